What follows belongs to an exercise in optimizing a design on an open flow for small area; a production flow would make more cautious choices. In this exercise RTL edits were held to simulation tests only and were not proved equivalent to the original. Runs are listed by start time; runs that overlapped did not see each other's results, and the first one shown may already differ from the original design. The series may have gaps, and a smaller design here may also do less where the tests do not look.

<file path="design/flow/design.v">
package matrix_io_pkg;
    typedef logic [7:0] elem_t;       
    typedef logic [2:0] dim_t;        
    typedef logic [1:0] slot_t;       
    typedef logic [4:0] elem_idx_t;   
    typedef enum logic [1:0] {
        rx_get_rows,
        rx_get_cols,
        rx_get_data,
        rx_config
    } rx_state_t;
    typedef enum logic [3:0] {
        tx_idle,
        tx_load,
        tx_hundreds, tx_wait_hundreds,
        tx_tens,     tx_wait_tens,
        tx_units,    tx_wait_units,
        tx_space,    tx_wait_space,
        tx_cr,       tx_wait_cr,
        tx_lf,       tx_wait_lf
    } tx_state_t;
    localparam elem_t ascii_zero  = 8'h30;
    localparam elem_t ascii_space = 8'h20;
    localparam elem_t ascii_cr    = 8'h0d;
    localparam elem_t ascii_lf    = 8'h0a;
endpackage
`timescale 1ns/10ps
module ascii_num_parser (
    input  logic                 clk,
    input  logic                 rst_n,
    input  matrix_io_pkg::elem_t rx_data,
    input  logic                 rx_done,
    output matrix_io_pkg::elem_t num_value,
    output logic                 num_valid
);
    matrix_io_pkg::elem_t digit_off;
    logic                 is_digit;
    logic                 is_delim;
    logic                 in_number;    
    assign digit_off = rx_data - matrix_io_pkg::ascii_zero;
    assign is_digit  = (digit_off < 8'd10);
    assign is_delim  = (rx_data == matrix_io_pkg::ascii_space) ||
                       (rx_data == matrix_io_pkg::ascii_cr)    ||
                       (rx_data == matrix_io_pkg::ascii_lf);
    always_ff @(posedge clk or negedge rst_n) begin
        if (!rst_n) begin
            num_value <= '0;
            num_valid <= 1'b0;
            in_number <= 1'b0;
        end else begin
            num_valid <= 1'b0;    
            if (rx_done) begin
                if (is_digit) begin
                    in_number <= 1'b1;
                    if (in_number)
                        num_value <= num_value * 8'd10 + digit_off;   
                    else
                        num_value <= digit_off;                       
                end else if (is_delim && in_number) begin
                    num_valid <= 1'b1;
                    in_number <= 1'b0;
                end
            end
        end
    end
endmodule
`timescale 1ns/10ps
module matrix_store #(
    parameter int max_slots = 4,
    parameter int max_dim   = 5
) (
    input  logic                     clk,
    input  logic                     rst_n,
    input  matrix_io_pkg::elem_t     num_value,
    input  logic                     num_valid,
    input  logic                     config_en,
    input  matrix_io_pkg::slot_t     rd_slot,
    input  matrix_io_pkg::elem_idx_t rd_idx,
    output matrix_io_pkg::elem_t     rd_elem,
    output matrix_io_pkg::dim_t      rd_rows,
    output matrix_io_pkg::dim_t      rd_cols,
    output logic [3:0]               slot_valid
);
    localparam int depth       = max_dim * max_dim;
    localparam int default_cnt = (max_slots < 2) ? max_slots : 2;
    matrix_io_pkg::elem_t slot_mem  [max_slots][depth];
    matrix_io_pkg::dim_t  slot_rows [max_slots];
    matrix_io_pkg::dim_t  slot_cols [max_slots];
    matrix_io_pkg::rx_state_t rx_state;
    matrix_io_pkg::slot_t     wr_ptr;
    logic [2:0]               slot_cnt;     
    matrix_io_pkg::dim_t      cur_rows;
    matrix_io_pkg::dim_t      cur_cols;
    matrix_io_pkg::elem_idx_t data_cnt;
    matrix_io_pkg::elem_idx_t last_idx;
    logic                     dim_ok;
    logic                     wr_en;
    logic                     last_elem;
    assign dim_ok    = (num_value >= 8'd1) && (num_value <= 8'(max_dim));
    assign last_idx  = matrix_io_pkg::elem_idx_t'(cur_rows) *
                       matrix_io_pkg::elem_idx_t'(cur_cols) - 5'd1;
    assign wr_en     = num_valid && !config_en && (rx_state == matrix_io_pkg::rx_get_data);
    assign last_elem = wr_en && (data_cnt == last_idx);
    always_ff @(posedge clk) begin
        if (wr_en)
            slot_mem[wr_ptr][data_cnt] <= num_value;
        if (last_elem) begin
            slot_rows[wr_ptr] <= cur_rows;    
            slot_cols[wr_ptr] <= cur_cols;
        end
    end
    assign rd_elem = slot_mem[rd_slot][rd_idx];
    assign rd_rows = slot_rows[rd_slot];
    assign rd_cols = slot_cols[rd_slot];
    always_ff @(posedge clk or negedge rst_n) begin
        if (!rst_n) begin
            rx_state   <= matrix_io_pkg::rx_get_rows;
            wr_ptr     <= '0;
            slot_cnt   <= 3'(default_cnt);
            slot_valid <= '0;
            cur_rows   <= '0;
            cur_cols   <= '0;
            data_cnt   <= '0;
        end else if (config_en && rx_state != matrix_io_pkg::rx_config) begin
            rx_state <= matrix_io_pkg::rx_config;    
        end else if (!config_en && rx_state == matrix_io_pkg::rx_config) begin
            rx_state <= matrix_io_pkg::rx_get_rows;
        end else if (num_valid) begin
            case (rx_state)
                matrix_io_pkg::rx_get_rows: begin
                    cur_rows <= matrix_io_pkg::dim_t'(num_value);
                    if (dim_ok)
                        rx_state <= matrix_io_pkg::rx_get_cols;
                end
                matrix_io_pkg::rx_get_cols: begin
                    cur_cols <= matrix_io_pkg::dim_t'(num_value);
                    data_cnt <= '0;
                    rx_state <= dim_ok ? matrix_io_pkg::rx_get_data
                                       : matrix_io_pkg::rx_get_rows;
                end
                matrix_io_pkg::rx_get_data: begin
                    if (last_elem) begin
                        slot_valid[wr_ptr] <= 1'b1;
                        if ({1'b0, wr_ptr} >= slot_cnt - 3'd1)
                            wr_ptr <= '0;            
                        else
                            wr_ptr <= wr_ptr + 2'd1;
                        rx_state <= matrix_io_pkg::rx_get_rows;
                    end else begin
                        data_cnt <= data_cnt + 5'd1;
                    end
                end
                matrix_io_pkg::rx_config: begin
                    if (num_value == 8'd0)
                        slot_cnt <= 3'd1;
                    else if (num_value > 8'(max_slots))
                        slot_cnt <= 3'(max_slots);
                    else
                        slot_cnt <= num_value[2:0];
                    wr_ptr     <= '0;
                    slot_valid <= '0;    
                end
                default: rx_state <= matrix_io_pkg::rx_get_rows;
            endcase
        end
    end
endmodule
`timescale 1ns/10ps
module matrix_printer #(
    parameter int max_slots = 4
) (
    input  logic                     clk,
    input  logic                     rst_n,
    input  logic                     print_trigger,
    input  logic [3:0]               sw_select,
    input  logic [3:0]               slot_valid,
    input  matrix_io_pkg::elem_t     rd_elem,
    input  matrix_io_pkg::dim_t      rd_rows,
    input  matrix_io_pkg::dim_t      rd_cols,
    output matrix_io_pkg::slot_t     rd_slot,
    output matrix_io_pkg::elem_idx_t rd_idx,
    output matrix_io_pkg::elem_t     tx_data,
    output logic                     tx_start,
    input  logic                     tx_busy
);
    logic trig_meta, trig_sync, trig_prev;
    logic trig_edge;
    always_ff @(posedge clk or negedge rst_n) begin
        if (!rst_n) begin
            trig_meta <= 1'b0;
            trig_sync <= 1'b0;
            trig_prev <= 1'b0;
        end else begin
            trig_meta <= print_trigger;
            trig_sync <= trig_meta;
            trig_prev <= trig_sync;
        end
    end
    assign trig_edge = trig_sync & ~trig_prev;
    matrix_io_pkg::slot_t sel_slot;
    logic                 sel_found;
    always_comb begin
        sel_slot  = '0;
        sel_found = 1'b0;
        for (int i = 3; i >= 0; i--) begin
            if (i < max_slots && sw_select[i] && slot_valid[i]) begin
                sel_slot  = matrix_io_pkg::slot_t'(i);
                sel_found = 1'b1;
            end
        end
    end
    matrix_io_pkg::elem_t hund_c, tens_c, unit_c;
    assign hund_c = rd_elem / 8'd100;
    assign tens_c = (rd_elem % 8'd100) / 8'd10;
    assign unit_c = rd_elem % 8'd10;
    matrix_io_pkg::tx_state_t tx_state;
    matrix_io_pkg::dim_t      out_rows, out_cols;
    matrix_io_pkg::dim_t      row_cnt, col_cnt;
    logic [3:0]               digit_h, digit_t, digit_u;
    logic                     skip_h, skip_t;
    logic                     char_done;
    assign char_done = !tx_busy && !tx_start;
    always_ff @(posedge clk or negedge rst_n) begin
        if (!rst_n) begin
            tx_state <= matrix_io_pkg::tx_idle;
            tx_start <= 1'b0;
            tx_data  <= '0;
            rd_slot  <= '0;
            rd_idx   <= '0;
            row_cnt  <= '0;
            col_cnt  <= '0;
            out_rows <= '0;
            out_cols <= '0;
            digit_h  <= '0;
            digit_t  <= '0;
            digit_u  <= '0;
            skip_h   <= 1'b0;
            skip_t   <= 1'b0;
        end else begin
            tx_start <= 1'b0;
            case (tx_state)
                matrix_io_pkg::tx_idle: if (trig_edge && sel_found) begin
                    rd_slot  <= sel_slot;
                    rd_idx   <= '0;
                    row_cnt  <= '0;
                    col_cnt  <= '0;
                    tx_state <= matrix_io_pkg::tx_load;
                end
                matrix_io_pkg::tx_load: begin
                    if (rd_idx == '0) begin
                        out_rows <= rd_rows;    
                        out_cols <= rd_cols;
                    end
                    digit_h  <= hund_c[3:0];
                    digit_t  <= tens_c[3:0];
                    digit_u  <= unit_c[3:0];
                    skip_h   <= (rd_elem < 8'd100);
                    skip_t   <= (rd_elem < 8'd10);
                    tx_state <= matrix_io_pkg::tx_hundreds;
                end
                matrix_io_pkg::tx_hundreds: begin
                    if (skip_h) begin
                        tx_state <= matrix_io_pkg::tx_tens;
                    end else begin
                        tx_data  <= matrix_io_pkg::ascii_zero + {4'd0, digit_h};
                        tx_start <= 1'b1;
                        tx_state <= matrix_io_pkg::tx_wait_hundreds;
                    end
                end
                matrix_io_pkg::tx_wait_hundreds:
                    if (char_done) tx_state <= matrix_io_pkg::tx_tens;
                matrix_io_pkg::tx_tens: begin
                    if (skip_t) begin
                        tx_state <= matrix_io_pkg::tx_units;
                    end else begin
                        tx_data  <= matrix_io_pkg::ascii_zero + {4'd0, digit_t};
                        tx_start <= 1'b1;
                        tx_state <= matrix_io_pkg::tx_wait_tens;
                    end
                end
                matrix_io_pkg::tx_wait_tens:
                    if (char_done) tx_state <= matrix_io_pkg::tx_units;
                matrix_io_pkg::tx_units: begin    
                    tx_data  <= matrix_io_pkg::ascii_zero + {4'd0, digit_u};
                    tx_start <= 1'b1;
                    tx_state <= matrix_io_pkg::tx_wait_units;
                end
                matrix_io_pkg::tx_wait_units:
                    if (char_done) tx_state <= matrix_io_pkg::tx_space;
                matrix_io_pkg::tx_space: begin
                    tx_data  <= matrix_io_pkg::ascii_space;
                    tx_start <= 1'b1;
                    tx_state <= matrix_io_pkg::tx_wait_space;
                end
                matrix_io_pkg::tx_wait_space: if (char_done) begin
                    if (col_cnt == out_cols - 3'd1) begin
                        tx_state <= matrix_io_pkg::tx_cr;    
                    end else begin
                        col_cnt  <= col_cnt + 3'd1;
                        rd_idx   <= rd_idx + 5'd1;
                        tx_state <= matrix_io_pkg::tx_load;
                    end
                end
                matrix_io_pkg::tx_cr: begin
                    tx_data  <= matrix_io_pkg::ascii_cr;
                    tx_start <= 1'b1;
                    tx_state <= matrix_io_pkg::tx_wait_cr;
                end
                matrix_io_pkg::tx_wait_cr:
                    if (char_done) tx_state <= matrix_io_pkg::tx_lf;
                matrix_io_pkg::tx_lf: begin
                    tx_data  <= matrix_io_pkg::ascii_lf;
                    tx_start <= 1'b1;
                    tx_state <= matrix_io_pkg::tx_wait_lf;
                end
                matrix_io_pkg::tx_wait_lf: if (char_done) begin
                    if (row_cnt == out_rows - 3'd1) begin
                        tx_state <= matrix_io_pkg::tx_idle;    
                    end else begin
                        row_cnt  <= row_cnt + 3'd1;
                        col_cnt  <= '0;
                        rd_idx   <= rd_idx + 5'd1;
                        tx_state <= matrix_io_pkg::tx_load;
                    end
                end
                default: tx_state <= matrix_io_pkg::tx_idle;
            endcase
        end
    end
endmodule
`timescale 1ns/10ps
module matrix_io_top #(
    parameter int max_slots = 4,
    parameter int max_dim   = 5
) (
    input  logic                 clk,
    input  logic                 rst_n,
    input  matrix_io_pkg::elem_t rx_data,
    input  logic                 rx_done,
    input  logic                 config_en,
    input  logic                 print_trigger,
    input  logic [3:0]           sw_select,
    input  logic                 tx_busy,
    output matrix_io_pkg::elem_t tx_data,
    output logic                 tx_start,
    output logic [3:0]           slot_valid
);
    matrix_io_pkg::elem_t     num_value;
    logic                     num_valid;
    matrix_io_pkg::slot_t     rd_slot;
    matrix_io_pkg::elem_idx_t rd_idx;
    matrix_io_pkg::elem_t     rd_elem;
    matrix_io_pkg::dim_t      rd_rows, rd_cols;
    ascii_num_parser u_parser (
        .clk       (clk),
        .rst_n     (rst_n),
        .rx_data   (rx_data),
        .rx_done   (rx_done),
        .num_value (num_value),
        .num_valid (num_valid)
    );
    matrix_store #(
        .max_slots (max_slots),
        .max_dim   (max_dim)
    ) u_store (
        .clk        (clk),
        .rst_n      (rst_n),
        .num_value  (num_value),
        .num_valid  (num_valid),
        .config_en  (config_en),
        .rd_slot    (rd_slot),
        .rd_idx     (rd_idx),
        .rd_elem    (rd_elem),
        .rd_rows    (rd_rows),
        .rd_cols    (rd_cols),
        .slot_valid (slot_valid)
    );
    matrix_printer #(
        .max_slots (max_slots)
    ) u_printer (
        .clk           (clk),
        .rst_n         (rst_n),
        .print_trigger (print_trigger),
        .sw_select     (sw_select),
        .slot_valid    (slot_valid),
        .rd_elem       (rd_elem),
        .rd_rows       (rd_rows),
        .rd_cols       (rd_cols),
        .rd_slot       (rd_slot),
        .rd_idx        (rd_idx),
        .tx_data       (tx_data),
        .tx_start      (tx_start),
        .tx_busy       (tx_busy)
    );
endmodule
</file>
<file path="design/flow/run.sh">
#!/bin/bash
# synth_recipe.tcl (not shown) runs the flow's synth.tcl, then flattens the netlist and writes it again
# the make line also repeats each setting of config.mk as NAME=value (left out here)
make -C /OpenROAD-flow-scripts/flow DESIGN_CONFIG=/design/flow/config.mk WORK_HOME=/design/flow/orfs CLKGATE_MAP_FILE= SYNTH_SCRIPT=/design/flow/synth_recipe.tcl finish
</file>
<file path="design/flow/constraint.sdc">
create_clock -name core_clock -period 10.0 [get_ports {clk}]
set_input_delay 2.0000 -clock core_clock [delete_from_list [all_inputs] [get_ports {clk}]]
set_output_delay 2.0000 -clock core_clock [all_outputs]
set_load 0.01 [all_outputs]
</file>
<file path="design/flow/config.mk">
export PLATFORM = sky130hd
export DESIGN_NAME = matrix_io_top
export DESIGN_NICKNAME = matrix_io_top
export VERILOG_FILES = /design/flow/design.v
export SDC_FILE = /design/flow/constraint.sdc
export NUM_CORES = 4
export LEC_CHECK = 0
export CAP_MARGIN = 20
export CORE_MARGIN = 2
export CORE_UTILIZATION = 40
export SLEW_MARGIN = 20
</file>
==> results of run 1 <==
-- flip-flops by register name, summed over array words and instances (netlist names), 4 cells and up --
name	count
u_store.slot_rows	12
u_store.slot_valid	4
u_store.slot_cols	12
u_parser.num_value	8
u_printer.digit_u	4
u_printer.digit_t	4
u_store.data_cnt	5
u_store.slot_mem	800
u_printer.rd_idx	5
u_printer.tx_state	4
u_printer.tx_data	6
-- worst max-delay path: cells and delay by family (launching register included) --
family,cells,cell delay (ns)
AO/OA/AOI/OAI,6,2.21
adder cells (fa/ha/maj),1,0.90
buffers and inverters,1,0.84
flip-flops,1,0.58
multiplexers,1,0.65
AND/OR/NAND/NOR,4,1.21
-- logic make-up after synthesis --
kind of cell | Yosys count
other | 1
AND/OR/NAND/NOR | 520
buffers and inverters | 161
multiplexers | 281
adder cells (fa/ha/maj) | 69
XOR/XNOR | 44
flip-flops | 901
AO/OA/AOI/OAI | 238
-- per-layer routing --
metal	track usage (%)	up-vias	share of wire (%)
li1	-	8929	-
met1	26.4	10900	42
met2	29.6	819	48
met3	3.33	143	7.5
met4	5.37	0	2.4
met5	0	-	0
-- placed cells by master, fill, tap and decap left out, types with 18 or more instances in the layout --
cell and count:
a21oi_1 39, buf_4 35, clkbuf_16 94, clkdlybuf4s50_1 27, clkinv_1 18, clkinv_2 19, dfrtp_1 68, edfxtp_1 824
ha_1 59, inv_1 41, mux2i_1 43, mux4_2 209, nand2_1 170, nand3_1 41, nand4_1 34, nor2_1 164
nor3_1 33, o21ai_0 56, xnor2_1 30
-- stage by stage --
step / std cells / hold WS (ns)
6_report: 3602 / 0.353
4_1_cts: 3601 / 0.354
3_5_place_dp: 3428 / 0.341
2_1_floorplan: 2216 / 0.331
3_3_place_gp: 3428 / 0.335
5_1_grt: 3602 / 0.369
-- area by class of cell --
class | count | area [sq um] | share of cell area, %
Clock buffer | 109 | 2410 | 5.56
Clock inverter | 64 | 734 | 1.70
Inverter | 43 | 161 | 0.373
Multi-Input combinational cell | 1154 | 11100 | 25.6
Sequential cell | 901 | 26700 | 61.7
Tap cell | 1265 | 1580 | 3.66
Timing Repair Buffer | 66 | 612 | 1.41
-- worst paths after layout --
check | startpoint | end | slack (ns) | cells after the start
max | u_printer.rd_slot[0] | u_printer.digit_u[2] | 3.46 | 13
min | u_printer.trig_meta | u_printer.trig_sync | 0.35 | 0
max reg2reg | u_printer.rd_slot[0] | u_printer.digit_u[2] | 3.46 | 13
min reg2reg | u_printer.trig_meta | u_printer.trig_sync | 0.35 | 0
max in group asynchronous | rst_n | u_parser.num_value[7] | 8.03 | 1
min in group asynchronous | rst_n | u_printer.row_cnt[1] | 1.40 | 1
==> results.py, run 1 <==
metrics = {
    "yosys": {
        "synth_area_leaders": "edfxtp_1 64%, mux4_2 12%, dfrtp_1 4.9%",
        "syn_area_sq_mm": 0.0386,
        "post_synth_and_or_nand_nor_area_fraction_pct": 6.14,
        "syn_inst": 2215,
        "synthAdderAreaFrac_pct": 2.39,
        "synth_async_sr_flop_share_pct": 8.55,
        "synth_compound_area_share_pct": 4.31,
        "ys_seq_area_share_pct": 69.1,
        "synth_commonest_cells": "824 x edfxtp_1, 209 x mux4_2, 170 x nand2_1",
        "synthXorXnorAreaFrac_pct": 1.02,
        "synth_comb_area_leader": "multiplexers",
        "synth_edf_count": 824,
        "ys_types": 95,
        "synth_top_area_cell": "edfxtp_1",
        "synthFlopType": "edfxtp_1",
        "ys_warn_count": 3,
        "synth_seq_cells": 901,
        "yosysMostFrequentCell": "edfxtp_1",
        "synthMuxAreaShare_pct": 14.7,
        "synth.avg_cell_area_sq_um": 17.4,
        "yosysTopAreaCellShare_pct": 64.1,
    },
    "timing": {
        "finalCriticalPeriod_ns": 6.54,
        "rsz0062_at_grt": "no",
        "maxSlewViolCount": 0,
        "final.setup.tns_ns": 0,
        "skew_ns": 0.0274,
        "fmax_mhz": 153,
        "setup_viol": 0,
        "period_share_pct": 65.4,
        "setup_ws_ns": 3.46,
        "finalHoldViolations": 0,
        "worst_slew_pin_slew_ns": 1.16,
        "slew_headroom_pct": 22.7,
    },
    "place": {
        "hpwl_um": 56000,
        "place.gp.congestion": 0.860,
        "pre_cts_ws_ns": 3.51,
        "placed_cell_area_sq_mm": 0.0401,
        "io_buffer_count": 28,
    },
    "job": {
        "drv_cap": 0,
    },
    "run_status": {
        "status": "no timing/DRC/antenna violations",
    },
    "cells_and_area": {
        "antenna_cells": 0,
        "syn2layout_area_growth_pct": 12.1,
        "nets": 2346,
        "fillers": 8189,
        "postLayoutCoreUtil_pct": 45.4,
        "drive_above_1_share_pct": 18.9,
        "design_area_sq_mm": 0.0433,
    },
    "clock_tree": {
        "cts_resized": 0,
        "cts_hold_buffers": 0,
        "cts_sinks": 901,
        "post_cts_buffers": 0,
        "clk_latency_ns": 0.67,
        "root_buffer": "clkbuf_16",
        "path_clk_slew_ns": 0.06,
        "cts_tree": "built",
        "h-tree-depth": 3,
        "cts_buffers": 93,
        "clock_path_buffers": 3,
    },
    "route": {
        "totalWireLength_um": 91800,
        "vias_per_cell": 5.78,
        "avgRoutedWirePerCell_um": 25.5,
        "num_vias": 20800,
        "drtIter0Drc": 2251,
        "firstDrtPassIters": 6,
        "ant_nets": 0,
        "drc": 0,
    },
    "floorplan": {
        "io_pins": 31,
        "core_area_sq_mm": 0.0953,
        "die_y_um": 315,
        "die_width_um": 315,
        "start_util_pct": 40.5,
        "num_rows": 113,
        "die-area_sq_mm": 0.0990,
    },
    "worst_setup_path": {
        "worstPathRequired_ns": 10.52,
        "path_cells": "ha_4, buf_4, mux4_1, and2_1, a2111oi_0, or4_1, nand4_1, o21ai_1, nor3_1, a311o_1, o311a_2, o221ai_1, o211ai_2",
        "start_kind": "register",
        "critPathKind": "reg -> reg",
        "slowest_stage": "ha_4",
        "cp_max_fo": 45,
        "slowest_delay_ns": 0.90,
        "end_kind": "register",
        "crit_arrival_ns": 7.06,
    },
    "grt": {
        "grt_usage_pct": 18.6,
        "antenna_found_initial": 1,
        "grt-ovfl-total": 0,
        "grt_max_degree": 99,
        "grt_pass1_wl_um": 138000,
        "grt_pass1_vias": 21000,
    },
    "hold_path": {
        "hold_path_class": "reg -> reg",
    },
}
Power of run 1 is not shown: the default activity estimate is doubtful for this run.
==> run 2: changes to the inputs <==
--- a/design/flow/config.mk
+++ b/design/flow/config.mk
@@ -9,3 +9,4 @@
 export CORE_MARGIN = 2
-export CORE_UTILIZATION = 40
+export CORE_UTILIZATION = 65
+export PLACE_DENSITY = 0.75
 export SLEW_MARGIN = 20
==> run 2 against run 1 <==
Compared with the run above:
- still clean on timing, DRC and antenna
- global-route usage is 11 points higher
- hold slack better by 0.00069 ns
- sequential share of layout area is 1.2 points higher
- register-to-register slack better by 0.15 ns
- via count is 0.18% higher
- area after synthesis stayed put
- routed wire length is 5.0% lower
- maximum frequency is 2.4% higher
- cell area is 1.9% lower
==> results.py, run 2 <==
metrics = {
    "worst_setup_path": {
        "regToRegSetupSlack_ns": 3.62,
        "crit_buf_inv": 2,
        "start_kind": "register",
        "slowest_stage": "nor3_1",
        "critPathTopFamily": "simple AND/OR/NAND/NOR gates",
        "end_kind": "register",
        "crit_arrival_ns": 6.89,
        "slowest_delay_ns": 0.88,
        "path_cells": "ha_1, ha_4, fa_2, xor2_4, buf_4, buf_4, mux4_2, nor3_1, or4_1, nand4_1, nor3_1, a311o_1, a211oi_2, a211oi_1, a21oi_1",
        "cp_max_fo": 42,
        "critPathKind": "reg -> reg",
        "worstPathRequired_ns": 10.50,
    },
    "yosys": {
        "synthAdderAreaFrac_pct": 2.39,
        "synth_area_leaders": "edfxtp_1 64%, mux4_2 12%, dfrtp_1 4.9%",
        "syn_inst": 2215,
        "post_synth_and_or_nand_nor_area_fraction_pct": 6.14,
        "yosysMostFrequentCell": "edfxtp_1",
        "ys_warn_count": 3,
        "synth_seq_cells": 901,
        "synth_commonest_cells": "824 x edfxtp_1, 209 x mux4_2, 170 x nand2_1",
        "synth_compound_area_share_pct": 4.31,
        "synth_comb_area_leader": "multiplexers",
        "synthXorXnorAreaFrac_pct": 1.02,
        "synth.avg_cell_area_sq_um": 17.4,
        "synthFlopType": "edfxtp_1",
        "synth_top_area_cell": "edfxtp_1",
        "ys_seq_area_share_pct": 69.1,
        "synth_async_sr_flop_share_pct": 8.55,
        "synthMuxAreaShare_pct": 14.7,
        "syn_area_sq_mm": 0.0386,
        "yosysTopAreaCellShare_pct": 64.1,
        "ys_types": 95,
        "synth_edf_count": 824,
    },
    "clock_tree": {
        "h-tree-depth": 3,
        "path_clk_slew_ns": 0.06,
        "cts_tree": "built",
        "clock_path_buffers": 3,
        "cts_hold_buffers": 0,
        "clk_latency_ns": 0.65,
        "cts_resized": 0,
        "cts_buffers": 90,
        "cts_sinks": 901,
        "post_cts_buffers": 0,
        "root_buffer": "clkbuf_16",
    },
    "place": {
        "place.gp.congestion": 0.834,
        "hpwl_um": 52100,
        "io_buffer_count": 28,
    },
    "floorplan": {
        "die_y_um": 248,
        "die_width_um": 248,
        "num_rows": 89,
        "start_util_pct": 65.5,
        "die-area_sq_mm": 0.0614,
        "core_area_sq_mm": 0.0589,
        "io_pins": 31,
    },
    "route": {
        "drtIter0Drc": 2299,
        "totalWireLength_um": 87200,
        "avgRoutedWirePerCell_um": 28.2,
        "drc": 0,
        "num_vias": 20900,
        "vias_per_cell": 6.75,
        "firstDrtPassIters": 6,
        "ant_nets": 0,
    },
    "grt": {
        "antenna_found_initial": 0,
        "grt_pass1_wl_um": 132000,
        "grt_usage_pct": 29.4,
        "grt_pass1_vias": 21100,
        "grt_max_degree": 106,
        "grt-ovfl-total": 0,
    },
    "job": {
        "drv_cap": 0,
    },
    "cells_and_area": {
        "final_cell_mix": "824 x edfxtp_1, 209 x mux4_2, 170 x nand2_1, 164 x nor2_1, 96 x clkbuf_16",
        "syn2layout_area_growth_pct": 9.98,
        "drive_above_1_share_pct": 18.4,
        "nets": 2337,
        "antenna_cells": 0,
        "final_common_cell": "edfxtp_1",
        "top_regs": "u_store.slot_mem: 800 flops, u_store.slot_cols: 12 flops, u_store.slot_rows: 12 flops",
        "largest_register_ffs": 800,
        "postLayoutCoreUtil_pct": 72.1,
        "largest-register": "u_store.slot_mem",
    },
    "timing": {
        "fmax_mhz": 157,
        "final.setup.tns_ns": 0,
        "skew_ns": 0.0260,
        "finalCriticalPeriod_ns": 6.38,
        "rsz0062_at_grt": "no",
        "worst_slew_pin_slew_ns": 1.18,
        "period_share_pct": 63.8,
        "setup_viol": 0,
        "slew_headroom_pct": 21.4,
        "whs_ns": 0.353,
        "maxSlewViolCount": 0,
        "finalHoldViolations": 0,
    },
    "run_status": {
        "status": "no timing/DRC/antenna violations",
    },
    "hold_path": {
        "hold_path_class": "reg -> reg",
    },
}
==> run 2: final timing paths <==
kind                                 startpoint                     to  depth (start not counted)
setup / recovery           u_printer.rd_slot[1]   u_printer.digit_u[1]                         15
setup reg to reg           u_printer.rd_slot[1]   u_printer.digit_u[1]                         15
hold reg to reg             u_printer.trig_meta    u_printer.trig_sync                          0
min in group asynchronous                 rst_n   u_printer.tx_data[2]                          1
max in group asynchronous                 rst_n  u_parser.num_value[5]                          2
hold / removal              u_printer.trig_meta    u_printer.trig_sync                          0
==> run 2: kinds of logic after synthesis <==
group | count (synthesis)
and+or+nand+nor | 520
other | 1
muxes | 281
adders and majority gates | 69
DFF | 901
buffers and inverters | 161
xor gates and xnor gates | 44
AOI/OAI and AO/OA | 238
==> run 2: area by class of cell <==
type | instances | area, sq um
fillers | 3451 | 16500
repair buffers | 60 | 619
flip-flops and latches | 901 | 26700
clock inverters | 43 | 408
multi-input cells | 1154 | 11100
inverters | 43 | 161
clock buffers | 120 | 2510
well taps | 773 | 967
==> run 2: worst register-to-register path: cells and delay by family (launching register included) <==
kind	cells	cell delay (ns)
adders and majority gates	3	0.95
AOI/OAI and AO/OA	4	0.81
and+or+nand+nor	4	2.00
xor gates and xnor gates	1	0.18
muxes	1	0.59
buffers and inverters	2	1.12
DFF	1	0.61
==> run 2: routing by layer <==
layer	wire length (um)	vias up	global-route usage, %
met3	7710	167	5.81
met2	42000	1068	46.0
met4	2690	0	9.72
li1	-	8907	-
met5	0	-	0
met1	34800	10700	42.4
==> run 2: per-stage QoR <==
stage                     std cells  setup WS, ns  area, sq um
after global placement         2928          3.81        39400
after global routing           3094          3.26        42500
after CTS                      3091          3.68        42400
final                          3094          3.62        42500
after detailed placement       2928          3.76        39400
after floorplan                2216          5.15        38600
Power of run 2 is not shown: the default activity estimate is doubtful for this run.
==> run 3: changes to the inputs <==
--- a/design/flow/design.v
+++ b/design/flow/design.v
@@ -67,6 +67,3 @@
 `timescale 1ns/10ps
-module matrix_store #(
-    parameter int max_slots = 4,
-    parameter int max_dim   = 5
-) (
+module matrix_store (
     input  logic                     clk,
@@ -83,10 +80,7 @@
 );
-    localparam int depth       = max_dim * max_dim;
-    localparam int default_cnt = (max_slots < 2) ? max_slots : 2;
-    matrix_io_pkg::elem_t slot_mem  [max_slots][depth];
-    matrix_io_pkg::dim_t  slot_rows [max_slots];
-    matrix_io_pkg::dim_t  slot_cols [max_slots];
+    matrix_io_pkg::dim_t  slot_rows [4];
+    matrix_io_pkg::dim_t  slot_cols [4];
     matrix_io_pkg::rx_state_t rx_state;
     matrix_io_pkg::slot_t     wr_ptr;
-    logic [2:0]               slot_cnt;     
+    logic [2:0]               slot_cnt;
     matrix_io_pkg::dim_t      cur_rows;
@@ -98,3 +92,3 @@
     logic                     last_elem;
-    assign dim_ok    = (num_value >= 8'd1) && (num_value <= 8'(max_dim));
+    assign dim_ok    = (num_value >= 8'd1) && (num_value <= 8'd5);
     assign last_idx  = matrix_io_pkg::elem_idx_t'(cur_rows) *
@@ -103,7 +97,63 @@
     assign last_elem = wr_en && (data_cnt == last_idx);
+    matrix_io_pkg::elem_t e0 [4];
+    always_ff @(posedge clk) begin
+        if (wr_en && data_cnt == 5'd0)
+            e0[wr_ptr] <= num_value;
+    end
+    logic [4:0] phase;
+    always_ff @(posedge clk or negedge rst_n) begin
+        if (!rst_n) phase <= '0;
+        else        phase <= (phase == 5'd23) ? 5'd0 : phase + 5'd1;
+    end
+    function automatic logic [4:0] add24(input logic [4:0] a, input logic [4:0] b);
+        logic [5:0] s;
+        logic [5:0] d;
+        s = {1'b0, a} + {1'b0, b};
+        d = s - 6'd24;
+        add24 = (s >= 6'd24) ? d[4:0] : s[4:0];
+    endfunction
+    logic [4:0] wpos;
+    logic       ring_wr;
+    assign wpos    = add24(data_cnt, phase);
+    assign ring_wr = wr_en && data_cnt != 5'd0;
+    logic                 pend_v;
+    matrix_io_pkg::slot_t pend_s;
+    logic [4:0]           pend_p;
+    matrix_io_pkg::elem_t pend_d;
+    always_ff @(posedge clk or negedge rst_n) begin
+        if (!rst_n) pend_v <= 1'b0;
+        else        pend_v <= ring_wr && wpos[0];
+    end
+    always_ff @(posedge clk) begin
+        pend_s <= wr_ptr;
+        pend_p <= wpos;
+        pend_d <= num_value;
+    end
+    logic                 c_en;
+    matrix_io_pkg::slot_t c_slot;
+    logic [3:0]           c_idx;      
+    matrix_io_pkg::elem_t c_data;
+    assign c_en   = pend_v || (ring_wr && !wpos[0]);
+    assign c_slot = pend_v ? pend_s : wr_ptr;
+    assign c_idx  = pend_v ? ((pend_p == 5'd23) ? 4'd0 : pend_p[4:1] + 4'd1) : wpos[4:1];
+    assign c_data = pend_v ? pend_d : num_value;
+    logic [7:0] ring [4][24];
+    for (genvar s = 0; s < 4; s++) begin : g_slot
+        for (genvar j = 0; j < 24; j++) begin : g_pos
+            if (j % 2 == 0) begin : g_load
+                always_ff @(posedge clk) begin
+                    if (c_en && c_slot == s && c_idx == j / 2)
+                        ring[s][j] <= c_data;
+                    else
+                        ring[s][j] <= ring[s][(j + 23) % 24];
+                end
+            end else begin : g_shift
+                always_ff @(posedge clk)
+                    ring[s][j] <= ring[s][j - 1];
+            end
+        end
+    end
     always_ff @(posedge clk) begin
-        if (wr_en)
-            slot_mem[wr_ptr][data_cnt] <= num_value;
         if (last_elem) begin
-            slot_rows[wr_ptr] <= cur_rows;    
+            slot_rows[wr_ptr] <= cur_rows;
             slot_cols[wr_ptr] <= cur_cols;
@@ -111,3 +161,18 @@
     end
-    assign rd_elem = slot_mem[rd_slot][rd_idx];
+    logic [4:0]           fpos;
+    logic                 at_tap;
+    matrix_io_pkg::elem_t tap_data;
+    logic                 snoop;
+    matrix_io_pkg::elem_t pf_buf;
+    assign fpos     = add24(rd_idx, phase);
+    assign at_tap   = (fpos[2:0] == 3'd0);
+    assign tap_data = ring[rd_slot][{fpos[4:3], 3'd0}];
+    assign snoop    = wr_en && wr_ptr == rd_slot && data_cnt == rd_idx + 5'd1;
+    always_ff @(posedge clk) begin
+        if (snoop)
+            pf_buf <= num_value;
+        else if (at_tap)
+            pf_buf <= tap_data;
+    end
+    assign rd_elem = (rd_idx == 5'd0) ? e0[rd_slot] : pf_buf;
     assign rd_rows = slot_rows[rd_slot];
@@ -118,9 +183,6 @@
             wr_ptr     <= '0;
-            slot_cnt   <= 3'(default_cnt);
+            slot_cnt   <= 3'd2;
             slot_valid <= '0;
-            cur_rows   <= '0;
-            cur_cols   <= '0;
-            data_cnt   <= '0;
         end else if (config_en && rx_state != matrix_io_pkg::rx_config) begin
-            rx_state <= matrix_io_pkg::rx_config;    
+            rx_state <= matrix_io_pkg::rx_config;
         end else if (!config_en && rx_state == matrix_io_pkg::rx_config) begin
@@ -130,3 +192,2 @@
                 matrix_io_pkg::rx_get_rows: begin
-                    cur_rows <= matrix_io_pkg::dim_t'(num_value);
                     if (dim_ok)
@@ -135,4 +196,2 @@
                 matrix_io_pkg::rx_get_cols: begin
-                    cur_cols <= matrix_io_pkg::dim_t'(num_value);
-                    data_cnt <= '0;
                     rx_state <= dim_ok ? matrix_io_pkg::rx_get_data
@@ -144,3 +203,3 @@
                         if ({1'b0, wr_ptr} >= slot_cnt - 3'd1)
-                            wr_ptr <= '0;            
+                            wr_ptr <= '0;
                         else
@@ -148,4 +207,2 @@
                         rx_state <= matrix_io_pkg::rx_get_rows;
-                    end else begin
-                        data_cnt <= data_cnt + 5'd1;
                     end
@@ -155,4 +212,4 @@
                         slot_cnt <= 3'd1;
-                    else if (num_value > 8'(max_slots))
-                        slot_cnt <= 3'(max_slots);
+                    else if (num_value > 8'd4)
+                        slot_cnt <= 3'd4;
                     else
@@ -160,3 +217,3 @@
                     wr_ptr     <= '0;
-                    slot_valid <= '0;    
+                    slot_valid <= '0;
                 end
@@ -166,7 +223,17 @@
     end
+    always_ff @(posedge clk) begin
+        if (!(config_en ^ (rx_state == matrix_io_pkg::rx_config)) && num_valid) begin
+            if (rx_state == matrix_io_pkg::rx_get_rows)
+                cur_rows <= matrix_io_pkg::dim_t'(num_value);
+            if (rx_state == matrix_io_pkg::rx_get_cols) begin
+                cur_cols <= matrix_io_pkg::dim_t'(num_value);
+                data_cnt <= '0;
+            end
+            if (rx_state == matrix_io_pkg::rx_get_data && !last_elem)
+                data_cnt <= data_cnt + 5'd1;
+        end
+    end
 endmodule
 `timescale 1ns/10ps
-module matrix_printer #(
-    parameter int max_slots = 4
-) (
+module matrix_printer (
     input  logic                     clk,
@@ -199,18 +266,19 @@
     assign trig_edge = trig_sync & ~trig_prev;
+    logic [3:0]           hit;
     matrix_io_pkg::slot_t sel_slot;
     logic                 sel_found;
+    assign hit       = sw_select & slot_valid;
+    assign sel_found = |hit;
+    assign sel_slot  = hit[0] ? 2'd0 : hit[1] ? 2'd1 : hit[2] ? 2'd2 : 2'd3;
+    matrix_io_pkg::elem_t val;
+    logic [3:0]           dig_h, dig_t, dig_u;
     always_comb begin
-        sel_slot  = '0;
-        sel_found = 1'b0;
-        for (int i = 3; i >= 0; i--) begin
-            if (i < max_slots && sw_select[i] && slot_valid[i]) begin
-                sel_slot  = matrix_io_pkg::slot_t'(i);
-                sel_found = 1'b1;
-            end
-        end
+        logic [7:0] r;
+        r     = val;
+        dig_h = 4'd0;
+        if (r >= 8'd200) begin dig_h = 4'd2; r = r - 8'd200; end
+        else if (r >= 8'd100) begin dig_h = 4'd1; r = r - 8'd100; end
+        dig_t = 4'(r[6:0] / 7'd10);
+        dig_u = 4'(r[6:0] % 7'd10);
     end
-    matrix_io_pkg::elem_t hund_c, tens_c, unit_c;
-    assign hund_c = rd_elem / 8'd100;
-    assign tens_c = (rd_elem % 8'd100) / 8'd10;
-    assign unit_c = rd_elem % 8'd10;
     matrix_io_pkg::tx_state_t tx_state;
@@ -218,4 +286,2 @@
     matrix_io_pkg::dim_t      row_cnt, col_cnt;
-    logic [3:0]               digit_h, digit_t, digit_u;
-    logic                     skip_h, skip_t;
     logic                     char_done;
@@ -227,13 +293,2 @@
             tx_data  <= '0;
-            rd_slot  <= '0;
-            rd_idx   <= '0;
-            row_cnt  <= '0;
-            col_cnt  <= '0;
-            out_rows <= '0;
-            out_cols <= '0;
-            digit_h  <= '0;
-            digit_t  <= '0;
-            digit_u  <= '0;
-            skip_h   <= 1'b0;
-            skip_t   <= 1'b0;
         end else begin
@@ -241,26 +296,11 @@
             case (tx_state)
-                matrix_io_pkg::tx_idle: if (trig_edge && sel_found) begin
-                    rd_slot  <= sel_slot;
-                    rd_idx   <= '0;
-                    row_cnt  <= '0;
-                    col_cnt  <= '0;
-                    tx_state <= matrix_io_pkg::tx_load;
-                end
-                matrix_io_pkg::tx_load: begin
-                    if (rd_idx == '0) begin
-                        out_rows <= rd_rows;    
-                        out_cols <= rd_cols;
-                    end
-                    digit_h  <= hund_c[3:0];
-                    digit_t  <= tens_c[3:0];
-                    digit_u  <= unit_c[3:0];
-                    skip_h   <= (rd_elem < 8'd100);
-                    skip_t   <= (rd_elem < 8'd10);
+                matrix_io_pkg::tx_idle:
+                    if (trig_edge && sel_found) tx_state <= matrix_io_pkg::tx_load;
+                matrix_io_pkg::tx_load:
                     tx_state <= matrix_io_pkg::tx_hundreds;
-                end
                 matrix_io_pkg::tx_hundreds: begin
-                    if (skip_h) begin
+                    if (val < 8'd100) begin
                         tx_state <= matrix_io_pkg::tx_tens;
                     end else begin
-                        tx_data  <= matrix_io_pkg::ascii_zero + {4'd0, digit_h};
+                        tx_data  <= {4'h3, dig_h};
                         tx_start <= 1'b1;
@@ -272,6 +312,6 @@
                 matrix_io_pkg::tx_tens: begin
-                    if (skip_t) begin
+                    if (val < 8'd10) begin
                         tx_state <= matrix_io_pkg::tx_units;
                     end else begin
-                        tx_data  <= matrix_io_pkg::ascii_zero + {4'd0, digit_t};
+                        tx_data  <= {4'h3, dig_t};
                         tx_start <= 1'b1;
@@ -282,4 +322,4 @@
                     if (char_done) tx_state <= matrix_io_pkg::tx_units;
-                matrix_io_pkg::tx_units: begin    
-                    tx_data  <= matrix_io_pkg::ascii_zero + {4'd0, digit_u};
+                matrix_io_pkg::tx_units: begin
+                    tx_data  <= {4'h3, dig_u};
                     tx_start <= 1'b1;
@@ -295,9 +335,6 @@
                 matrix_io_pkg::tx_wait_space: if (char_done) begin
-                    if (col_cnt == out_cols - 3'd1) begin
-                        tx_state <= matrix_io_pkg::tx_cr;    
-                    end else begin
-                        col_cnt  <= col_cnt + 3'd1;
-                        rd_idx   <= rd_idx + 5'd1;
+                    if (col_cnt == out_cols - 3'd1)
+                        tx_state <= matrix_io_pkg::tx_cr;
+                    else
                         tx_state <= matrix_io_pkg::tx_load;
-                    end
                 end
@@ -316,10 +353,6 @@
                 matrix_io_pkg::tx_wait_lf: if (char_done) begin
-                    if (row_cnt == out_rows - 3'd1) begin
-                        tx_state <= matrix_io_pkg::tx_idle;    
-                    end else begin
-                        row_cnt  <= row_cnt + 3'd1;
-                        col_cnt  <= '0;
-                        rd_idx   <= rd_idx + 5'd1;
+                    if (row_cnt == out_rows - 3'd1)
+                        tx_state <= matrix_io_pkg::tx_idle;
+                    else
                         tx_state <= matrix_io_pkg::tx_load;
-                    end
                 end
@@ -329,2 +362,29 @@
     end
+    always_ff @(posedge clk) begin
+        case (tx_state)
+            matrix_io_pkg::tx_idle: if (trig_edge && sel_found) begin
+                rd_slot <= sel_slot;
+                rd_idx  <= '0;
+                row_cnt <= '0;
+                col_cnt <= '0;
+            end
+            matrix_io_pkg::tx_load: begin
+                if (rd_idx == '0) begin
+                    out_rows <= rd_rows;
+                    out_cols <= rd_cols;
+                end
+                val <= rd_elem;
+            end
+            matrix_io_pkg::tx_wait_space: if (char_done && col_cnt != out_cols - 3'd1) begin
+                col_cnt <= col_cnt + 3'd1;
+                rd_idx  <= rd_idx + 5'd1;
+            end
+            matrix_io_pkg::tx_wait_lf: if (char_done && row_cnt != out_rows - 3'd1) begin
+                row_cnt <= row_cnt + 3'd1;
+                col_cnt <= '0;
+                rd_idx  <= rd_idx + 5'd1;
+            end
+            default: ;
+        endcase
+    end
 endmodule
@@ -361,6 +421,3 @@
     );
-    matrix_store #(
-        .max_slots (max_slots),
-        .max_dim   (max_dim)
-    ) u_store (
+    matrix_store u_store (
         .clk        (clk),
@@ -377,5 +434,3 @@
     );
-    matrix_printer #(
-        .max_slots (max_slots)
-    ) u_printer (
+    matrix_printer u_printer (
         .clk           (clk),
==> run 3 against run 2 <==
Compared with the run above:
- routed wire length fell by 23%
- non-clock buffer count fell by 15
- final cell count fell by 4.5%
- maximum frequency rose by 32%
- count of clock-buffer cells in the layout fell by 1
- setup slack improved by 1.5 ns
- first-iteration DRC count fell by 49%
- area after synthesis fell by 22%
- global-route usage fell by 1.1 points
- register-to-register slack improved by 1.5 ns
- sequential share of layout area fell by 4.8 points
- hold slack got worse by 0.041 ns
==> results.py, run 3 <==
metrics = {
    "yosys": {
        "syn_area_sq_mm": 0.0302,
        "synth_async_sr_flop_share_pct": 4.43,
        "synth_area_leaders": "dfxtp_1 52%, mux2_2 15%, edfxtp_1 10%",
        "synth_edf_count": 102,
        "synth_commonest_cells": "783 x dfxtp_1, 402 x mux2_2, 110 x nand3_1",
        "synthFlopType": "dfxtp_1",
        "ys_seq_area_share_pct": 65.3,
        "yosysTopAreaCellShare_pct": 51.8,
        "synth_seq_cells": 926,
        "ys_warn_count": 4,
        "syn_inst": 2242,
        "yosysMostFrequentCell": "dfxtp_1",
        "ys_types": 95,
        "synth_top_area_cell": "dfxtp_1",
        "synth.avg_cell_area_sq_um": 13.5,
    },
    "floorplan": {
        "num_rows": 79,
        "io_pins": 31,
        "die-area_sq_mm": 0.0483,
        "die_y_um": 220,
        "die_width_um": 220,
        "start_util_pct": 65.4,
        "core_area_sq_mm": 0.0463,
    },
    "cells_and_area": {
        "fillers": 2937,
        "top_regs": "u_store.ring: 768 flops, u_store.e0: 32 flops",
        "largest_register_ffs": 768,
        "syn2layout_area_growth_pct": 12.5,
        "drive_above_1_share_pct": 26.7,
        "nets": 2380,
        "antenna_cells": 0,
        "final_cell_mix": "783 x dfxtp_1, 400 x mux2_2, 110 x nand3_1, 102 x edfxtp_1, 100 x nand2_1",
        "final_common_cell": "dfxtp_1",
        "largest-register": "u_store.ring",
    },
    "grt": {
        "grt_pass1_vias": 17200,
        "antenna_found_initial": 5,
        "grt_pass1_wl_um": 101000,
        "grt_usage_pct": 28.2,
        "grt_max_degree": 49,
        "grt-ovfl-total": 0,
    },
    "clock_tree": {
        "clock_path_buffers": 3,
        "cts_resized": 0,
        "cts_hold_buffers": 0,
        "cts_sinks": 926,
        "cts_buffers": 86,
        "path_clk_slew_ns": 0.07,
        "h-tree-depth": 3,
        "cts_tree": "built",
        "post_cts_buffers": 0,
        "clk_latency_ns": 0.64,
        "root_buffer": "clkbuf_16",
    },
    "worst_setup_path": {
        "start_kind": "register",
        "crit_arrival_ns": 5.36,
        "worstPathRequired_ns": 10.52,
        "critPathKind": "reg -> reg",
        "end_kind": "register",
        "cp_max_fo": 8,
    },
    "place": {
        "io_buffer_count": 28,
        "hpwl_um": 42700,
        "pre_cts_ws_ns": 5.00,
        "place.gp.congestion": 0.890,
    },
    "route": {
        "drc": 0,
        "avgRoutedWirePerCell_um": 22.6,
        "vias_per_cell": 5.69,
        "drtIter0Drc": 1183,
        "num_vias": 16800,
        "ant_nets": 0,
        "firstDrtPassIters": 5,
        "totalWireLength_um": 66900,
    },
    "timing": {
        "skew_ns": 0.0189,
        "maxSlewViolCount": 0,
        "finalCriticalPeriod_ns": 4.84,
        "setup_ws_ns": 5.16,
        "finalHoldViolations": 0,
        "slew_headroom_pct": 17.0,
        "final.setup.tns_ns": 0,
        "period_share_pct": 48.4,
        "setup_viol": 0,
        "rsz0062_at_grt": "no",
        "worst_slew_pin_slew_ns": 1.24,
        "fmax_mhz": 207,
    },
    "hold_path": {
        "hold_path_class": "reg -> reg",
    },
    "run_status": {
        "status": "no timing/DRC/antenna violations",
    },
    "job": {
        "drv_cap": 0,
    },
}
[run 3: cell count changes in the layout (fill, tap and decap cells not counted), moves of 71 or more]
cell      delta
mux2_2     +384
dfxtp_1    +783
mux4_2     -195
edfxtp_1   -722
nand3_1     +71
nor2_1      -96
[run 3: critical path, cell delays in order, from the launching register on]
cell	delay (ns)
edfxtp_1	0.57
ha_1	0.30
fa_1	0.43
a21o_1	0.18
a21oi_1	0.19
xnor2_1	0.19
nor3b_1	0.10
o31ai_1	0.54
nand2_1	0.20
nor2_1	0.98
nand2_1	0.59
mux2_2	0.44
[run 3: layout make-up]
| cell class | instances | area, sq um | area share, % |
|---|---|---|---|
| Sequential cell | 926 | 19800 | 58.1 |
| Multi-Input combinational cell | 1173 | 9980 | 29.3 |
| Clock buffer | 119 | 2550 | 7.49 |
| Tap cell | 607 | 759 | 2.23 |
| Timing Repair Buffer | 45 | 405 | 1.19 |
| Clock inverter | 35 | 374 | 1.10 |
| Inverter | 50 | 188 | 0.552 |
[run 3: cells by family (layout without fill, tap and decap cells)]
logic type      count (synthesis)  after routing  synth area share, %
flops                         926            926                 65.3
simple gates                  429            429                 7.30
mux                           422            422                 16.2
compound gates                182            182                 4.06
buf+inv                       144            249                 1.84
fa+ha+maj                      81             81                 3.52
xor+xnor                       57             57                 1.70
other cells                     1              2               0.0124
[run 3: path summary, 6_finish.rpt]
| kind | start | to | slack (ns) | cells after the start |
|---|---|---|---|---|
| max | u_store.data_cnt[0] | u_store.ring[12][3] | 5.16 | 11 |
| min | u_store.ring[52][2] | u_store.ring[53][2] | 0.31 | 0 |
| max reg2reg | u_store.data_cnt[0] | u_store.ring[12][3] | 5.16 | 11 |
| min reg2reg | u_store.ring[52][2] | u_store.ring[53][2] | 0.31 | 0 |
| max in group asynchronous | rst_n | u_printer.tx_data[5] | 8.22 | 1 |
| min in group asynchronous | rst_n | u_store.rx_state[0] | 1.35 | 1 |
[run 3: through the flow]
stage	instances	utilization, %	instance area, sq um	hold WS, ns
floorplan	2243	-	30300	0.310
global placement	2800	67.2	31100	0.310
detailed placement	2800	67.2	31100	0.312
CTS	2954	73.5	34000	0.317
global route	2955	73.5	34000	0.324
finish	2955	73.5	34000	0.312
[run 3: per-layer routing]
layer  vias to the layer above  global-route usage [%]  part of all wire (%)
met5                         -                       0                 0.010
met2                       452                    46.6                    48
li1                       7937                       -                     -
met4                         2                    12.9                   4.0
met3                       136                    4.51                   4.6
met1                      8301                    36.8                    44
Power of run 3 is not shown: the default activity estimate is doubtful for this run.
==> run 4: changes to the inputs <==
--- a/design/flow/config.mk
+++ b/design/flow/config.mk
@@ -10,2 +10,5 @@
 export CORE_UTILIZATION = 65
+export CTS_BUF_LIST = sky130_fd_sc_hd__clkbuf_8
+export CTS_CLUSTER_DIAMETER = 50
+export CTS_CLUSTER_SIZE = 16
 export PLACE_DENSITY = 0.75
==> run 4 against run 3 <==
Compared with the run above:
- via count down 2.0%
- sequential cell count did not move
- synthesized cell count stayed put
==> results.py, run 4 <==
metrics = {
    "yosys": {
        "synthFlopType": "dfxtp_1",
        "ys_warn_count": 4,
        "synth_edf_count": 102,
        "synth_area_leaders": "dfxtp_1 52%, mux2_2 15%, edfxtp_1 10%",
        "ys_seq_area_share_pct": 65.3,
        "ys_types": 95,
        "synth_commonest_cells": "783 x dfxtp_1, 402 x mux2_2, 110 x nand3_1",
        "synth_async_sr_flop_share_pct": 4.43,
        "synth.avg_cell_area_sq_um": 13.5,
        "syn_inst": 2242,
        "yosysMostFrequentCell": "dfxtp_1",
        "syn_area_sq_mm": 0.0302,
        "synth_seq_cells": 926,
        "yosysTopAreaCellShare_pct": 51.8,
        "synth_top_area_cell": "dfxtp_1",
    },
    "worst_setup_path": {
        "critPathTopFamily": "simple AND/OR/NAND/NOR gates",
        "critPathCapture": "u_store.ring[6][1]",
        "slowest_delay_ns": 0.94,
        "r2r_cells": 11,
        "worstPathRequired_ns": 10.56,
        "start_kind": "register",
        "regToRegSetupSlack_ns": 5.23,
        "cp.depth": 11,
        "critPathKind": "reg -> reg",
        "crit_arrival_ns": 5.33,
        "slowest_stage": "nor2_1",
        "path_cells": "ha_1, fa_1, a21o_1, a21oi_1, xnor2_1, nor3b_1, o31ai_1, nand2_1, nor2_1, nand2_1, mux2_2",
        "end_kind": "register",
        "startpoint": "u_store.data_cnt[0]",
        "crit_buf_inv": 0,
        "worstReg2RegEnd": "u_store.ring[6][1]",
        "cp_max_fo": 8,
        "regToRegStartpoint": "u_store.data_cnt[0]",
        "crit_top_cell": "nand2_1",
    },
    "clock_tree": {
        "cts_sinks": 926,
        "path_clk_slew_ns": 0.09,
        "cts_hold_buffers": 0,
        "clock_path_buffers": 3,
        "root_buffer": "clkbuf_8",
        "cts_resized": 0,
        "clk_latency_ns": 0.68,
        "cts_tree": "built",
        "cts_buffers": 74,
        "h-tree-depth": 3,
        "post_cts_buffers": 0,
    },
    "cells_and_area": {
        "fillers": 3148,
        "final_cell_mix": "783 x dfxtp_1, 400 x mux2_2, 110 x nand3_1, 102 x edfxtp_1, 100 x nand2_1",
        "drive_above_1_share_pct": 25.3,
        "antenna_cells": 0,
        "largest-register": "u_store.ring",
        "postLayoutCoreUtil_pct": 70.1,
        "largest_register_ffs": 768,
        "stdcell_count": 2904,
        "syn2layout_area_growth_pct": 7.13,
        "nets": 2368,
        "final_common_cell": "dfxtp_1",
        "top_regs": "u_store.ring: 768 flops, u_store.e0: 32 flops",
    },
    "route": {
        "firstDrtPassIters": 7,
        "drc": 0,
        "vias_per_cell": 5.68,
        "num_vias": 16500,
        "totalWireLength_um": 64100,
        "ant_nets": 0,
        "drtIter0Drc": 1061,
        "avgRoutedWirePerCell_um": 22.1,
    },
    "timing": {
        "slew_headroom_pct": 20.9,
        "fmax_mhz": 210,
        "rsz0062_at_grt": "no",
        "finalHoldViolations": 0,
        "skew_ns": 0.0262,
        "worst_slew_pin_slew_ns": 1.18,
        "final.setup.tns_ns": 0,
        "finalCriticalPeriod_ns": 4.77,
        "setup_viol": 0,
        "period_share_pct": 47.7,
        "maxSlewViolCount": 0,
    },
    "place": {
        "io_buffer_count": 28,
        "place_inst": 2800,
        "hpwl_um": 42700,
        "place.gp.congestion": 0.890,
    },
    "grt": {
        "grt_pass1_wl_um": 98500,
        "met1_usage_pct": 36.0,
        "grt-ovfl-total": 0,
        "grt_busiest_layer": "met2",
        "antenna_found_initial": 5,
        "grt_pass1_vias": 16800,
        "grt_usage_pct": 27.4,
        "grt_max_degree": 49,
        "grt_util_met3_pct": 4.32,
        "met2_usage_pct": 45.7,
    },
    "job": {
        "drv_cap": 0,
    },
    "floorplan": {
        "io_pins": 31,
        "die_y_um": 220,
        "num_rows": 79,
        "start_util_pct": 65.4,
        "core_area_sq_mm": 0.0463,
        "die_width_um": 220,
        "die-area_sq_mm": 0.0483,
    },
    "run_status": {
        "status": "no timing/DRC/antenna violations",
    },
    "hold_path": {
        "hold_path_class": "reg -> reg",
    },
}
==> run 4: cell types whose count changed in the layout (fill, tap and decap cells not counted), sizes merged <==
cell / change
clkbuf: -43
clkinvlp: +2
bufinv: -3
clkinv: -19
inv: +12
==> run 4: layout make-up <==
type                       count  area (sq um)  area share [%]
clock buffer                  76          1050            3.23
sequential                   926         19800            61.0
clock inverter                27           264           0.815
timing repair buffer          45           405            1.25
multi-input combinational   1173          9980            30.8
tap                          607           759            2.34
inverter                      50           188           0.579
==> run 4: per-stage QoR <==
stage                     setup WS, ns  instance area, sq um  hold WS (ns)
final                             5.23                 32400         0.325
after global routing              4.89                 32400         0.330
after CTS                         4.98                 32400         0.325
after detailed placement          5.00                 31100         0.312
after global placement            4.99                 31100         0.310
after floorplan                   5.78                 30300         0.310
==> run 4: cells by family after synthesis <==
family / after synthesis / share of synthesized area, %
AO/OA/AOI/OAI: 182 / 4.06
other: 1 / 0.0124
buffers and inverters: 144 / 1.84
multiplexers: 422 / 16.2
adder cells (fa/ha/maj): 81 / 3.52
XOR/XNOR: 57 / 1.70
flip-flops: 926 / 65.3
AND/OR/NAND/NOR: 429 / 7.30
==> run 4: worst min path at each step <==
stage               cells after the start                 from                  end  slack, ns
global placement                        0  u_store.ring[92][7]  u_store.ring[93][7]       0.31
detailed placement                      0  u_store.ring[20][7]  u_store.ring[21][7]       0.31
CTS                                     0  u_store.ring[42][6]  u_store.ring[43][6]       0.32
finish                                  0  u_store.ring[42][6]  u_store.ring[43][6]       0.33
global route                            0  u_store.ring[46][6]  u_store.ring[47][6]       0.33
floorplan                               0  u_store.ring[10][0]  u_store.ring[11][0]       0.31
==> run 4: per-layer routing <==
| metal | vias to the layer above | part of all wire [%] |
|---|---|---|
| li1 | 7864 | - |
| met1 | 8152 | 45 |
| met2 | 362 | 48 |
| met3 | 112 | 3.9 |
| met4 | 0 | 3.2 |
| met5 | - | 0 |
==> run 4: worst reg2reg max path: stages, from the launching register on <==
cell	delay (ns)
edfxtp_1	0.57
ha_1	0.30
fa_1	0.41
a21o_1	0.17
a21oi_1	0.20
xnor2_1	0.19
nor3b_1	0.10
o31ai_1	0.56
nand2_1	0.22
nor2_1	0.94
nand2_1	0.56
mux2_2	0.43
Power of run 4 is not shown: the default activity estimate is doubtful for this run.
==> run 5: changes to the inputs <==
--- a/design/flow/design.v
+++ b/design/flow/design.v
@@ -115,26 +115,51 @@
     logic [4:0] wpos;
+    logic [1:0] wdly;
+    logic [2:0] wtgt;
     logic       ring_wr;
     assign wpos    = add24(data_cnt, phase);
+    assign wdly    = 2'd0 - wpos[1:0];
+    assign wtgt    = (wdly == 2'd0) ? wpos[4:2] :
+                     (wpos[4:2] == 3'd5) ? 3'd0 : wpos[4:2] + 3'd1;
     assign ring_wr = wr_en && data_cnt != 5'd0;
-    logic                 pend_v;
-    matrix_io_pkg::slot_t pend_s;
-    logic [4:0]           pend_p;
-    matrix_io_pkg::elem_t pend_d;
+    logic                 pv1, pv2, pv3;
+    logic [1:0]           pd1;
+    logic                 pd2;
+    logic [2:0]           pt1, pt2, pt3;
+    matrix_io_pkg::elem_t pq1, pq2, pq3;
+    matrix_io_pkg::slot_t ps;
     always_ff @(posedge clk or negedge rst_n) begin
-        if (!rst_n) pend_v <= 1'b0;
-        else        pend_v <= ring_wr && wpos[0];
+        if (!rst_n) begin
+            pv1 <= 1'b0;
+            pv2 <= 1'b0;
+            pv3 <= 1'b0;
+        end else begin
+            pv1 <= ring_wr && wdly != 2'd0;
+            pv2 <= pv1 && pd1 != 2'd1;
+            pv3 <= pv2 && !pd2;
+        end
     end
     always_ff @(posedge clk) begin
-        pend_s <= wr_ptr;
-        pend_p <= wpos;
-        pend_d <= num_value;
+        pd1 <= wdly;
+        pd2 <= (pd1 == 2'd2);
+        pt1 <= wtgt;
+        pt2 <= pt1;
+        pt3 <= pt2;
+        pq1 <= num_value;
+        pq2 <= pq1;
+        pq3 <= pq2;
+        if (ring_wr)
+            ps <= wr_ptr;
     end
+    logic                 c0, c1, c2;
     logic                 c_en;
     matrix_io_pkg::slot_t c_slot;
-    logic [3:0]           c_idx;      
+    logic [2:0]           c_idx;
     matrix_io_pkg::elem_t c_data;
-    assign c_en   = pend_v || (ring_wr && !wpos[0]);
-    assign c_slot = pend_v ? pend_s : wr_ptr;
-    assign c_idx  = pend_v ? ((pend_p == 5'd23) ? 4'd0 : pend_p[4:1] + 4'd1) : wpos[4:1];
-    assign c_data = pend_v ? pend_d : num_value;
+    assign c0     = ring_wr && wdly == 2'd0;
+    assign c1     = pv1 && pd1 == 2'd1;
+    assign c2     = pv2 && pd2;
+    assign c_en   = c0 || c1 || c2 || pv3;
+    assign c_slot = c0 ? wr_ptr : ps;
+    assign c_idx  = c0 ? wtgt : c1 ? pt1 : c2 ? pt2 : pt3;
+    assign c_data = c0 ? num_value : c1 ? pq1 : c2 ? pq2 : pq3;
     logic [7:0] ring [4][24];
@@ -142,5 +167,5 @@
         for (genvar j = 0; j < 24; j++) begin : g_pos
-            if (j % 2 == 0) begin : g_load
+            if (j % 4 == 0) begin : g_load
                 always_ff @(posedge clk) begin
-                    if (c_en && c_slot == s && c_idx == j / 2)
+                    if (c_en && c_slot == s && c_idx == j / 4)
                         ring[s][j] <= c_data;
==> run 5 against run 4 <==
Compared with the run above:
- still clean on timing, DRC and antenna
- count of clock-buffer cells in the layout fell by 1
- sequential share of layout area rose by 5.0 points
- clock skew rose by 0.0036 ns
- sequential cell count rose by 25
- die area fell by 5.6%
- area after synthesis fell by 5.7%
- synthesized cell count fell by 11%
- non-clock buffer count fell by 1
- hold slack got worse by 0.0060 ns
- utilization rose by 1.2 points
==> results.py, run 5 <==
metrics = {
    "timing": {
        "worst_slew_pin_slew_ns": 1.04,
        "period_share_pct": 50.7,
        "rsz0062_at_grt": "no",
        "finalCriticalPeriod_ns": 5.07,
        "skew_ns": 0.0298,
        "fmax_mhz": 197,
        "final.setup.tns_ns": 0,
        "maxSlewViolCount": 0,
        "slew_headroom_pct": 30.3,
        "setup_viol": 0,
        "finalHoldViolations": 0,
    },
    "floorplan": {
        "die-area_sq_mm": 0.0456,
        "die_y_um": 214,
        "num_rows": 76,
        "io_pins": 31,
        "die_width_um": 214,
        "core_area_sq_mm": 0.0432,
        "start_util_pct": 66.1,
    },
    "worst_setup_path": {
        "regToRegStartpoint": "u_printer.rd_idx[0]",
        "cp_max_fo": 8,
        "start_kind": "register",
        "worstReg2RegEnd": "u_store.pf_buf[3]",
        "end_kind": "register",
        "crit_arrival_ns": 5.57,
        "critPathKind": "reg -> reg",
        "r2r_cells": 19,
        "regToRegSetupSlack_ns": 4.93,
        "worstPathRequired_ns": 10.50,
        "startpoint": "u_printer.rd_idx[0]",
    },
    "route": {
        "drc": 0,
        "ant_nets": 0,
        "totalWireLength_um": 54600,
        "drtIter0Drc": 1178,
        "vias_per_cell": 5.59,
        "avgRoutedWirePerCell_um": 20.5,
        "firstDrtPassIters": 5,
        "num_vias": 14900,
    },
    "yosys": {
        "synth_async_sr_flop_share_pct": 4.52,
        "syn_area_sq_mm": 0.0285,
        "syn_inst": 1990,
        "yosysMostFrequentCell": "dfxtp_1",
        "synth.avg_cell_area_sq_um": 14.3,
        "ys_warn_count": 4,
        "synth_commonest_cells": "804 x dfxtp_1, 182 x mux2_2, 104 x edfxtp_1",
        "synthFlopType": "dfxtp_1",
        "synth_seq_cells": 951,
        "synth_area_leaders": "dfxtp_1 56%, edfxtp_1 11%, mux2_2 7.2%",
        "ys_types": 90,
        "synth_edf_count": 104,
        "ys_seq_area_share_pct": 71.1,
        "yosysTopAreaCellShare_pct": 56.4,
        "synth_top_area_cell": "dfxtp_1",
    },
    "cells_and_area": {
        "seqCellArea_sq_mm": 0.0203,
        "nets": 2154,
        "syn2layout_area_growth_pct": 7.75,
        "final_common_cell": "dfxtp_1",
        "fillers": 2918,
        "multi_input_comb_area_sq_mm": 0.00784,
        "largest-register": "u_store.ring",
        "top_regs": "u_store.ring: 768 flops, u_store.e0: 32 flops",
        "design_area_sq_mm": 0.0307,
        "final_cell_mix": "804 x dfxtp_1, 182 x mux2_2, 104 x edfxtp_1, 99 x nand2_1, 75 x clkbuf_8",
        "largest_register_ffs": 768,
        "drive_above_1_share_pct": 18.1,
    },
    "place": {
        "io_buffer_count": 28,
        "place.gp.congestion": 0.911,
        "placed_cell_area_sq_mm": 0.0294,
        "hpwl_um": 36800,
    },
    "clock_tree": {
        "cts_resized": 0,
        "cts_buffers": 74,
        "cts_tree": "built",
        "clock_path_buffers": 3,
        "clk_latency_ns": 0.67,
        "path_clk_slew_ns": 0.10,
        "post_cts_buffers": 0,
        "cts_hold_buffers": 0,
        "root_buffer": "clkbuf_8",
        "cts_sinks": 951,
        "h-tree-depth": 3,
    },
    "hold_path": {
        "min_to": "u_store.ring[82][7]",
        "hold_path_class": "reg -> reg",
        "hold_start": "u_store.ring[81][7]",
        "min_path_cells": 0,
    },
    "grt": {
        "antenna_found_initial": 5,
        "grt_pass1_wl_um": 84000,
        "grt_util_met3_pct": 3.91,
        "met1_usage_pct": 33.1,
        "grt_pass1_vias": 14800,
        "grt_busiest_layer": "met2",
        "grt_usage_pct": 24.6,
        "grt_max_degree": 44,
        "grt-ovfl-total": 0,
        "met2_usage_pct": 40.6,
    },
    "run_status": {
        "status": "no timing/DRC/antenna violations",
    },
    "job": {
        "drv_cap": 0,
    },
}
run 5: cell count changes in the layout (fill, tap and decap cells not counted), moves of 8 or more:
cell / delta
a221oi_1: +9
a22o_1: +10
a22oi_1: +17
dfxtp_1: +21
mux2_2: -218
mux2_4: +14
nand3_1: -70
nand4_1: -13
nor2_1: -23
nor2_4: +9
o22ai_1: +8
or3_1: -12
run 5: layout make-up:
type / count / area share, %
Sequential cell: 951 / 66.0
Multi-Input combinational cell: 933 / 25.5
Clock buffer: 75 / 3.36
Tap cell: 585 / 2.38
Timing Repair Buffer: 44 / 1.29
Clock inverter: 22 / 0.814
Inverter: 51 / 0.623
Antenna cell: 1 / 0.00814
run 5: worst max path at each step:
stage	to	slack, ns	depth (start not counted)
after CTS	u_store.pf_buf[3]	5.03	19
after floorplan	u_store.pf_buf[7]	5.87	19
final	u_store.pf_buf[3]	4.93	19
after global routing	u_store.pf_buf[2]	4.57	19
after detailed placement	u_store.ring[76][4]	4.43	8
after global placement	u_store.ring[76][0]	4.52	8
run 5: cells by family after synthesis:
logic type	after synthesis	synth area share (%)
adder cells (fa/ha/maj)	81	3.74
AO/OA/AOI/OAI	236	5.80
XOR/XNOR	56	1.75
flip-flops	951	71.1
buffers and inverters	107	1.69
AND/OR/NAND/NOR	332	6.24
other	1	0.0131
multiplexers	226	9.64
run 5: critical path: stages, from the launching register on:
cell      delay [ns]
edfxtp_1        0.49
ha_1            0.21
inv_1           0.05
fa_1            0.40
inv_1           0.07
a21o_1          0.12
a21oi_1         0.08
xnor2_1         0.25
nor2_1          0.07
mux2_2          0.31
ha_1            0.30
a21o_1          0.16
a21boi_1        0.41
nor2_1          0.22
nor3_1          0.88
a22o_1          0.27
a221oi_1        0.07
nand4_1         0.24
o22ai_1         0.13
o21ai_0         0.18
run 5: layer usage:
metal / up-vias / share of wire (%)
li1: 7019 / -
met1: 7386 / 45
met2: 357 / 48
met3: 118 / 4.3
met4: 0 / 3.5
met5: - / 0
run 5: metrics by stage:
step                instances  setup slack (ns)  hold WS [ns]  util, %
floorplan                1991              5.87         0.310        -
global placement         2564              4.52         0.310     68.2
detailed placement       2564              4.43         0.312     68.2
CTS                      2661              5.03         0.316     71.2
global route             2662              4.57         0.327     71.2
finish                   2662              4.93         0.319     71.2
Power of run 5 is not shown: the default activity estimate is doubtful for this run.
==> run 6: changes to the inputs <==
--- a/design/flow/config.mk
+++ b/design/flow/config.mk
@@ -12,3 +12,3 @@
 export CTS_CLUSTER_DIAMETER = 50
-export CTS_CLUSTER_SIZE = 16
+export CTS_CLUSTER_SIZE = 22
 export PLACE_DENSITY = 0.75
==> run 6 against run 5 <==
Compared with the run above:
- utilization is 0.47 points lower
- non-clock buffer count unchanged
- area after synthesis stayed put
- clock skew up 0.0087 ns
- highest routed layer unchanged
==> results.py, run 6 <==
metrics = {
    "cells_and_area": {
        "largest-register": "u_store.ring",
        "final_common_cell": "dfxtp_1",
        "top_regs": "u_store.ring: 768 flops, u_store.e0: 32 flops",
        "postLayoutCoreUtil_pct": 70.7,
        "design_area_sq_mm": 0.0305,
        "drive_above_1_share_pct": 17.7,
        "final_cell_mix": "804 x dfxtp_1, 182 x mux2_2, 104 x edfxtp_1, 99 x nand2_1, 74 x ha_1",
        "syn2layout_area_growth_pct": 7.04,
        "nets": 2138,
        "largest_register_ffs": 768,
    },
    "route": {
        "num_vias": 14800,
        "firstDrtPassIters": 5,
        "drc": 0,
        "drtIter0Drc": 1211,
        "avgRoutedWirePerCell_um": 20.5,
        "vias_per_cell": 5.57,
        "ant_nets": 0,
        "totalWireLength_um": 54400,
    },
    "grt": {
        "met2_usage_pct": 40.8,
        "grt_usage_pct": 24.5,
        "grt_pass1_vias": 14600,
        "antenna_found_initial": 7,
        "grt_pass1_wl_um": 83600,
        "grt-ovfl-total": 0,
        "met1_usage_pct": 33.1,
        "grt_max_degree": 44,
        "grt_util_met3_pct": 3.88,
        "grt_busiest_layer": "met2",
    },
    "clock_tree": {
        "clk_latency_ns": 0.71,
        "path_clk_slew_ns": 0.12,
        "root_buffer": "clkbuf_8",
        "cts_sinks": 951,
        "cts_buffers": 58,
        "post_cts_buffers": 0,
        "cts_hold_buffers": 0,
        "cts_tree": "built",
        "cts_resized": 0,
        "h-tree-depth": 2,
        "clock_path_buffers": 3,
    },
    "yosys": {
        "synth_async_sr_flop_share_pct": 4.52,
        "synth_edf_count": 104,
        "ys_types": 90,
        "synth_seq_cells": 951,
        "ys_warn_count": 4,
        "yosysTopAreaCellShare_pct": 56.4,
        "synth_commonest_cells": "804 x dfxtp_1, 182 x mux2_2, 104 x edfxtp_1",
        "synth_top_area_cell": "dfxtp_1",
        "syn_inst": 1990,
        "ys_seq_area_share_pct": 71.1,
        "synth_area_leaders": "dfxtp_1 56%, edfxtp_1 11%, mux2_2 7.2%",
        "yosysMostFrequentCell": "dfxtp_1",
        "synth.avg_cell_area_sq_um": 14.3,
        "syn_area_sq_mm": 0.0285,
        "synthFlopType": "dfxtp_1",
    },
    "timing": {
        "slew_headroom_pct": 26.8,
        "worst_slew_pin_slew_ns": 1.09,
        "final.setup.tns_ns": 0,
        "fmax_mhz": 197,
        "setup_viol": 0,
        "period_share_pct": 50.7,
        "finalCriticalPeriod_ns": 5.07,
        "skew_ns": 0.0384,
        "maxSlewViolCount": 0,
        "setup_ws_ns": 4.93,
        "finalHoldViolations": 0,
        "rsz0062_at_grt": "no",
    },
    "place": {
        "io_buffer_count": 28,
        "placed_cell_area_sq_mm": 0.0294,
        "pre_cts_ws_ns": 4.43,
        "place.gp.congestion": 0.911,
        "hpwl_um": 36800,
    },
    "floorplan": {
        "die-area_sq_mm": 0.0456,
        "start_util_pct": 66.1,
        "num_rows": 76,
        "io_pins": 31,
        "die_width_um": 214,
        "die_y_um": 214,
        "core_area_sq_mm": 0.0432,
    },
    "worst_setup_path": {
        "start_kind": "register",
        "worstPathRequired_ns": 10.55,
        "slowest_delay_ns": 0.90,
        "critPathKind": "reg -> reg",
        "crit_arrival_ns": 5.62,
        "crit_buf_inv": 2,
        "slowest_stage": "nor3_1",
        "path_cells": "ha_1, inv_1, fa_1, inv_1, a21o_1, a21oi_1, xnor2_1, nor2_1, mux2_2, ha_1, a21o_1, a21boi_1, nor2_1, nor3_1, a22o_1, a221oi_1, nand4_1, o22ai_1, o21ai_0",
        "end_kind": "register",
        "cp_max_fo": 8,
        "critPathTopFamily": "simple AND/OR/NAND/NOR gates",
    },
    "run_status": {
        "status": "no timing/DRC/antenna violations",
    },
    "hold_path": {
        "hold_path_class": "reg -> reg",
    },
    "job": {
        "drv_cap": 0,
    },
}
[run 6: worst reg2reg max path: stages, from the launching register on]
cell	delay, ns
edfxtp_1	0.50
ha_1	0.21
inv_1	0.05
fa_1	0.40
inv_1	0.07
a21o_1	0.12
a21oi_1	0.08
xnor2_1	0.24
nor2_1	0.07
mux2_2	0.30
ha_1	0.30
a21o_1	0.16
a21boi_1	0.42
nor2_1	0.23
nor3_1	0.90
a22o_1	0.27
a221oi_1	0.07
nand4_1	0.24
o22ai_1	0.13
o21ai_0	0.17
[run 6: layer usage]
| metal | part of all wire [%] | up-vias |
|---|---|---|
| li1 | - | 7000 |
| met1 | 44 | 7303 |
| met2 | 48 | 364 |
| met3 | 4.6 | 90 |
| met4 | 3.1 | 0 |
| met5 | 0 | - |
[run 6: cell families after synthesis]
kind of cell | synth area share (%)
compound gates | 5.80
xor+xnor | 1.75
fa+ha+maj | 3.74
buf+inv | 1.69
flops | 71.1
mux | 9.64
other cells | 0.0131
simple gates | 6.24
[run 6: path summary, 6_finish.rpt]
check	to	from	cells after the start	slack, ns
min in group asynchronous	u_printer.tx_state[1]	rst_n	1	1.31
min reg2reg	u_store.ring[45][3]	u_store.ring[44][3]	0	0.30
max in group asynchronous	u_parser.num_value[5]	rst_n	1	8.28
min	u_store.ring[45][3]	u_store.ring[44][3]	0	0.30
max	u_store.pf_buf[3]	u_printer.rd_idx[0]	19	4.93
max reg2reg	u_store.pf_buf[3]	u_printer.rd_idx[0]	19	4.93
[run 6: final cells by class]
type                    instances  area, sq um
flip-flops and latches        951        20300
fillers                      2956        12600
multi-input cells             933         7840
clock buffers                  59          812
well taps                     585          732
repair buffers                 44          398
clock inverters                25          267
inverters                      51          191
diodes                          2         5.00
[run 6: through the flow]
step           hold slack (ns)  cells
2_1_floorplan            0.310   1991
6_report                 0.304   2650
3_5_place_dp             0.312   2564
3_3_place_gp             0.310   2564
4_1_cts                  0.295   2648
5_1_grt                  0.298   2649
Power of run 6 is not shown: the default activity estimate is doubtful for this run.
==> run 7: changes to the inputs <==
==> design/flow/flow/run.sh (new file) <==
#!/bin/bash
# Standard layout, unchanged.
cd "$(dirname "$0")/.."
bash standard.sh > standard.log 2>&1
==> design/flow/standard.sh (new file) <==
#!/bin/bash
# synth_recipe.tcl (not shown) runs the flow's synth.tcl, then flattens the netlist and writes it again
# the make line also repeats each setting of config.mk as NAME=value (left out here)
make -C /OpenROAD-flow-scripts/flow DESIGN_CONFIG=/design/flow/config.mk WORK_HOME=/design/flow/orfs CLKGATE_MAP_FILE= SYNTH_SCRIPT=/design/flow/synth_recipe.tcl "${@:-finish}"
--- a/design/flow/config.mk
+++ b/design/flow/config.mk
@@ -12,3 +12,3 @@
 export CTS_CLUSTER_DIAMETER = 50
-export CTS_CLUSTER_SIZE = 22
+export CTS_CLUSTER_SIZE = 16
 export PLACE_DENSITY = 0.75
removed: design/flow/run.sh
==> run 7 against run 6 <==
Compared with the run above:
- register-to-register slack hardly changed
- setup slack did not move
- non-clock buffer count is the same
- final cell count rose by 0.45%
- cell area up 0.66%
- via count rose by 0.83%
- routed wire length up 0.38%
- utilization up 0.47 points
- hold slack gained 0.015 ns
- maximum frequency about the same
- area after synthesis did not move
- highest routed layer unchanged
==> results.py, run 7 <==
metrics = {
    "place": {
        "pre_cts_ws_ns": 4.43,
        "placed_cell_area_sq_mm": 0.0294,
        "io_buffer_count": 28,
        "place.gp.congestion": 0.911,
        "hpwl_um": 36800,
    },
    "timing": {
        "setup_ws_ns": 4.93,
        "worst_slew_pin_slew_ns": 1.04,
        "finalHoldViolations": 0,
        "setup_viol": 0,
        "fmax_mhz": 197,
        "finalCriticalPeriod_ns": 5.07,
        "maxSlewViolCount": 0,
        "period_share_pct": 50.7,
        "slew_headroom_pct": 30.3,
        "final.setup.tns_ns": 0,
        "skew_ns": 0.0298,
        "rsz0062_at_grt": "no",
    },
    "worst_setup_path": {
        "start_kind": "register",
        "crit_arrival_ns": 5.57,
        "worstPathRequired_ns": 10.50,
        "slowest_delay_ns": 0.88,
        "critPathKind": "reg -> reg",
        "end_kind": "register",
        "slowest_stage": "nor3_1",
        "cp_max_fo": 8,
        "path_cells": "ha_1, inv_1, fa_1, inv_1, a21o_1, a21oi_1, xnor2_1, nor2_1, mux2_2, ha_1, a21o_1, a21boi_1, nor2_1, nor3_1, a22o_1, a221oi_1, nand4_1, o22ai_1, o21ai_0",
    },
    "cells_and_area": {
        "seqCellArea_sq_mm": 0.0203,
        "largest_register_ffs": 768,
        "design_area_sq_mm": 0.0307,
        "nets": 2154,
        "top_regs": "u_store.ring: 768 flops, u_store.e0: 32 flops",
        "drive_above_1_share_pct": 18.1,
        "fillers": 2918,
        "syn2layout_area_growth_pct": 7.75,
        "final_cell_mix": "804 x dfxtp_1, 182 x mux2_2, 104 x edfxtp_1, 99 x nand2_1, 75 x clkbuf_8",
        "final_common_cell": "dfxtp_1",
        "multi_input_comb_area_sq_mm": 0.00784,
        "largest-register": "u_store.ring",
    },
    "floorplan": {
        "die-area_sq_mm": 0.0456,
        "start_util_pct": 66.1,
        "io_pins": 31,
        "core_area_sq_mm": 0.0432,
        "num_rows": 76,
        "die_y_um": 214,
        "die_width_um": 214,
    },
    "route": {
        "totalWireLength_um": 54600,
        "drc": 0,
        "firstDrtPassIters": 5,
        "ant_nets": 0,
        "drtIter0Drc": 1178,
        "avgRoutedWirePerCell_um": 20.5,
        "num_vias": 14900,
        "vias_per_cell": 5.59,
    },
    "grt": {
        "grt_pass1_wl_um": 84000,
        "grt_max_degree": 44,
        "grt_pass1_vias": 14800,
        "grt_usage_pct": 24.6,
        "antenna_found_initial": 5,
        "grt-ovfl-total": 0,
    },
    "clock_tree": {
        "root_buffer": "clkbuf_8",
        "clock_path_buffers": 3,
        "cts_resized": 0,
        "cts_buffers": 74,
        "cts_sinks": 951,
        "path_clk_slew_ns": 0.10,
        "h-tree-depth": 3,
        "post_cts_buffers": 0,
        "cts_hold_buffers": 0,
        "cts_tree": "built",
        "clk_latency_ns": 0.67,
    },
    "hold_path": {
        "hold_path_class": "reg -> reg",
    },
    "yosys": {
        "synth_seq_cells": 951,
        "ys_warn_count": 4,
        "syn_inst": 1990,
        "ys_seq_area_share_pct": 71.1,
        "synth_commonest_cells": "804 x dfxtp_1, 182 x mux2_2, 104 x edfxtp_1",
        "ys_types": 90,
        "yosysMostFrequentCell": "dfxtp_1",
        "yosysTopAreaCellShare_pct": 56.4,
        "synthFlopType": "dfxtp_1",
        "synth_edf_count": 104,
        "synth_area_leaders": "dfxtp_1 56%, edfxtp_1 11%, mux2_2 7.2%",
        "synth_async_sr_flop_share_pct": 4.52,
        "syn_area_sq_mm": 0.0285,
        "synth_top_area_cell": "dfxtp_1",
        "synth.avg_cell_area_sq_um": 14.3,
    },
    "run_status": {
        "status": "no timing/DRC/antenna violations",
    },
    "job": {
        "drv_cap": 0,
    },
}
[run 7: cell counts after synthesis]
No cell type changed its count.
[run 7: final cells by class]
| cell class | instances | share of cell area (%) |
|---|---|---|
| well taps | 585 | 2.38 |
| flip-flops and latches | 951 | 66.0 |
| repair buffers | 44 | 1.29 |
| clock inverters | 22 | 0.814 |
| inverters | 51 | 0.623 |
| diodes | 1 | 0.00814 |
| multi-input cells | 933 | 25.5 |
| clock buffers | 75 | 3.36 |
[run 7: final timing paths]
| check | from | to | slack [ns] | depth (start not counted) |
|---|---|---|---|---|
| worst min-delay path | u_store.ring[81][7] | u_store.ring[82][7] | 0.32 | 0 |
| worst min register to register | u_store.ring[81][7] | u_store.ring[82][7] | 0.32 | 0 |
| min in group asynchronous | rst_n | u_printer.tx_state[1] | 1.35 | 1 |
| worst max-delay path | u_printer.rd_idx[0] | u_store.pf_buf[3] | 4.93 | 19 |
| max in group asynchronous | rst_n | u_store.phase[4] | 8.24 | 1 |
| worst max register to register | u_printer.rd_idx[0] | u_store.pf_buf[3] | 4.93 | 19 |
[run 7: cell families after synthesis]
| group | after synthesis | share of synthesized area (%) |
|---|---|---|
| muxes | 226 | 9.64 |
| buffers and inverters | 107 | 1.69 |
| AOI/OAI and AO/OA | 236 | 5.80 |
| other | 1 | 0.0131 |
| and+or+nand+nor | 332 | 6.24 |
| xor gates and xnor gates | 56 | 1.75 |
| DFF | 951 | 71.1 |
| adders and majority gates | 81 | 3.74 |
[run 7: critical path, delay by kind of cell, from the launching register on]
family          cells  cell delay (ns)
simple gates        4             1.41
xor+xnor            1             0.25
compound gates      8             1.42
fa+ha+maj           3             0.91
buf+inv             2             0.12
mux                 1             0.31
flops               1             0.49
[run 7: routing by layer]
metal | vias to the layer above | GRT usage, % | wire length [um]
li1 | 7019 | - | -
met1 | 7386 | 33.1 | 24300
met2 | 357 | 40.6 | 26000
met3 | 118 | 3.91 | 2340
met4 | 0 | 9.36 | 1910
met5 | - | 0 | 0
[run 7: through the flow]
stage / hold WS [ns] / std cells / util, %
floorplan: 0.310 / 1991 / -
global placement: 0.310 / 2564 / 68.2
detailed placement: 0.312 / 2564 / 68.2
CTS: 0.316 / 2661 / 71.2
global route: 0.327 / 2662 / 71.2
finish: 0.319 / 2662 / 71.2
Power of run 7 is not shown: the default activity estimate is doubtful for this run.
==> run 8: changes to the inputs <==
--- a/design/flow/design.v
+++ b/design/flow/design.v
@@ -168,7 +168,9 @@
             if (j % 4 == 0) begin : g_load
+                logic sel;
+                assign sel = c_en && c_slot == s && c_idx == j / 4;
                 always_ff @(posedge clk) begin
-                    if (c_en && c_slot == s && c_idx == j / 4)
-                        ring[s][j] <= c_data;
+                    if (j % 8 == 0)
+                        ring[s][j] <= sel ? c_data : ~ring[s][(j + 23) % 24];
                     else
-                        ring[s][j] <= ring[s][(j + 23) % 24];
+                        ring[s][j] <= sel ? ~c_data : ~ring[s][(j + 23) % 24];
                 end
@@ -299,16 +301,34 @@
     logic [3:0]           dig_h, dig_t, dig_u;
+    function automatic logic [3:0] div5_step(input logic [2:0] r, input logic b);
+        logic       q;
+        logic [2:0] n;
+        q    = r[2] | (r[1] & (r[0] | b));
+        n[0] = (~r[2] & ~r[1] & b) | ((r[2] | (r[1] & r[0])) & ~b);
+        n[1] = (~r[2] & ~r[1] & r[0]) | (r[1] & r[0] & b) | (r[2] & ~b);
+        n[2] = (r[1] & ~r[0] & ~b) | (r[2] & b);
+        div5_step = {q, n};
+    endfunction
+    logic [3:0] s1, s2, s3, s4, s5, s6, s7;
+    logic [4:0] quo;
     always_comb begin
-        logic [7:0] r;
-        r     = val;
-        dig_h = 4'd0;
-        if (r >= 8'd200) begin dig_h = 4'd2; r = r - 8'd200; end
-        else if (r >= 8'd100) begin dig_h = 4'd1; r = r - 8'd100; end
-        dig_t = 4'(r[6:0] / 7'd10);
-        dig_u = 4'(r[6:0] % 7'd10);
+        s1    = div5_step({1'b0, val[7], val[6]}, val[5]);
+        s2    = div5_step(s1[2:0], val[4]);
+        s3    = div5_step(s2[2:0], val[3]);
+        s4    = div5_step(s3[2:0], val[2]);
+        s5    = div5_step(s4[2:0], val[1]);
+        quo   = {s1[3], s2[3], s3[3], s4[3], s5[3]};
+        s6    = div5_step({1'b0, quo[4], quo[3]}, quo[2]);
+        s7    = div5_step(s6[2:0], quo[1]);
+        dig_h = {2'b00, s6[3], s7[3]};
+        dig_t = {s7[2:0], quo[0]};
+        dig_u = {s5[2:0], val[0]};
     end
     matrix_io_pkg::tx_state_t tx_state;
-    matrix_io_pkg::dim_t      out_rows, out_cols;
-    matrix_io_pkg::dim_t      row_cnt, col_cnt;
+    matrix_io_pkg::dim_t      cols_m1;             
+    matrix_io_pkg::dim_t      row_left, col_left;  
+    logic                     row_end, mat_end;
     logic                     char_done;
     assign char_done = !tx_busy && !tx_start;
+    assign row_end   = (col_left == 3'd0);
+    assign mat_end   = (row_left == 3'd0);
     always_ff @(posedge clk or negedge rst_n) begin
@@ -360,3 +380,3 @@
                 matrix_io_pkg::tx_wait_space: if (char_done) begin
-                    if (col_cnt == out_cols - 3'd1)
+                    if (row_end)
                         tx_state <= matrix_io_pkg::tx_cr;
@@ -378,3 +398,3 @@
                 matrix_io_pkg::tx_wait_lf: if (char_done) begin
-                    if (row_cnt == out_rows - 3'd1)
+                    if (mat_end)
                         tx_state <= matrix_io_pkg::tx_idle;
@@ -392,4 +412,2 @@
                 rd_idx  <= '0;
-                row_cnt <= '0;
-                col_cnt <= '0;
             end
@@ -397,4 +415,5 @@
                 if (rd_idx == '0) begin
-                    out_rows <= rd_rows;
-                    out_cols <= rd_cols;
+                    row_left <= rd_rows - 3'd1;
+                    col_left <= rd_cols - 3'd1;
+                    cols_m1  <= rd_cols - 3'd1;
                 end
@@ -402,10 +421,10 @@
             end
-            matrix_io_pkg::tx_wait_space: if (char_done && col_cnt != out_cols - 3'd1) begin
-                col_cnt <= col_cnt + 3'd1;
-                rd_idx  <= rd_idx + 5'd1;
-            end
-            matrix_io_pkg::tx_wait_lf: if (char_done && row_cnt != out_rows - 3'd1) begin
-                row_cnt <= row_cnt + 3'd1;
-                col_cnt <= '0;
-                rd_idx  <= rd_idx + 5'd1;
+            matrix_io_pkg::tx_wait_space: if (char_done && !row_end) begin
+                col_left <= col_left - 3'd1;
+                rd_idx   <= rd_idx + 5'd1;
+            end
+            matrix_io_pkg::tx_wait_lf: if (char_done && !mat_end) begin
+                row_left <= row_left - 3'd1;
+                col_left <= cols_m1;
+                rd_idx   <= rd_idx + 5'd1;
             end
==> design/flow/flow/run.sh (replaced) <==
#!/bin/bash
# Own layout flow: the standard ORFS flow (standard.sh), with
#  - synthesis unchanged except for the ABC script, which maps for area
#    (amap) instead of the default delay-oriented mapping; registers are
#    mapped before ABC runs, so they are exactly the standard synthesis's;
#  - CTS without dummy loads;
#  - port buffers of the smallest buffer cell;
#  - no full/half-adder cell extraction before ABC.
# Every tool's output goes to the ORFS logs under orfs/logs; make's own
# output goes to flow_make.log in the work folder.
set -euo pipefail
cd "$(dirname "$0")/.."
W=$PWD

# synth.tcl with the ABC script replaced
python3 - "$FLOW_HOME/scripts/synth.tcl" "$W/flow/synth_area.tcl" "$W/flow/area.abc" <<'PY'
import sys
src, dst, abc = sys.argv[1:4]
t = open(src).read()
anchor = "source $::env(SCRIPTS_DIR)/synth_preamble.tcl\n"
assert anchor in t
t = t.replace(anchor, anchor +
    "set abc_args [list -script %s {*}$lib_args {*}$lib_dont_use_args]\n" % abc)
open(dst, "w").write(t)
PY
sed "s|source \$::env(SCRIPTS_DIR)/synth.tcl|source $W/flow/synth_area.tcl|" synth_recipe.tcl > flow/synth_recipe_area.tcl
grep -q "synth_area.tcl" flow/synth_recipe_area.tcl

# standard.sh with the synthesis script swapped
sed "s|SYNTH_SCRIPT=[^ ]*|SYNTH_SCRIPT=$W/flow/synth_recipe_area.tcl|" standard.sh > flow/standard_area.sh
grep -q "synth_recipe_area.tcl" flow/standard_area.sh

CTS_BUF=$(sed -n 's/.*CTS_BUF_LIST=\([^ ]*\).*/\1/p' standard.sh)
CTS_SIZE=$(sed -n 's/.*CTS_CLUSTER_SIZE=\([^ ]*\).*/\1/p' standard.sh)
CTS_DIAM=$(sed -n 's/.*CTS_CLUSTER_DIAMETER=\([^ ]*\).*/\1/p' standard.sh)
export CTS_ARGS="-sink_clustering_enable -repair_clock_nets -dont_use_dummy_load -sink_clustering_size $CTS_SIZE -sink_clustering_max_diameter $CTS_DIAM -buf_list $CTS_BUF"
export BUFFER_PORTS_ARGS="-buffer_cell sky130_fd_sc_hd__buf_1"
# leave adders to ABC instead of extracting full/half-adder cells
export ADDER_MAP_FILE=
if [[ -f flow/extra.env ]]; then source flow/extra.env; fi

bash flow/standard_area.sh > flow_make.log 2>&1
==> design/flow/flow/area.abc (new file) <==
strash
dc2
dch -f
amap
strash
dch -f
amap
topo
==> run 8 against run 7 <==
Compared with the run above:
- cell area decreased by 10%
- die area is 9.6% lower
- utilization is essentially flat
- critical endpoint is now u_store.ring[16][4]
==> results.py, run 8 <==
metrics = {
    "cells_and_area": {
        "drive_above_1_share_pct": 4.52,
        "top_regs": "u_store.ring: 768 flops, u_store.e0: 32 flops",
        "largest_register_ffs": 768,
        "syn2layout_area_growth_pct": 7.34,
        "nets": 2121,
        "antenna_cells": 0,
        "final_cell_mix": "804 x dfxtp_1, 216 x o22ai_1, 205 x nor2_1, 149 x clkinv_1, 101 x edfxtp_1",
        "final_common_cell": "dfxtp_1",
        "largest-register": "u_store.ring",
    },
    "grt": {
        "grt-ovfl-total": 0,
        "grt_util_met3_pct": 4.49,
        "grt_pass1_wl_um": 87600,
        "antenna_found_initial": 1,
        "met1_usage_pct": 37.4,
        "grt_busiest_layer": "met2",
        "met2_usage_pct": 47.2,
        "grt_pass1_vias": 15000,
        "grt_usage_pct": 28.8,
        "grt_max_degree": 44,
    },
    "route": {
        "vias_per_cell": 5.97,
        "ant_nets": 0,
        "firstDrtPassIters": 8,
        "drc": 0,
        "drtIter0Drc": 1340,
        "avgRoutedWirePerCell_um": 22.4,
        "num_vias": 15600,
        "totalWireLength_um": 58700,
    },
    "yosys": {
        "synth_compound_area_share_pct": 13.2,
        "ys_warn_count": 4,
        "ys_seq_area_share_pct": 78.5,
        "post_synth_and_or_nand_nor_area_fraction_pct": 6.07,
        "synthAdderAreaFrac_pct": 0,
        "synth_top_area_cell": "dfxtp_1",
        "yosysMostFrequentCell": "dfxtp_1",
        "synth_edf_count": 101,
        "synthMuxAreaShare_pct": 0,
        "synthXorXnorAreaFrac_pct": 0.0340,
        "yosysTopAreaCellShare_pct": 62.5,
        "synth_async_sr_flop_share_pct": 4.54,
        "synthFlopType": "dfxtp_1",
        "synth_commonest_cells": "804 x dfxtp_1, 217 x o22ai_1, 205 x nor2_1",
        "syn_area_sq_mm": 0.0257,
        "synth_seq_cells": 948,
        "synth_comb_area_leader": "compound AO/OA/AOI/OAI gates",
        "ys_types": 44,
        "synth.avg_cell_area_sq_um": 13.0,
        "syn_inst": 1985,
        "synth_area_leaders": "dfxtp_1 63%, edfxtp_1 12%, o22ai_1 5.3%",
    },
    "job": {
        "drv_cap": 0,
    },
    "worst_setup_path": {
        "slowest_delay_ns": 0.86,
        "worstPathRequired_ns": 10.53,
        "end_kind": "register",
        "start_kind": "primary input",
        "cp_max_fo": 16,
        "slowest_stage": "nor2_1",
        "critPathKind": "in -> reg",
        "path_cells": "buf_1, nor2_1, nand4_1, nor2_1, clkinv_1, o22ai_1, clkinv_1, or3_1, nor2_1, clkinv_1, o22ai_1",
        "crit_arrival_ns": 6.69,
    },
    "timing": {
        "fmax_mhz": 162,
        "setup_ws_ns": 3.84,
        "finalCriticalPeriod_ns": 6.16,
        "rsz0062_at_grt": "no",
        "worst_slew_pin_slew_ns": 1.13,
        "skew_ns": 0.0778,
        "maxSlewViolCount": 0,
        "finalHoldViolations": 0,
        "slew_headroom_pct": 24.3,
        "period_share_pct": 61.6,
        "final.setup.tns_ns": 0,
        "setup_viol": 0,
        "whs_ns": 0.283,
    },
    "floorplan": {
        "start_util_pct": 66.3,
        "die_width_um": 203,
        "core_area_sq_mm": 0.0388,
        "die_y_um": 203,
        "num_rows": 72,
        "io_pins": 31,
        "die-area_sq_mm": 0.0412,
    },
    "clock_tree": {
        "post_cts_buffers": 0,
        "cts_buffers": 73,
        "cts_tree": "built",
        "h-tree-depth": 3,
        "clock_path_buffers": 3,
        "cts_sinks": 948,
        "cts_resized": 0,
        "clk_latency_ns": 0.66,
        "cts_hold_buffers": 0,
        "root_buffer": "clkbuf_8",
        "path_clk_slew_ns": 0.10,
    },
    "place": {
        "hpwl_um": 39700,
        "place.gp.congestion": 0.915,
        "io_buffer_count": 28,
        "pre_cts_ws_ns": 3.38,
    },
    "run_status": {
        "status": "no timing/DRC/antenna violations",
    },
    "hold_path": {
        "hold_path_class": "reg -> reg",
    },
}
## run 8: cell types whose count changed after synthesis, moves of 17 or more
cell / delta
nor2_1: +160
mux2_2: -182
ha_1: -74
clkbuf_1: -35
xor2_1: -23
o22ai_1: +208
inv_1: -51
a21oi_1: +31
clkinv_1: +149
nand2_1: -23
xnor2_1: -31
nand3_1: -27
o22a_1: +17
## run 8: metal layers
metal  vias up  part of all wire [%]
met4         0                   5.0
met5         -                     0
met1      7536                    42
li1       7285                     -
met2       643                    47
met3       164                   6.0
## run 8: layout make-up
class | count | area (sq um)
inverters | 149 | 559
repair buffers | 44 | 226
clock buffers | 73 | 1000
fillers | 2620 | 11200
multi-input cells | 887 | 4990
flip-flops and latches | 948 | 20200
well taps | 518 | 648
## run 8: through the flow
step,cell area (sq um),std cells,util [%]
after floorplan,25700,1986,-
after global placement,26600,2546,68.5
after detailed placement,26600,2546,68.6
after CTS,27600,2619,71.2
after global routing,27600,2619,71.2
final,27600,2619,71.2
## run 8: critical path: cells and delay by family
kind	cells	cell delay, ns
AO/OA/AOI/OAI	2	0.75
buffers and inverters	4	1.36
AND/OR/NAND/NOR	5	2.56
## run 8: worst paths after layout
kind                       slack (ns)  cells after the start                    end           startpoint
hold reg to reg                  0.28                      0    u_store.ring[94][2]  u_store.ring[93][2]
min in group asynchronous        1.43                      2  u_parser.num_value[1]                rst_n
hold / removal                   0.28                      0    u_store.ring[94][2]  u_store.ring[93][2]
setup / recovery                 3.84                     11    u_store.ring[16][4]            config_en
max in group asynchronous        8.11                      2   u_printer.tx_data[2]                rst_n
setup reg to reg                 4.61                     21      u_store.pf_buf[0]     u_store.phase[1]
## run 8: kinds of logic (layout without fill, tap and decap cells)
family | count (synthesis) | in the layout
AOI/OAI and AO/OA | 516 | 516
buffers and inverters | 151 | 266
and+or+nand+nor | 368 | 368
xor gates and xnor gates | 1 | 1
other | 1 | 2
DFF | 948 | 948
Power of run 8 is not shown: the default activity estimate is doubtful for this run.
==> run 9: changes to the inputs <==
--- a/design/flow/design.v
+++ b/design/flow/design.v
@@ -74,3 +74,5 @@
     input  matrix_io_pkg::slot_t     rd_slot,
-    input  matrix_io_pkg::elem_idx_t rd_idx,
+    input  logic                     rd_first,   
+    input  logic                     rd_start,   
+    input  logic                     rd_adv,     
     output matrix_io_pkg::elem_t     rd_elem,
@@ -84,3 +86,3 @@
     matrix_io_pkg::slot_t     wr_ptr;
-    logic [2:0]               slot_cnt;
+    matrix_io_pkg::slot_t     last_slot;    
     matrix_io_pkg::dim_t      cur_rows;
@@ -102,6 +104,11 @@
     end
+    function automatic logic [4:0] inc24(input logic [4:0] a);
+        inc24 = (a == 5'd23) ? 5'd0 : a + 5'd1;
+    endfunction
     logic [4:0] phase;
+    logic [4:0] phase_nxt;
+    assign phase_nxt = inc24(phase);
     always_ff @(posedge clk or negedge rst_n) begin
         if (!rst_n) phase <= '0;
-        else        phase <= (phase == 5'd23) ? 5'd0 : phase + 5'd1;
+        else        phase <= phase_nxt;
     end
@@ -189,2 +196,3 @@
     logic [4:0]           fpos;
+    logic [4:0]           fpos_nxt;
     logic                 at_tap;
@@ -193,6 +201,14 @@
     matrix_io_pkg::elem_t pf_buf;
-    assign fpos     = add24(rd_idx, phase);
+    assign fpos_nxt = inc24(fpos);
+    always_ff @(posedge clk) begin
+        if (rd_start)
+            fpos <= phase_nxt;              
+        else if (rd_adv)
+            fpos <= inc24(fpos_nxt);
+        else
+            fpos <= fpos_nxt;
+    end
     assign at_tap   = (fpos[2:0] == 3'd0);
     assign tap_data = ring[rd_slot][{fpos[4:3], 3'd0}];
-    assign snoop    = wr_en && wr_ptr == rd_slot && data_cnt == rd_idx + 5'd1;
+    assign snoop    = ring_wr && wr_ptr == rd_slot && wpos == fpos_nxt;
     always_ff @(posedge clk) begin
@@ -203,3 +219,3 @@
     end
-    assign rd_elem = (rd_idx == 5'd0) ? e0[rd_slot] : pf_buf;
+    assign rd_elem = rd_first ? e0[rd_slot] : pf_buf;
     assign rd_rows = slot_rows[rd_slot];
@@ -210,3 +226,3 @@
             wr_ptr     <= '0;
-            slot_cnt   <= 3'd2;
+            last_slot  <= 2'd1;
             slot_valid <= '0;
@@ -229,3 +245,3 @@
                         slot_valid[wr_ptr] <= 1'b1;
-                        if ({1'b0, wr_ptr} >= slot_cnt - 3'd1)
+                        if (wr_ptr >= last_slot)
                             wr_ptr <= '0;
@@ -238,7 +254,7 @@
                     if (num_value == 8'd0)
-                        slot_cnt <= 3'd1;
+                        last_slot <= 2'd0;
                     else if (num_value > 8'd4)
-                        slot_cnt <= 3'd4;
+                        last_slot <= 2'd3;
                     else
-                        slot_cnt <= num_value[2:0];
+                        last_slot <= 2'(num_value[2:0] - 3'd1);
                     wr_ptr     <= '0;
@@ -274,3 +290,5 @@
     output matrix_io_pkg::slot_t     rd_slot,
-    output matrix_io_pkg::elem_idx_t rd_idx,
+    output logic                     rd_first,
+    output logic                     rd_start,
+    output logic                     rd_adv,
     output matrix_io_pkg::elem_t     tx_data,
@@ -333,2 +351,6 @@
     assign mat_end   = (row_left == 3'd0);
+    assign rd_start  = (tx_state == matrix_io_pkg::tx_idle) && trig_edge && sel_found;
+    assign rd_adv    = char_done &&
+                       (((tx_state == matrix_io_pkg::tx_wait_space) && !row_end) ||
+                        ((tx_state == matrix_io_pkg::tx_wait_lf) && !mat_end));
     always_ff @(posedge clk or negedge rst_n) begin
@@ -410,7 +432,8 @@
             matrix_io_pkg::tx_idle: if (trig_edge && sel_found) begin
-                rd_slot <= sel_slot;
-                rd_idx  <= '0;
+                rd_slot  <= sel_slot;
+                rd_first <= 1'b1;
             end
             matrix_io_pkg::tx_load: begin
-                if (rd_idx == '0) begin
+                rd_first <= 1'b0;
+                if (rd_first) begin
                     row_left <= rd_rows - 3'd1;
@@ -423,3 +446,2 @@
                 col_left <= col_left - 3'd1;
-                rd_idx   <= rd_idx + 5'd1;
             end
@@ -428,3 +450,2 @@
                 col_left <= cols_m1;
-                rd_idx   <= rd_idx + 5'd1;
             end
@@ -454,3 +475,3 @@
     matrix_io_pkg::slot_t     rd_slot;
-    matrix_io_pkg::elem_idx_t rd_idx;
+    logic                     rd_first, rd_start, rd_adv;
     matrix_io_pkg::elem_t     rd_elem;
@@ -472,3 +493,5 @@
         .rd_slot    (rd_slot),
-        .rd_idx     (rd_idx),
+        .rd_first   (rd_first),
+        .rd_start   (rd_start),
+        .rd_adv     (rd_adv),
         .rd_elem    (rd_elem),
@@ -488,3 +511,5 @@
         .rd_slot       (rd_slot),
-        .rd_idx        (rd_idx),
+        .rd_first      (rd_first),
+        .rd_start      (rd_start),
+        .rd_adv        (rd_adv),
         .tx_data       (tx_data),
--- a/design/flow/config.mk
+++ b/design/flow/config.mk
@@ -11,4 +11,4 @@
 export CTS_BUF_LIST = sky130_fd_sc_hd__clkbuf_8
-export CTS_CLUSTER_DIAMETER = 50
-export CTS_CLUSTER_SIZE = 16
+export CTS_CLUSTER_DIAMETER = 60
+export CTS_CLUSTER_SIZE = 20
 export PLACE_DENSITY = 0.75
==> run 9 against run 8 <==
Compared with the run above:
- register-to-register slack better by 0.38 ns
- sequential cell count stayed put
- utilization is 0.80 points lower
- hold slack better by 0.0043 ns
- die area is 0.62% lower
- area after synthesis is 0.64% lower
==> results.py, run 9 <==
metrics = {
    "run_status": {
        "status": "no timing/DRC/antenna violations",
    },
    "cells_and_area": {
        "final_cell_mix": "809 x dfxtp_1, 228 x o22ai_1, 174 x nor2_1, 145 x clkinv_1, 97 x edfxtp_1",
        "final_common_cell": "dfxtp_1",
        "syn2layout_area_growth_pct": 6.56,
        "nets": 2072,
        "largest-register": "u_store.ring",
        "drive_above_1_share_pct": 3.95,
        "top_regs": "u_store.ring: 768 flops, u_store.e0: 32 flops",
        "fillers": 2684,
        "largest_register_ffs": 768,
    },
    "route": {
        "totalWireLength_um": 56500,
        "ant_nets": 0,
        "firstDrtPassIters": 6,
        "vias_per_cell": 5.93,
        "drtIter0Drc": 1556,
        "num_vias": 15300,
        "avgRoutedWirePerCell_um": 22.0,
        "drc": 0,
    },
    "worst_setup_path": {
        "r2r_cells": 17,
        "cp_max_fo": 14,
        "start_kind": "primary input",
        "end_kind": "register",
        "regToRegSetupSlack_ns": 4.99,
        "worstReg2RegEnd": "u_store.pf_buf[0]",
        "critPathKind": "in -> reg",
        "crit_arrival_ns": 5.79,
        "regToRegStartpoint": "u_printer.rd_slot[0]",
        "worstPathRequired_ns": 10.55,
    },
    "floorplan": {
        "die-area_sq_mm": 0.0410,
        "num_rows": 72,
        "die_width_um": 202,
        "die_y_um": 202,
        "core_area_sq_mm": 0.0387,
        "start_util_pct": 66.0,
        "io_pins": 31,
    },
    "grt": {
        "grt_usage_pct": 27.6,
        "grt-ovfl-total": 0,
        "grt_max_degree": 43,
        "grt_pass1_vias": 14600,
        "antenna_found_initial": 3,
        "grt_pass1_wl_um": 84200,
    },
    "clock_tree": {
        "root_buffer": "clkbuf_8",
        "cts_tree": "built",
        "cts_hold_buffers": 0,
        "cts_resized": 0,
        "post_cts_buffers": 0,
        "clk_latency_ns": 0.66,
        "cts_buffers": 55,
        "clock_path_buffers": 3,
        "path_clk_slew_ns": 0.10,
        "cts_sinks": 948,
        "h-tree-depth": 2,
    },
    "timing": {
        "slew_headroom_pct": 24.8,
        "fmax_mhz": 191,
        "final.setup.tns_ns": 0,
        "worst_slew_pin_slew_ns": 1.12,
        "maxSlewViolCount": 0,
        "skew_ns": 0.0462,
        "finalCriticalPeriod_ns": 5.24,
        "finalHoldViolations": 0,
        "setup_viol": 0,
        "rsz0062_at_grt": "no",
        "period_share_pct": 52.4,
    },
    "yosys": {
        "synthFlopType": "dfxtp_1",
        "synth_seq_cells": 948,
        "ys_warn_count": 4,
        "synth_commonest_cells": "809 x dfxtp_1, 229 x o22ai_1, 174 x nor2_1",
        "synth_top_area_cell": "dfxtp_1",
        "synth_edf_count": 97,
        "syn_inst": 1952,
        "yosysMostFrequentCell": "dfxtp_1",
        "syn_area_sq_mm": 0.0256,
        "yosysTopAreaCellShare_pct": 63.3,
        "ys_seq_area_share_pct": 78.8,
        "synth_area_leaders": "dfxtp_1 63%, edfxtp_1 11%, o22ai_1 5.6%",
        "ys_types": 46,
        "synth_async_sr_flop_share_pct": 4.43,
        "synth.avg_cell_area_sq_um": 13.1,
    },
    "hold_path": {
        "min_to": "u_store.ring[30][4]",
        "hold_path_class": "reg -> reg",
        "min_path_cells": 0,
        "hold_start": "u_store.ring[29][4]",
    },
    "job": {
        "drv_cap": 0,
    },
    "place": {
        "hpwl_um": 39300,
        "io_buffer_count": 28,
        "place.gp.congestion": 0.909,
    },
}
==> run 9: cell count changes in the layout (fill, tap and decap cells not counted), moves of 7 or more <==
cell / delta
nor2_1: -31
clkbuf_8: -18
o22ai_1: +12
a222oi_1: +11
a21oi_1: -10
nand3_1: +7
nand4_1: -7
o32ai_1: -7
==> run 9: kinds of logic (layout without fill, tap and decap cells) <==
logic type | count (synthesis) | count (layout) | synth area share (%)
simple gates | 341 | 341 | 5.68
buf+inv | 147 | 246 | 2.19
other cells | 1 | 4 | 0.0147
xor+xnor | 1 | 1 | 0.0342
compound gates | 514 | 514 | 13.3
flops | 948 | 948 | 78.8
==> run 9: cell type report <==
| type | count | area [sq um] | share of cell area [%] |
|---|---|---|---|
| Antenna cell | 2 | 5.00 | 0.0184 |
| Tap cell | 518 | 648 | 2.38 |
| Sequential cell | 948 | 20200 | 74.0 |
| Timing Repair Buffer | 46 | 244 | 0.895 |
| Clock buffer | 55 | 757 | 2.78 |
| Inverter | 145 | 544 | 2.00 |
| Multi-Input combinational cell | 858 | 4900 | 18.0 |
==> run 9: worst max-delay path by stage <==
stage | start | endpoint | slack [ns]
final | config_en | u_store.ring[44][7] | 4.76
after floorplan | config_en | u_store.pf_buf[0] | 5.09
after detailed placement | config_en | u_store.ring[44][7] | 4.13
after global routing | config_en | u_store.ring[36][7] | 4.45
after global placement | config_en | u_store.ring[60][7] | 4.33
after CTS | config_en | u_store.ring[44][7] | 4.83
==> run 9: routing by layer <==
metal | GRT usage, % | share of wire, % | vias to the layer above
li1 | - | - | 7178
met1 | 37.4 | 42 | 7260
met2 | 44.0 | 46 | 668
met3 | 4.71 | 7.2 | 153
met4 | 12.4 | 4.2 | 0
met5 | 0 | 0 | -
==> run 9: per-stage QoR <==
step	setup slack (ns)	hold slack, ns	utilization (%)	instance area (sq um)	cells
2_1_floorplan	5.09	0.310	-	25600	1953
5_1_grt	4.45	0.289	70.4	27300	2570
4_1_cts	4.83	0.289	70.3	27200	2570
3_5_place_dp	4.13	0.312	68.4	26500	2515
3_3_place_gp	4.33	0.310	68.4	26500	2515
6_report	4.76	0.288	70.4	27300	2572
==> run 9: critical path, stage by stage <==
cell	delay [ns]
buf_1	0.14
nor2_1	0.13
nand3_1	0.20
clkinv_1	0.17
nand2_1	0.38
clkinv_1	0.43
o22ai_1	0.45
nand3_1	0.52
nor2_1	0.67
clkinv_1	0.44
nor2_1	0.21
a21oi_1	0.06
Power of run 9 is not shown: the default activity estimate is doubtful for this run.
==> run 10: changes to the inputs <==
--- a/design/flow/config.mk
+++ b/design/flow/config.mk
@@ -11,4 +11,4 @@
 export CTS_BUF_LIST = sky130_fd_sc_hd__clkbuf_8
-export CTS_CLUSTER_DIAMETER = 60
-export CTS_CLUSTER_SIZE = 20
+export CTS_CLUSTER_DIAMETER = 50
+export CTS_CLUSTER_SIZE = 18
 export PLACE_DENSITY = 0.75
==> run 10 against run 9 <==
Compared with the run above:
- die area stayed put
- sequential share of layout area is 0.44 points lower
- maximum frequency is 0.99% lower
- first-iteration DRC count is 2.9% higher
- critical path depth is 1 lower
- count of clock-buffer cells in the layout is 12 higher
- critical path type unchanged
- area after synthesis stayed put
- cell area is 0.60% higher
- sequential cell count stayed put
- final cell count is 0.43% higher
- setup slack worse by 0.052 ns
- clock skew is 0.022 ns higher
- largest cell class unchanged
==> results.py, run 10 <==
metrics = {
    "timing": {
        "rsz0062_at_grt": "no",
        "maxSlewViolCount": 0,
        "setup_viol": 0,
        "skew_ns": 0.0687,
        "period_share_pct": 53.0,
        "worst_slew_pin_slew_ns": 1.16,
        "fmax_mhz": 189,
        "finalCriticalPeriod_ns": 5.30,
        "slew_headroom_pct": 21.9,
        "finalHoldViolations": 0,
        "final.setup.tns_ns": 0,
    },
    "clock_tree": {
        "cts_resized": 0,
        "post_cts_buffers": 0,
        "cts_buffers": 67,
        "root_buffer": "clkbuf_8",
        "clk_latency_ns": 0.65,
        "path_clk_slew_ns": 0.11,
        "cts_tree": "built",
        "clock_path_buffers": 3,
        "cts_sinks": 948,
        "cts_hold_buffers": 0,
        "h-tree-depth": 3,
    },
    "cells_and_area": {
        "syn2layout_area_growth_pct": 7.19,
        "final_common_cell": "dfxtp_1",
        "largest_register_ffs": 768,
        "top_regs": "u_store.ring: 768 flops, u_store.e0: 32 flops",
        "largest-register": "u_store.ring",
        "nets": 2084,
        "final_cell_mix": "809 x dfxtp_1, 228 x o22ai_1, 174 x nor2_1, 145 x clkinv_1, 97 x edfxtp_1",
        "design_area_sq_mm": 0.0274,
        "drive_above_1_share_pct": 4.51,
    },
    "worst_setup_path": {
        "cp_max_fo": 14,
        "end_kind": "register",
        "path_cells": "buf_1, nor2_1, nand3_1, clkinv_1, nand2_1, clkinv_1, o22ai_1, nand3_1, nor2_1, clkinv_1, o22ai_1",
        "startpoint": "config_en",
        "cp.depth": 11,
        "crit_arrival_ns": 5.83,
        "start_kind": "primary input",
        "critPathCapture": "u_store.ring[36][1]",
        "critPathTopFamily": "simple AND/OR/NAND/NOR gates",
        "crit_top_cell": "clkinv_1",
        "worstPathRequired_ns": 10.53,
        "critPathKind": "in -> reg",
        "regToRegSetupSlack_ns": 4.98,
        "crit_buf_inv": 4,
        "regToRegStartpoint": "u_printer.rd_slot[0]",
        "r2r_cells": 17,
        "worstReg2RegEnd": "u_store.pf_buf[0]",
        "slowest_delay_ns": 0.71,
        "slowest_stage": "nor2_1",
    },
    "grt": {
        "met1_usage_pct": 37.3,
        "antenna_found_initial": 2,
        "grt_max_degree": 43,
        "grt_pass1_wl_um": 85000,
        "grt_usage_pct": 27.9,
        "grt_util_met3_pct": 5.43,
        "grt_busiest_layer": "met2",
        "grt-ovfl-total": 0,
        "met2_usage_pct": 44.4,
        "grt_pass1_vias": 14700,
    },
    "place": {
        "io_buffer_count": 28,
        "placed_cell_area_sq_mm": 0.0265,
        "hpwl_um": 39300,
        "place.gp.congestion": 0.909,
    },
    "yosys": {
        "ys_seq_area_share_pct": 78.8,
        "yosysTopAreaCellShare_pct": 63.3,
        "synth_commonest_cells": "809 x dfxtp_1, 229 x o22ai_1, 174 x nor2_1",
        "synth_top_area_cell": "dfxtp_1",
        "ys_types": 46,
        "syn_inst": 1952,
        "synth_area_leaders": "dfxtp_1 63%, edfxtp_1 11%, o22ai_1 5.6%",
        "synth.avg_cell_area_sq_um": 13.1,
        "synth_async_sr_flop_share_pct": 4.43,
        "synth_edf_count": 97,
        "ys_warn_count": 4,
        "syn_area_sq_mm": 0.0256,
        "synth_seq_cells": 948,
        "synthFlopType": "dfxtp_1",
        "yosysMostFrequentCell": "dfxtp_1",
    },
    "route": {
        "avgRoutedWirePerCell_um": 22.2,
        "ant_nets": 0,
        "drtIter0Drc": 1601,
        "drc": 0,
        "totalWireLength_um": 57200,
        "vias_per_cell": 5.97,
        "firstDrtPassIters": 9,
        "num_vias": 15400,
    },
    "floorplan": {
        "num_rows": 72,
        "core_area_sq_mm": 0.0387,
        "start_util_pct": 66.0,
        "die_y_um": 202,
        "io_pins": 31,
        "die_width_um": 202,
        "die-area_sq_mm": 0.0410,
    },
    "job": {
        "drv_cap": 0,
    },
    "hold_path": {
        "hold_path_class": "reg -> reg",
    },
    "run_status": {
        "status": "no timing/DRC/antenna violations",
    },
}
run 10: cell counts after synthesis:
No cell type changed its count.
run 10: cell families after synthesis:
group | synth area share [%]
other | 0.0147
and+or+nand+nor | 5.68
buffers and inverters | 2.19
DFF | 78.8
xor gates and xnor gates | 0.0342
AOI/OAI and AO/OA | 13.3
run 10: how the worst min path moves through the flow:
stage	start	to	slack (ns)	cells past startpoint
floorplan	u_store.ring[9][0]	u_store.ring[10][0]	0.31	0
global placement	u_store.ring[61][3]	u_store.ring[62][3]	0.31	0
detailed placement	u_store.ring[94][3]	u_store.ring[95][3]	0.31	0
CTS	u_store.ring[4][4]	u_store.ring[5][4]	0.29	0
global route	u_store.ring[4][4]	u_store.ring[5][4]	0.30	0
finish	u_store.ring[4][4]	u_store.ring[5][4]	0.31	0
run 10: per-stage QoR:
stage	instances	setup WS [ns]	hold slack, ns	utilization, %
finish	2583	4.70	0.306	70.8
global route	2582	4.47	0.304	70.8
CTS	2582	4.82	0.294	70.7
detailed placement	2515	4.13	0.312	68.4
global placement	2515	4.33	0.310	68.4
floorplan	1953	5.09	0.310	-
run 10: cell type report:
type / instances / area, sq um
Clock buffer: 67 / 922
Tap cell: 518 / 648
Sequential cell: 948 / 20200
Fill cell: 2650 / 11300
Timing Repair Buffer: 46 / 244
Inverter: 145 / 544
Multi-Input combinational cell: 858 / 4900
Antenna cell: 1 / 2.50
run 10: per-layer routing:
layer	part of all wire (%)	routed length (um)
met1	42	23900
met2	46	26300
met3	7.6	4360
met4	4.7	2690
met5	0	0
Power of run 10 is not shown: the default activity estimate is doubtful for this run.
==> run 11: changes to the inputs <==
--- a/design/flow/design.v
+++ b/design/flow/design.v
@@ -114,22 +114,12 @@
     end
-    function automatic logic [4:0] add24(input logic [4:0] a, input logic [4:0] b);
-        logic [5:0] s;
-        logic [5:0] d;
-        s = {1'b0, a} + {1'b0, b};
-        d = s - 6'd24;
-        add24 = (s >= 6'd24) ? d[4:0] : s[4:0];
-    endfunction
     logic [4:0] wpos;
-    logic [1:0] wdly;
-    logic [2:0] wtgt;
     logic       ring_wr;
-    assign wpos    = add24(data_cnt, phase);
-    assign wdly    = 2'd0 - wpos[1:0];
-    assign wtgt    = (wdly == 2'd0) ? wpos[4:2] :
-                     (wpos[4:2] == 3'd5) ? 3'd0 : wpos[4:2] + 3'd1;
+    logic [4:0] last_pos;     
+    assign wpos    = (data_cnt == 5'd1) ? phase_nxt : inc24(inc24(last_pos));
     assign ring_wr = wr_en && data_cnt != 5'd0;
-    logic                 pv1, pv2, pv3;
-    logic [1:0]           pd1;
-    logic                 pd2;
-    logic [2:0]           pt1, pt2, pt3;
+    always_ff @(posedge clk) begin
+        if (ring_wr) last_pos <= wpos;
+        else         last_pos <= inc24(last_pos);
+    end
+    logic                 wh1, wh2, wh3;
     matrix_io_pkg::elem_t pq1, pq2, pq3;
@@ -138,9 +128,9 @@
         if (!rst_n) begin
-            pv1 <= 1'b0;
-            pv2 <= 1'b0;
-            pv3 <= 1'b0;
+            wh1 <= 1'b0;
+            wh2 <= 1'b0;
+            wh3 <= 1'b0;
         end else begin
-            pv1 <= ring_wr && wdly != 2'd0;
-            pv2 <= pv1 && pd1 != 2'd1;
-            pv3 <= pv2 && !pd2;
+            wh1 <= ring_wr;
+            wh2 <= wh1;
+            wh3 <= wh2;
         end
@@ -148,7 +138,2 @@
     always_ff @(posedge clk) begin
-        pd1 <= wdly;
-        pd2 <= (pd1 == 2'd2);
-        pt1 <= wtgt;
-        pt2 <= pt1;
-        pt3 <= pt2;
         pq1 <= num_value;
@@ -159,14 +144,18 @@
     end
-    logic                 c0, c1, c2;
+    logic                 c0, c_last, c_prev;
     logic                 c_en;
     matrix_io_pkg::slot_t c_slot;
-    logic [2:0]           c_idx;
+    logic [2:0]           c_idx;      
     matrix_io_pkg::elem_t c_data;
-    assign c0     = ring_wr && wdly == 2'd0;
-    assign c1     = pv1 && pd1 == 2'd1;
-    assign c2     = pv2 && pd2;
-    assign c_en   = c0 || c1 || c2 || pv3;
+    matrix_io_pkg::elem_t last_q;
+    assign c0     = ring_wr && wpos[1:0] == 2'd0;
+    assign c_last = (wh1 || wh2 || wh3) && last_pos[1:0] == 2'd3;
+    assign c_prev = wh1 && wh3 && last_pos[1:0] == 2'd0;
+    assign last_q = wh1 ? pq1 : wh2 ? pq2 : pq3;
+    assign c_en   = c0 || c_last || c_prev;
     assign c_slot = c0 ? wr_ptr : ps;
-    assign c_idx  = c0 ? wtgt : c1 ? pt1 : c2 ? pt2 : pt3;
-    assign c_data = c0 ? num_value : c1 ? pq1 : c2 ? pq2 : pq3;
+    assign c_idx  = c0 ? wpos[4:2] :
+                    c_prev ? last_pos[4:2] :
+                    (last_pos[4:2] == 3'd5) ? 3'd0 : last_pos[4:2] + 3'd1;
+    assign c_data = c0 ? num_value : c_prev ? pq3 : last_q;
     logic [7:0] ring [4][24];
==> run 11 against run 10 <==
Compared with the run above:
- via count decreased by 0.54%
- first-iteration DRC count decreased by 4.9%
- setup slack got worse by 1.3 ns
- synthesized cell count increased by 0.36%
- utilization decreased by 0.25 points
- maximum frequency decreased by 19%
- global-route usage decreased by 0.29 points
- sequential share of layout area decreased by 0.26 points
- area after synthesis decreased by 0.24%
- register-to-register slack got worse by 1.2 ns
- die area decreased by 0.23%
- hold slack got worse by 0.014 ns
- critical endpoint is now u_store.ring[56][6]
==> results.py, run 11 <==
metrics = {
    "timing": {
        "setup_viol": 0,
        "finalHoldViolations": 0,
        "whs_ns": 0.292,
        "slew_headroom_pct": 22.1,
        "worst_slew_pin_slew_ns": 1.16,
        "period_share_pct": 65.6,
        "fmax_mhz": 152,
        "finalCriticalPeriod_ns": 6.56,
        "maxSlewViolCount": 0,
        "skew_ns": 0.0751,
        "final.setup.tns_ns": 0,
        "rsz0062_at_grt": "no",
    },
    "yosys": {
        "synth_commonest_cells": "802 x dfxtp_1, 218 x o22ai_1, 182 x nor2_1",
        "synth_edf_count": 97,
        "syn_inst": 1959,
        "ys_seq_area_share_pct": 78.5,
        "syn_area_sq_mm": 0.0255,
        "synth_area_leaders": "dfxtp_1 63%, edfxtp_1 11%, o22ai_1 5.3%",
        "yosysTopAreaCellShare_pct": 62.9,
        "synth_seq_cells": 941,
        "ys_warn_count": 4,
        "synthFlopType": "dfxtp_1",
        "ys_types": 54,
        "synth_top_area_cell": "dfxtp_1",
        "yosysMostFrequentCell": "dfxtp_1",
        "synth_async_sr_flop_share_pct": 4.46,
        "synth.avg_cell_area_sq_um": 13.0,
    },
    "worst_setup_path": {
        "worstPathRequired_ns": 10.55,
        "critPathKind": "in -> reg",
        "crit_buf_inv": 4,
        "regToRegSetupSlack_ns": 3.77,
        "critPathTopFamily": "simple AND/OR/NAND/NOR gates",
        "start_kind": "primary input",
        "cp_max_fo": 15,
        "worstReg2RegEnd": "u_store.ring[56][6]",
        "r2r_cells": 13,
        "crit_top_cell": "nor2_1",
        "regToRegStartpoint": "u_store.data_cnt[2]",
        "end_kind": "register",
        "crit_arrival_ns": 7.11,
        "slowest_delay_ns": 0.78,
        "slowest_stage": "nor2_1",
        "path_cells": "buf_1, nor2_1, nand3_1, nor2_1, nand2_1, nor2_1, clkinv_1, o22ai_1, clkinv_1, or3_1, nor2_1, clkinv_1, o22ai_1",
    },
    "clock_tree": {
        "path_clk_slew_ns": 0.10,
        "cts_hold_buffers": 0,
        "clock_path_buffers": 3,
        "post_cts_buffers": 0,
        "cts_sinks": 941,
        "h-tree-depth": 3,
        "clk_latency_ns": 0.64,
        "cts_tree": "built",
        "cts_buffers": 66,
        "cts_resized": 0,
        "root_buffer": "clkbuf_8",
    },
    "route": {
        "firstDrtPassIters": 7,
        "drtIter0Drc": 1522,
        "avgRoutedWirePerCell_um": 21.6,
        "vias_per_cell": 5.93,
        "totalWireLength_um": 55900,
        "num_vias": 15300,
        "drc": 0,
        "ant_nets": 0,
    },
    "floorplan": {
        "num_rows": 72,
        "die-area_sq_mm": 0.0409,
        "die_y_um": 202,
        "die_width_um": 202,
        "core_area_sq_mm": 0.0387,
        "start_util_pct": 65.9,
        "io_pins": 31,
    },
    "place": {
        "hpwl_um": 38000,
        "place.gp.congestion": 0.960,
        "placed_cell_area_sq_mm": 0.0264,
        "io_buffer_count": 28,
    },
    "cells_and_area": {
        "final_cell_mix": "802 x dfxtp_1, 216 x o22ai_1, 182 x nor2_1, 146 x clkinv_1, 97 x edfxtp_1",
        "multi_input_comb_area_sq_mm": 0.00496,
        "drive_above_1_share_pct": 4.35,
        "syn2layout_area_growth_pct": 7.08,
        "seqCellArea_sq_mm": 0.0200,
        "largest-register": "u_store.ring",
        "antenna_cells": 0,
        "postLayoutCoreUtil_pct": 70.5,
        "final_common_cell": "dfxtp_1",
        "nets": 2091,
        "top_regs": "u_store.ring: 768 flops, u_store.e0: 32 flops",
        "largest_register_ffs": 768,
        "design_area_sq_mm": 0.0273,
        "fillers": 2646,
    },
    "grt": {
        "grt_pass1_wl_um": 85000,
        "antenna_found_initial": 1,
        "grt_max_degree": 43,
        "grt_pass1_vias": 14700,
        "grt_usage_pct": 27.6,
        "grt-ovfl-total": 0,
    },
    "hold_path": {
        "hold_path_class": "reg -> reg",
        "min_path_cells": 0,
        "hold_start": "u_store.ring[1][2]",
        "min_to": "u_store.ring[2][2]",
    },
    "job": {
        "drv_cap": 0,
    },
    "run_status": {
        "status": "no timing/DRC/antenna violations",
    },
}
[run 11: kinds of logic (layout without fill, tap and decap cells)]
| group | count (synthesis) | in the layout | share of synthesized area (%) |
|---|---|---|---|
| flip-flops | 941 | 941 | 78.5 |
| buffers and inverters | 148 | 259 | 2.21 |
| AO/OA/AOI/OAI | 511 | 511 | 13.4 |
| other | 1 | 2 | 0.0147 |
| AND/OR/NAND/NOR | 358 | 358 | 5.95 |
[run 11: final cells by class]
class                   instances  area share [%]
inverters                     146            2.01
multi-input cells             871            18.1
flip-flops and latches        941            73.3
well taps                     518            2.37
clock buffers                  66            3.32
repair buffers                 47           0.893
[run 11: worst max path at each step]
stage	startpoint	slack (ns)	endpoint	cells past startpoint
final	config_en	3.44	u_store.ring[56][6]	13
after CTS	config_en	3.61	u_store.ring[56][6]	13
after global placement	config_en	3.30	u_store.ring[56][6]	13
after floorplan	config_en	4.61	u_store.ring[52][7]	13
after detailed placement	config_en	2.97	u_store.ring[56][6]	13
after global routing	config_en	2.95	u_store.ring[56][6]	13
[run 11: per-layer routing]
layer | vias up | wire length [um] | global-route usage (%)
met5 | - | 0 | 0
met4 | 0 | 2230 | 10.8
met3 | 150 | 3830 | 4.90
met2 | 614 | 25800 | 44.6
met1 | 7385 | 24000 | 37.6
li1 | 7196 | - | -
[run 11: through the flow]
step                worst slack, ns  instances
global placement               3.30       2521
finish                         3.44       2589
global route                   2.95       2589
detailed placement             2.97       2521
CTS                            3.61       2587
floorplan                      4.61       1960
Power of run 11 is not shown: the default activity estimate is doubtful for this run.
==> run 12: changes to the inputs <==
--- a/design/flow/config.mk
+++ b/design/flow/config.mk
@@ -12,3 +12,3 @@
 export CTS_CLUSTER_DIAMETER = 50
-export CTS_CLUSTER_SIZE = 18
+export CTS_CLUSTER_SIZE = 20
 export PLACE_DENSITY = 0.75
==> run 12 against run 11 <==
Compared with the run above:
- setup slack improved by 0.077 ns
- non-clock buffer count is the same
- utilization down 0.28 points
- critical path type unchanged
- highest routed layer unchanged
- synthesized cell count unchanged
- largest cell class unchanged
- cell area is 0.40% lower
==> results.py, run 12 <==
metrics = {
    "timing": {
        "maxSlewViolCount": 0,
        "slew_headroom_pct": 21.8,
        "skew_ns": 0.0719,
        "setup_viol": 0,
        "fmax_mhz": 154,
        "period_share_pct": 64.8,
        "final.setup.tns_ns": 0,
        "whs_ns": 0.283,
        "finalCriticalPeriod_ns": 6.48,
        "finalHoldViolations": 0,
        "worst_slew_pin_slew_ns": 1.16,
        "rsz0062_at_grt": "no",
    },
    "yosys": {
        "ys_warn_count": 4,
        "synth.avg_cell_area_sq_um": 13.0,
        "ys_types": 54,
        "synthFlopType": "dfxtp_1",
        "synth_edf_count": 97,
        "synth_async_sr_flop_share_pct": 4.46,
        "syn_area_sq_mm": 0.0255,
        "ys_seq_area_share_pct": 78.5,
        "synth_top_area_cell": "dfxtp_1",
        "yosysMostFrequentCell": "dfxtp_1",
        "yosysTopAreaCellShare_pct": 62.9,
        "synth_area_leaders": "dfxtp_1 63%, edfxtp_1 11%, o22ai_1 5.3%",
        "synth_seq_cells": 941,
        "synth_commonest_cells": "802 x dfxtp_1, 218 x o22ai_1, 182 x nor2_1",
        "syn_inst": 1959,
    },
    "cells_and_area": {
        "top_regs": "u_store.ring: 768 flops, u_store.e0: 32 flops",
        "largest_register_ffs": 768,
        "nets": 2083,
        "final_cell_mix": "802 x dfxtp_1, 216 x o22ai_1, 182 x nor2_1, 146 x clkinv_1, 97 x edfxtp_1",
        "fillers": 2658,
        "largest-register": "u_store.ring",
        "syn2layout_area_growth_pct": 6.65,
        "drive_above_1_share_pct": 3.97,
        "final_common_cell": "dfxtp_1",
        "antenna_cells": 0,
    },
    "grt": {
        "grt_pass1_wl_um": 84700,
        "grt_util_met3_pct": 4.05,
        "grt_busiest_layer": "met2",
        "grt_usage_pct": 27.5,
        "met1_usage_pct": 37.7,
        "grt_max_degree": 43,
        "met2_usage_pct": 44.4,
        "antenna_found_initial": 2,
        "grt_pass1_vias": 14600,
        "grt-ovfl-total": 0,
    },
    "worst_setup_path": {
        "worstReg2RegEnd": "u_store.ring[56][6]",
        "cp_max_fo": 15,
        "critPathKind": "in -> reg",
        "worstPathRequired_ns": 10.61,
        "r2r_cells": 13,
        "regToRegStartpoint": "u_store.data_cnt[2]",
        "regToRegSetupSlack_ns": 3.79,
        "end_kind": "register",
        "start_kind": "primary input",
        "crit_arrival_ns": 7.09,
    },
    "route": {
        "num_vias": 15300,
        "firstDrtPassIters": 7,
        "drc": 0,
        "totalWireLength_um": 55700,
        "drtIter0Drc": 1476,
        "avgRoutedWirePerCell_um": 21.6,
        "vias_per_cell": 5.93,
        "ant_nets": 0,
    },
    "hold_path": {
        "min_path_cells": 0,
        "hold_path_class": "reg -> reg",
        "hold_start": "u_store.ring[2][3]",
        "min_to": "u_store.ring[3][3]",
    },
    "floorplan": {
        "die_width_um": 202,
        "core_area_sq_mm": 0.0387,
        "die-area_sq_mm": 0.0409,
        "start_util_pct": 65.9,
        "die_y_um": 202,
        "io_pins": 31,
        "num_rows": 72,
    },
    "place": {
        "io_buffer_count": 28,
        "hpwl_um": 38000,
        "place.gp.congestion": 0.960,
    },
    "clock_tree": {
        "post_cts_buffers": 0,
        "clk_latency_ns": 0.69,
        "path_clk_slew_ns": 0.11,
        "cts_tree": "built",
        "h-tree-depth": 2,
        "cts_resized": 0,
        "cts_buffers": 58,
        "root_buffer": "clkbuf_8",
        "clock_path_buffers": 3,
        "cts_sinks": 941,
        "cts_hold_buffers": 0,
    },
    "run_status": {
        "status": "no timing/DRC/antenna violations",
    },
    "job": {
        "drv_cap": 0,
    },
}
==> run 12: cell type report <==
cell class | instances | area [sq um] | share of cell area, %
repair buffers | 47 | 244 | 0.896
flip-flops and latches | 941 | 20000 | 73.6
clock buffers | 58 | 798 | 2.93
multi-input cells | 871 | 4960 | 18.2
inverters | 146 | 548 | 2.01
well taps | 518 | 648 | 2.38
==> run 12: through the flow <==
| step | setup slack, ns | utilization [%] | instance area, sq um | cells |
|---|---|---|---|---|
| 4_1_cts | 3.68 | 70.2 | 27200 | 2579 |
| 3_3_place_gp | 3.30 | 68.2 | 26400 | 2521 |
| 5_1_grt | 2.99 | 70.3 | 27200 | 2581 |
| 6_report | 3.52 | 70.3 | 27200 | 2581 |
| 3_5_place_dp | 2.97 | 68.2 | 26400 | 2521 |
| 2_1_floorplan | 4.61 | - | 25500 | 1960 |
==> run 12: worst max path at each step <==
stage / to / slack [ns] / from
2_1_floorplan: u_store.ring[52][7] / 4.61 / config_en
3_3_place_gp: u_store.ring[56][6] / 3.30 / config_en
3_5_place_dp: u_store.ring[56][6] / 2.97 / config_en
4_1_cts: u_store.ring[56][6] / 3.68 / config_en
5_1_grt: u_store.ring[56][6] / 2.99 / config_en
6_report: u_store.ring[56][6] / 3.52 / config_en
==> run 12: kinds of logic (layout without fill, tap and decap cells) <==
| logic type | after synthesis | count (layout) | share of synthesized area (%) |
|---|---|---|---|
| flip-flops | 941 | 941 | 78.5 |
| other | 1 | 2 | 0.0147 |
| buffers and inverters | 148 | 251 | 2.21 |
| AND/OR/NAND/NOR | 358 | 358 | 5.95 |
| AO/OA/AOI/OAI | 511 | 511 | 13.4 |
==> run 12: layer usage <==
metal | share of wire [%] | wire, um | up-vias
li1 | - | - | 7172
met1 | 43 | 23800 | 7377
met2 | 46 | 25900 | 632
met3 | 7.0 | 3890 | 132
met4 | 3.8 | 2140 | 0
met5 | 0 | 0 | -
==> run 12: critical path: stages <==
cell	delay, ns
buf_1	0.11
nor2_1	0.24
nand3_1	0.17
nor2_1	0.60
nand2_1	0.16
nor2_1	0.79
clkinv_1	0.63
o22ai_1	0.38
clkinv_1	0.12
or3_1	0.48
nor2_1	0.66
clkinv_1	0.47
o22ai_1	0.25
Power of run 12 is not shown: the default activity estimate is doubtful for this run.

## port drivers added, routing unchanged
The flow's constraints put no driver on any port. The routed layouts listed below were extracted and timed again, unchanged, in two steps.
Step 1: set_driving_cell puts a clkbuf_16 on clk and a buf_2 on each other input, an assumption about the parent block.
Step 2 also shifts input and output timing later by t, the mid clock arrival at the registers, as if the neighbouring blocks saw the same clock.
Slacks: ideal / step 1 / step 2; pairs: ideal / step 1.
run | t (ns) | setup slack, ns | worst setup path at the end | latest minus earliest clock arrival (ns)
run 1 | 0.720 | 3.464 / 3.464 / 3.464 | register to register | 0.028 / 0.027
run 2 | 0.700 | 3.615 / 3.615 / 3.615 | register to register | 0.026 / 0.026
run 3 | 0.687 | 5.162 / 5.162 / 4.816 | input to register | 0.020 / 0.020
run 4 | 0.726 | 5.233 / 5.233 / 4.814 | input to register | 0.027 / 0.027
run 5 | 0.712 | 4.933 / 4.933 / 4.417 | input to register | 0.030 / 0.031
run 6 | 0.750 | 4.933 / 4.933 / 4.426 | input to register | 0.039 / 0.039
run 7 | 0.712 | 4.933 / 4.933 / 4.417 | input to register | 0.030 / 0.031
run 8 | 0.678 | 3.841 / 3.869 / 3.191 | input to register | 0.078 / 0.078
run 9 | 0.692 | 4.756 / 4.781 / 4.089 | input to register | 0.054 / 0.055
run 10 | 0.673 | 4.704 / 4.729 / 4.056 | input to register | 0.073 / 0.072
run 11 | 0.655 | 3.440 / 3.469 / 2.813 | input to register | 0.079 / 0.079
run 12 | 0.698 | 3.517 / 3.544 / 2.846 | input to register | 0.075 / 0.075
After both steps setup and hold are still met in every run listed. The setup slack of run 12, which loses most, moves by +0.027 ns with the drivers and by -0.671 ns with both steps.
